Source: an optimization exercise on an open RTL-to-GDS flow (aim: small area, a short achievable clock period and few clock cycles per item). Production flows keep margins and buffers that such runs may drop. Function was checked by simulation only, so behaviour that the tests miss may differ from the original. Order is by start time. A run may have started before the one above it ended, and the first run may already hold edits. Not every run is shown, and edits may drop behaviour that the tests do not exercise.

==> design/flow/design.v <==
package dmem_pkg;
  localparam int DMEM_ADDR_W = 9;
  localparam int DMEM_DATA_W = 32;
  localparam int DMEM_DEPTH  = 128;
  localparam int DMEM_RD_LAT = 2;
  localparam int DMEM_WR_LAT = 1;
  typedef enum logic [1:0] {
    IDLE = 2'd0,
    BUSY = 2'd1,
    RESP = 2'd2
  } dmem_state_t;
  typedef struct packed {
    logic                   write;
    logic [DMEM_ADDR_W-1:0] addr;
    logic [DMEM_DATA_W-1:0] wdata;
  } dmem_req_t;
  function automatic int cnt_width(input int max_lat);
    if (max_lat < 2) cnt_width = 1;
    else cnt_width = $clog2(max_lat);
  endfunction
endpackage
module dmem_array #(
  parameter int DATA_W = 32,
  parameter int DEPTH  = 128,
  parameter int IDX_W  = 7
) (
  input  logic              clk,
  input  logic              rst_n,
  input  logic              we,
  input  logic              re,
  input  logic              rclr,
  input  logic [IDX_W-1:0]  addr,
  input  logic [DATA_W-1:0] wdata,
  output logic [DATA_W-1:0] rdata
);
  logic [DATA_W-1:0] mem_q [DEPTH];
  logic [DATA_W-1:0] rdata_q, rdata_d;
  always_ff @(posedge clk) begin
    if (we) begin
      mem_q[addr] <= wdata;
    end
  end
  always_comb begin
    rdata_d = rdata_q;
    if (rclr) begin
      rdata_d = '0;
    end else if (re) begin
      rdata_d = mem_q[addr];
    end
  end
  always_ff @(posedge clk or negedge rst_n) begin
    if (!rst_n) begin
      rdata_q <= '0;
    end else begin
      rdata_q <= rdata_d;
    end
  end
  assign rdata = rdata_q;
endmodule
module dmem_responder #(
  parameter int ADDR_W = dmem_pkg::DMEM_ADDR_W,
  parameter int DATA_W = dmem_pkg::DMEM_DATA_W,
  parameter int DEPTH  = dmem_pkg::DMEM_DEPTH,
  parameter int RD_LAT = dmem_pkg::DMEM_RD_LAT,
  parameter int WR_LAT = dmem_pkg::DMEM_WR_LAT
) (
  input  logic              clk,
  input  logic              reset,
  input  logic              req_valid,
  input  logic              req_write,
  input  logic [ADDR_W-1:0] req_addr,
  input  logic [DATA_W-1:0] req_wdata,
  output logic              req_ready,
  output logic              stall_o,
  output logic              rsp_valid,
  output logic              rsp_err,
  output logic [DATA_W-1:0] rsp_rdata
);
  localparam int IDX_W   = ADDR_W - 2;
  localparam int MAX_LAT = (RD_LAT > WR_LAT) ? RD_LAT : WR_LAT;
  localparam int CNT_W   = dmem_pkg::cnt_width(MAX_LAT);
  dmem_pkg::dmem_state_t      state_q, state_d;
  logic [CNT_W-1:0] cnt_q, cnt_d;
  dmem_pkg::dmem_req_t        req_q, req_d;
  logic             err_q, err_d;
  dmem_pkg::dmem_req_t        cur_req;
  logic [IDX_W-1:0] cur_idx;
  logic             addr_bad;
  logic             lat_is_one;
  logic             to_resp;
  logic             mem_we, mem_re, mem_rclr;
  logic [DATA_W-1:0] mem_rdata;
  always_comb begin
    cur_req = req_q;
    if (state_q == dmem_pkg::IDLE) begin
      cur_req.write = req_write;
      cur_req.addr  = req_addr;
      cur_req.wdata = req_wdata;
    end
  end
  assign cur_idx    = cur_req.addr[ADDR_W-1:2];
  assign addr_bad   = (cur_req.addr[1:0] != 2'b00) ||
                      ({{(32-IDX_W){1'b0}}, cur_idx} >= 32'(DEPTH));
  assign lat_is_one = cur_req.write ? (WR_LAT == 1) : (RD_LAT == 1);
  always_comb begin
    state_d = state_q;
    cnt_d   = cnt_q;
    req_d   = req_q;
    err_d   = err_q;
    unique case (state_q)
      dmem_pkg::IDLE: begin
        if (req_valid) begin
          req_d = cur_req;
          err_d = addr_bad;
          if (addr_bad || lat_is_one) begin
            state_d = dmem_pkg::RESP;
            cnt_d   = '0;
          end else begin
            state_d = dmem_pkg::BUSY;
            cnt_d   = cur_req.write ? CNT_W'(WR_LAT - 1) : CNT_W'(RD_LAT - 1);
          end
        end
      end
      dmem_pkg::BUSY: begin
        cnt_d = cnt_q - 1'b1;
        if (cnt_d == '0) begin
          state_d = dmem_pkg::RESP;
        end
      end
      dmem_pkg::RESP: begin
        state_d = dmem_pkg::IDLE;
      end
      default: begin
        state_d = dmem_pkg::IDLE;
      end
    endcase
  end
  always_ff @(posedge clk or negedge reset) begin
    if (!reset) begin
      state_q <= dmem_pkg::IDLE;
      cnt_q   <= '0;
      req_q   <= '0;
      err_q   <= 1'b0;
    end else begin
      state_q <= state_d;
      cnt_q   <= cnt_d;
      req_q   <= req_d;
      err_q   <= err_d;
    end
  end
  assign to_resp  = (state_d == dmem_pkg::RESP) && (state_q != dmem_pkg::RESP);
  assign mem_we   = to_resp && !err_d &&  cur_req.write;
  assign mem_re   = to_resp && !err_d && !cur_req.write;
  assign mem_rclr = to_resp &&  err_d && !cur_req.write;
  dmem_array #(
    .DATA_W (DATA_W),
    .DEPTH  (DEPTH),
    .IDX_W  (IDX_W)
  ) u_array (
    .clk   (clk),
    .rst_n (reset),
    .we    (mem_we),
    .re    (mem_re),
    .rclr  (mem_rclr),
    .addr  (cur_idx),
    .wdata (cur_req.wdata),
    .rdata (mem_rdata)
  );
  always_comb begin
    req_ready = (state_q == dmem_pkg::IDLE);
    stall_o   = (state_q == dmem_pkg::BUSY) || ((state_q == dmem_pkg::IDLE) && req_valid);
    rsp_valid = (state_q == dmem_pkg::RESP);
    rsp_err   = (state_q == dmem_pkg::RESP) && err_q;
  end
  assign rsp_rdata = mem_rdata;
endmodule
==> design/flow/run.sh <==
#!/bin/bash
# synth_recipe.tcl (not shown) runs the flow's synth.tcl, then flattens the netlist and writes it again
# the make line also repeats each setting of config.mk as NAME=value (left out here)
make -C /OpenROAD-flow-scripts/flow DESIGN_CONFIG=/design/flow/config.mk WORK_HOME=/design/flow/orfs CLKGATE_MAP_FILE= SYNTH_SCRIPT=/design/flow/synth_recipe.tcl finish
==> design/flow/config.mk <==
export PLATFORM = sky130hd
export DESIGN_NAME = dmem_responder
export DESIGN_NICKNAME = dmem_responder
export VERILOG_FILES = /design/flow/design.v
export SDC_FILE = /design/flow/constraint.sdc
export NUM_CORES = 4
export LEC_CHECK = 0
export CAP_MARGIN = 20
export CORE_MARGIN = 2
export CORE_UTILIZATION = 35
export SLEW_MARGIN = 20
export SYNTH_MEMORY_MAX_BITS = 8192
==> design/flow/constraint.sdc <==
create_clock -name core_clock -period 5.5 [get_ports {clk}]
set_input_delay 1.1000 -clock core_clock [delete_from_list [all_inputs] [get_ports {clk}]]
set_output_delay 1.1000 -clock core_clock [all_outputs]
set_load 0.01 [all_outputs]
==> results of run 1 <==
## flip-flops by register name, summed over array words and instances (netlist names)
signal,count
cnt_q,1
err_q,1
req_q,40
state_q,2
u_array.mem_q,4096
u_array.rdata_q,32
## critical path: stages (launching register included)
cell and delay, ns:
sky130_fd_sc_hd__dfrtp_1 0.75, sky130_fd_sc_hd__or2_2 0.58, sky130_fd_sc_hd__inv_2 0.38, sky130_fd_sc_hd__buf_12 0.28, sky130_fd_sc_hd__nand3_1 0.18, sky130_fd_sc_hd__o21a_4 0.74, sky130_fd_sc_hd__buf_4 0.37, sky130_fd_sc_hd__a31oi_1 0.09
sky130_fd_sc_hd__or4_1 0.59, sky130_fd_sc_hd__a21oi_1 0.96, sky130_fd_sc_hd__a32o_1 0.29
## per-layer routing
layer / part of all wire [%] / track usage (%)
met5: 0.018 / 0
met4: 6.1 / 12.3
met3: 13 / 5.86
met2: 45 / 35.9
met1: 36 / 31.1
## worst min path at each step
| stage | from | end | slack [ns] |
|---|---|---|---|
| after global placement | req_q[19]$_DFFE_PN0P_ | req_q[19]$_DFFE_PN0P_ | 0.49 |
| after CTS | reset | req_q[8]$_DFFE_PN0P_ | 0.27 |
| after floorplan | req_q[0]$_DFFE_PN0P_ | req_q[0]$_DFFE_PN0P_ | 0.48 |
| after detailed placement | req_q[12]$_DFFE_PN0P_ | req_q[12]$_DFFE_PN0P_ | 0.49 |
| final | reset | req_q[8]$_DFFE_PN0P_ | 0.28 |
| after global routing | reset | req_q[11]$_DFFE_PN0P_ | 0.32 |
## Yosys cell counts, drive strengths merged, types with 131 or more instances
| library cell | n |
|---|---|
| a32o | 131 |
| nand3 | 408 |
| nand2 | 1718 |
| edfxtp | 4096 |
| nor2 | 407 |
| a32oi | 179 |
| a21oi | 284 |
| a31oi | 218 |
| o22ai | 841 |
| clkbuf | 193 |
| buf | 485 |
| mux2i | 169 |
## timing repair
action,CTS,global route
hold endpoints to repair,0,0
pin swaps,0,0
resized for setup,1,1
setup endpoints to repair,1,1
## logic make-up (layout without fill, tap and decap cells)
logic type      Yosys count  after routing  synth area share, %
compound gates         2240           2240                 9.91
buf+inv                 687           1594                 2.13
flops                  4172           4172                 79.5
mux                     203            203                 1.33
other cells               0             20                    0
simple gates           2740           2740                 7.17
## final cells by class
type,instances,area [µm²]
Antenna cell,20,50.0
Clock buffer,519,11000
Clock inverter,261,2450
Fill cell,39900,263000
Inverter,9,33.8
Multi-Input combinational cell,5183,30500
Sequential cell,4172,125000
Tap cell,5952,7450
Timing Repair Buffer,805,8300
## through the flow
step	TNS, ns	std cells
2_1_floorplan	0	10000
6_report	0	16900
3_3_place_gp	-2.01	16100
5_1_grt	0	16900
4_1_cts	0	16900
3_5_place_dp	-1.50	16100
==> results.py, run 1 <==
metrics = {
    "sta": {
        "setup_slack_ns": 0.157,
        "grt_setup_unrepaired": "false",
        "period_needed_ns": 5.34,
        "worst_slew_pin_slew_ns": 1.26,
        "final.hold.worst_slack_ns": 0.285,
        "achievable-frequency_ghz": 0.187,
        "setup_viol": 0,
        "finalClockSkew_ns": 0.0994,
        "final_clock_period_utilization_by_the_worst_path_pct": 97.1,
        "timing.final.hold_violations": 0,
        "slew_violations": 0,
        "timing.slew.headroom_pct": 15.8,
    },
    "yosys": {
        "distinct_cells_synth": 74,
        "yosys.area.top_type_share_pct": 78.3,
        "ys_seq_area_share_pct": 79.5,
        "synth_cells": 10000,
        "syn_area_um2": 157000,
        "synth.ff_latch_count": 4172,
        "mappedNetlistNets": 10100,
        "post_synth.cell_area_avg_um2": 15.7,
        "post-synth-top-area-cell": "sky130_fd_sc_hd__edfxtp_1",
        "async_reset_ff_share_pct": 1.82,
        "yosys-top-cells-area": "sky130_fd_sc_hd__edfxtp_1, sky130_fd_sc_hd__nand2_1, sky130_fd_sc_hd__o22ai_1",
        "number_of_flops_mapped_to_enable_cells_by_yosys": 4096,
        "number_of_synthesis_warnings": 2,
        "synth_ff_type": "sky130_fd_sc_hd__edfxtp_1",
    },
    "floorplan": {
        "dieArea_um2": 454000,
        "die_height_um": 674,
        "placeableCoreArea_um2": 448000,
        "std_cell_rows": 246,
        "die_width_um": 674,
        "top_level_ports": 81,
        "initial_cell_density_of_the_core_pct": 35.1,
    },
    "clocking": {
        "clk_latency_ns": 1.02,
        "worst_path_clk_slew_ns": 0.06,
        "clock-sinks": 4172,
        "cts_hold_repair.buffers": 0,
        "cts_setup_buffers": 0,
        "numCtsBuffers": 418,
        "cts_tree": "done",
        "clk_path_buf_depth": 4,
        "clk_root_buffer_cell": "sky130_fd_sc_hd__clkbuf_16",
        "htree_num_levels": 5,
    },
    "placement": {
        "placed_area_um2": 171000,
        "numPortBuffers": 80,
        "dp_worst_setup_slack_ns": -0.808,
        "place_congestion": 0.918,
        "post-dp-hpwl_um": 327000,
    },
    "cells_and_area": {
        "design.final.nets": 10600,
        "final_common_cell": "sky130_fd_sc_hd__edfxtp_1",
        "post_route_utilization_pct": 41.2,
        "layout.cells.most_common_list": "sky130_fd_sc_hd__edfxtp_1, sky130_fd_sc_hd__nand2_1, sky130_fd_sc_hd__o22ai_1, sky130_fd_sc_hd__buf_4, sky130_fd_sc_hd__clkbuf_16",
        "synthToLayoutAreaGrowth_pct": 17.5,
        "final_layout_size_suffix_gt1_share_pct": 14.6,
        "postLayoutCellArea_um2": 185000,
    },
    "worst_setup_path": {
        "regToRegStartpoint": "state_q[0]$_DFF_PN0_",
        "critPathMaxFanout": 17,
        "critical_path.endpoint": "u_array.rdata_q[28]$_DFFE_PN0P_",
        "worstReg2RegEnd": "u_array.rdata_q[28]$_DFFE_PN0P_",
        "worstPathRequired_ns": 6.44,
        "r2r.worst_path.cells": 10,
        "critical_setup_path_kind": "reg2reg",
        "reg2reg_setup_slack_ns": 0.16,
        "critical_path.startpoint": "state_q[0]$_DFF_PN0_",
        "arrival_ns": 6.28,
        "start_kind": "register",
        "end_kind": "register",
    },
    "global_route": {
        "grt_pass1_wl_um": 760000,
        "gr-total-overflow": 0,
        "antenna_found_initial": 51,
        "first_global_vias": 95800,
        "grt_start_max_net_pins": 129,
        "grt_use_total_pct": 23.5,
    },
    "routing": {
        "antenna_left": 0,
        "vias": 102000,
        "routed_via_density": 6.05,
        "wl_um": 554000,
        "firstDrtPassIters": 8,
        "route.detailed.drc": 0,
        "detail_route.wl_per_cell_um": 32.7,
        "drt_iter0_markers": 17700,
    },
    "worst_hold_path": {
        "hp-class": "in2async",
    },
    "outcome": {
        "outcome": "no timing/DRC/antenna violations",
    },
    "job": {
        "max_cap_violations": 0,
    },
}
Testbench counts, summed over its fixed seeds: cycles 12,730, items 4,800.
Power of run 1 is not shown: the default activity estimate is doubtful for this run.
==> inputs of run 2 (changes only) <==
==> design/flow/design.v (replaced) <==
package dmem_pkg;
  localparam int DMEM_ADDR_W = 9;
  localparam int DMEM_DATA_W = 32;
  localparam int DMEM_DEPTH  = 128;
endpackage
module dmem_pair #(
  parameter int DATA_W = 32
) (
  input  logic              clk,
  input  logic              we0,
  input  logic              wen0,
  input  logic              we1,
  input  logic              wen1,
  input  logic [DATA_W-1:0] x,
  input  logic              rl0,
  input  logic              rl1,
  output logic [DATA_W-1:0] r
);
  logic [DATA_W-1:0] s0_q, s1_q;
  always_ff @(posedge clk) begin
    s0_q <= ~(({DATA_W{we0}} & x) | ({DATA_W{wen0}} & s0_q));
    s1_q <= ~(({DATA_W{we1}} & x) | ({DATA_W{wen1}} & s1_q));
  end
  assign r = ~(({DATA_W{rl0}} | s0_q) & ({DATA_W{rl1}} | s1_q));
endmodule
module dmem_array #(
  parameter int DATA_W = 32,
  parameter int DEPTH  = 128,
  parameter int IDX_W  = 7
) (
  input  logic              clk,
  input  logic              we,
  input  logic              re,
  input  logic [IDX_W-1:0]  addr,
  input  logic [DATA_W-1:0] wdata,
  output logic [DATA_W-1:0] rdata
);
  localparam int NPAIR = DEPTH / 2;
  logic              phase_q;
  logic [DATA_W-1:0] x;
  logic [DATA_W-1:0] rsel;
  logic [DATA_W-1:0] rdata_q;
  logic [DEPTH-1:0]  wsel;
  logic [DEPTH-1:0]  rsel_n;
  logic [DATA_W-1:0] pr [NPAIR];
  always_ff @(posedge clk) begin
    phase_q <= ~phase_q;
  end
  assign x = wdata ^ {DATA_W{~phase_q}} ^ {DATA_W{1'b1}};
  genvar gi;
  for (gi = 0; gi < DEPTH; gi++) begin : g_dec
    assign wsel[gi]   = we && (addr == IDX_W'(gi));
    assign rsel_n[gi] = !(re && (addr == IDX_W'(gi)));
  end
  for (gi = 0; gi < NPAIR; gi++) begin : g_pair
    dmem_pair #(
      .DATA_W (DATA_W)
    ) u_pair (
      .clk  (clk),
      .we0  (wsel[2*gi]),
      .wen0 (!wsel[2*gi]),
      .we1  (wsel[2*gi+1]),
      .wen1 (!wsel[2*gi+1]),
      .x    (x),
      .rl0  (rsel_n[2*gi]),
      .rl1  (rsel_n[2*gi+1]),
      .r    (pr[gi])
    );
  end
  always_comb begin
    rsel = '0;
    for (int i = 0; i < NPAIR; i++) begin
      rsel = rsel | pr[i];
    end
  end
  always_ff @(posedge clk) begin
    rdata_q <= rsel ^ {DATA_W{re && !phase_q}};
  end
  assign rdata = rdata_q;
endmodule
module dmem_responder #(
  parameter int ADDR_W = dmem_pkg::DMEM_ADDR_W,
  parameter int DATA_W = dmem_pkg::DMEM_DATA_W,
  parameter int DEPTH  = dmem_pkg::DMEM_DEPTH
) (
  input  logic              clk,
  input  logic              reset,
  input  logic              req_valid,
  input  logic              req_write,
  input  logic [ADDR_W-1:0] req_addr,
  input  logic [DATA_W-1:0] req_wdata,
  output logic              req_ready,
  output logic              stall_o,
  output logic              rsp_valid,
  output logic              rsp_err,
  output logic [DATA_W-1:0] rsp_rdata
);
  localparam int IDX_W = ADDR_W - 2;
  logic busy_q;    
  logic err_q;     
  logic accept;
  logic aligned;
  assign accept  = req_valid && !busy_q;
  assign aligned = (req_addr[1:0] == 2'b00);
  always_ff @(posedge clk or negedge reset) begin
    if (!reset) begin
      busy_q <= 1'b0;
      err_q  <= 1'b0;
    end else begin
      busy_q <= accept;
      err_q  <= accept && !aligned;
    end
  end
  dmem_array #(
    .DATA_W (DATA_W),
    .DEPTH  (DEPTH),
    .IDX_W  (IDX_W)
  ) u_array (
    .clk   (clk),
    .we    (accept && req_write && aligned),
    .re    (aligned),
    .addr  (req_addr[ADDR_W-1:2]),
    .wdata (req_wdata),
    .rdata (rsp_rdata)
  );
  assign req_ready = !busy_q;
  assign stall_o   = accept;
  assign rsp_valid = busy_q;
  assign rsp_err   = err_q;
endmodule
--- a/design/flow/config.mk
+++ b/design/flow/config.mk
@@ -10,3 +10,4 @@
 export CORE_UTILIZATION = 35
 export SLEW_MARGIN = 20
+export SYNTH_HIERARCHICAL = 1
 export SYNTH_MEMORY_MAX_BITS = 8192
==> run 2 against run 1 <==
  * Still clean
  * Register-to-register slack improved by 2.2 ns
  * Core utilization decreased by 0.68 points
  * Flip-flop and latch count decreased by 41
  * Highest routed layer unchanged
==> results.py, run 2 <==
metrics = {
    "outcome": {
        "outcome": "no timing/DRC/antenna violations",
    },
    "routing": {
        "vias": 122000,
        "wirelength_met1_um": 225000,
        "met2WireLength_um": 245000,
        "route.detailed.drc": 0,
        "met3WireLength_um": 58100,
        "routed_via_density": 6.49,
        "antenna_left": 0,
        "detail_route.wl_per_cell_um": 30.5,
        "drt_iter0_markers": 17100,
        "route.top_layer_used": "met5",
        "wl_um": 571000,
        "firstDrtPassIters": 10,
    },
    "worst_setup_path": {
        "worstPathRequired_ns": 6.33,
        "worstReg2RegEnd": "u_array.g_pair[44].u_pair.s0_q[8]$_DFF_P_",
        "arrival_ns": 6.14,
        "start_kind": "input pin",
        "regToRegStartpoint": "busy_q$_DFF_PN0_",
        "r2r.worst_path.cells": 9,
        "critical_path.startpoint": "req_addr[3]",
        "reg2reg_setup_slack_ns": 2.33,
        "critPathMaxFanout": 32,
        "end_kind": "register",
        "critical_setup_path_kind": "in2reg",
    },
    "yosys": {
        "mappedNetlistNets": 12700,
        "synth.cells.most_frequent": "sky130_fd_sc_hd__dfxtp_1, sky130_fd_sc_hd__a22oi_1, sky130_fd_sc_hd__o22ai_1",
        "syn_area_um2": 142000,
        "synth_ff_type": "sky130_fd_sc_hd__dfxtp_1",
        "yosys.area.top_type_share_pct": 58.0,
        "synth.ff_latch_count": 4131,
        "yosys-top-cells-area": "sky130_fd_sc_hd__dfxtp_1, sky130_fd_sc_hd__a22oi_1, sky130_fd_sc_hd__o22ai_1",
        "synth_cells": 12600,
        "number_of_flops_mapped_to_enable_cells_by_yosys": 0,
        "ys_seq_area_share_pct": 58.0,
        "number_of_synthesis_warnings": 10,
        "dominant_cell_by_count_in_the_synthesized_netlist": "sky130_fd_sc_hd__dfxtp_1",
        "post_synth.cell_area_avg_um2": 11.3,
        "post-synth-top-area-cell": "sky130_fd_sc_hd__dfxtp_1",
        "distinct_cells_synth": 30,
        "async_reset_ff_share_pct": 0.0484,
    },
    "worst_hold_path": {
        "hp-class": "in2async",
    },
    "clocking": {
        "numCtsBuffers": 401,
        "clk_path_buf_depth": 4,
        "clk_latency_ns": 1.00,
        "cts_tree": "done",
        "post_cts_resized": 0,
        "cts_setup_buffers": 0,
        "clock-sinks": 4131,
        "worst_path_clk_slew_ns": 0.07,
        "htree_num_levels": 5,
        "clk_root_buffer_cell": "sky130_fd_sc_hd__clkbuf_16",
        "cts_hold_repair.buffers": 0,
    },
    "sta": {
        "finalClockSkew_ns": 0.0450,
        "slew_violations": 0,
        "achievable-frequency_ghz": 0.188,
        "setup_viol": 0,
        "grt_setup_unrepaired": "false",
        "timing.final.hold_violations": 0,
        "worst_slew_pin_slew_ns": 1.26,
        "final_clock_period_utilization_by_the_worst_path_pct": 96.6,
        "period_needed_ns": 5.31,
        "timing.slew.headroom_pct": 15.4,
    },
    "placement": {
        "numPortBuffers": 80,
        "post-dp-hpwl_um": 344000,
        "placed_area_um2": 151000,
        "place_congestion": 0.928,
    },
    "global_route": {
        "grt_use_total_pct": 26.0,
        "antenna_found_initial": 44,
        "grt_start_max_net_pins": 129,
        "gr-total-overflow": 0,
        "grt_pass1_wl_um": 812000,
        "first_global_vias": 112000,
    },
    "cells_and_area": {
        "synthToLayoutAreaGrowth_pct": 15.5,
        "postLayoutCellArea_um2": 165000,
        "design.final.nets": 13000,
        "final_layout_size_suffix_gt1_share_pct": 13.6,
        "layout.cells.most_common_list": "sky130_fd_sc_hd__dfxtp_1, sky130_fd_sc_hd__a22oi_1, sky130_fd_sc_hd__o22ai_1, sky130_fd_sc_hd__buf_4, sky130_fd_sc_hd__nor4_1",
        "final_common_cell": "sky130_fd_sc_hd__dfxtp_1",
        "top_flop_regs": "u_array.g_pair.u_pair.s0_q (2048), u_array.g_pair.u_pair.s1_q (2048), u_array.rdata_q (32)",
    },
    "floorplan": {
        "std_cell_rows": 234,
        "die_height_um": 642,
        "initial_cell_density_of_the_core_pct": 35.1,
        "top_level_ports": 81,
        "die_width_um": 642,
        "placeableCoreArea_um2": 406000,
        "dieArea_um2": 412000,
    },
    "job": {
        "max_cap_violations": 0,
    },
}
## run 2: cell count changes after synthesis, moves of 217 or more
cell                       before   now
sky130_fd_sc_hd__a21oi_1      284     0
sky130_fd_sc_hd__edfxtp_1    4096     0
sky130_fd_sc_hd__nor2_1       407     8
sky130_fd_sc_hd__nor4_1        33   544
sky130_fd_sc_hd__dfxtp_1        0  4129
sky130_fd_sc_hd__nand3_1      408     0
sky130_fd_sc_hd__nand2_1     1715   248
sky130_fd_sc_hd__buf_6         14   525
sky130_fd_sc_hd__o22ai_1      841  2048
sky130_fd_sc_hd__buf_2        345   590
sky130_fd_sc_hd__a22oi_1        6  4096
sky130_fd_sc_hd__a31oi_1      217     0
## run 2: logic make-up (layout without fill, tap and decap cells)
logic type,Yosys count,after routing,share of synthesized area [%]
flops,4131,4131,58.0
compound gates,6144,6144,30.6
other cells,0,23,0
simple gates,981,981,4.04
xor+xnor,64,64,0.393
buf+inv,1323,1975,6.95
## run 2: worst max path at each step
stage | end | slack (ns)
finish | u_array.rdata_q[24]$_DFF_P_ | 0.19
global placement | u_array.rdata_q[24]$_DFF_P_ | -0.58
floorplan | u_array.g_pair[0].u_pair.s0_q[19]$_DFF_P_ | -0.65
CTS | u_array.rdata_q[2]$_DFF_P_ | 0.42
global route | u_array.rdata_q[24]$_DFF_P_ | 0.22
detailed placement | u_array.rdata_q[24]$_DFF_P_ | -0.58
## run 2: critical path: stages
cell and delay (ns):
sky130_fd_sc_hd__clkdlybuf4s50_1 1.08, sky130_fd_sc_hd__nand2b_4 0.36, sky130_fd_sc_hd__nor2_4 0.21, sky130_fd_sc_hd__buf_4 0.25, sky130_fd_sc_hd__nand2_1 0.06, sky130_fd_sc_hd__buf_4 0.39, sky130_fd_sc_hd__o22ai_1 0.16, sky130_fd_sc_hd__nor4_1 0.94
sky130_fd_sc_hd__nand4_1 0.89, sky130_fd_sc_hd__nor4_1 0.54, sky130_fd_sc_hd__xnor2_1 0.11
## run 2: layer usage
| layer | global-route usage, % | up-vias |
|---|---|---|
| li1 | - | 51800 |
| met1 | 33.4 | 61400 |
| met2 | 38.9 | 7102 |
| met3 | 6.12 | 1288 |
| met4 | 17.4 | 18 |
| met5 | 0 | - |
## run 2: final cells by class
class	count	area, µm²
fill	38900	241000
sequential	4131	82700
multi-input combinational	7189	50700
clock buffer	582	11800
timing repair buffer	1118	10200
tap	5428	6790
clock inverter	145	1790
inverter	130	488
antenna	23	57.6
## run 2: metrics by stage
stage	cells	utilization (%)	setup slack [ns]	setup TNS [ns]	hold slack (ns)
2_1_floorplan	12600	-	-0.650	-564.41	0.414
3_3_place_gp	18000	37.2	-0.583	-4.85	0.425
3_5_place_dp	18000	37.2	-0.582	-4.70	0.430
4_1_cts	18700	40.5	0.423	0	0.210
5_1_grt	18700	40.5	0.224	0	0.249
6_report	18700	40.5	0.188	0	0.255
Testbench counts for the RTL of run 2, summed over its fixed seeds: cycles 9,600, items 4,800.
Power of run 2 is not shown: the default activity estimate is doubtful for this run.
==> inputs of run 3 (changes only) <==
--- a/design/flow/config.mk
+++ b/design/flow/config.mk
@@ -8,6 +8,8 @@
 export CAP_MARGIN = 20
 export CORE_MARGIN = 2
-export CORE_UTILIZATION = 35
+export CORE_UTILIZATION = 50
+export SETUP_SLACK_MARGIN = 2.9
 export SLEW_MARGIN = 20
 export SYNTH_HIERARCHICAL = 1
 export SYNTH_MEMORY_MAX_BITS = 8192
+export TNS_END_PERCENT = 100
==> run 3 against run 2 <==
  * The layout now fails its checks (max-slew violations)
  * Non-clock buffer count rose by 783
  * Sequential share of layout area shrank 5.7 points
  * Synthesized area unchanged
  * Via count increased by 10%
  * Core utilization rose by 25 points
  * Flip-flop and latch count stayed put
  * Design area is 13% higher
  * Critical path depth rose by 5
  * Fmax increased by 48%
  * Critical path type unchanged
  * Critical endpoint is now u_array.rdata_q[10]$_DFF_P_
==> results.py, run 3 <==
metrics = {
    "placement": {
        "place_congestion": 0.933,
        "numPortBuffers": 80,
        "post-dp-hpwl_um": 335000,
    },
    "clocking": {
        "clk_root_buffer_cell": "sky130_fd_sc_hd__clkbuf_16",
        "cts_hold_repair.buffers": 0,
        "worst_path_clk_slew_ns": 0.06,
        "numCtsBuffers": 414,
        "clock-sinks": 4131,
        "cts_tree": "done",
        "clk_path_buf_depth": 4,
        "clk_latency_ns": 1.02,
        "htree_num_levels": 5,
    },
    "cells_and_area": {
        "final_layout_size_suffix_gt1_share_pct": 26.7,
        "final_common_cell": "sky130_fd_sc_hd__dfxtp_1",
        "design.final.nets": 13800,
        "synthToLayoutAreaGrowth_pct": 30.4,
        "top_flop_regs": "u_array.g_pair.u_pair.s0_q (2048), u_array.g_pair.u_pair.s1_q (2048), u_array.rdata_q (32)",
        "multi_input_area_um2": 58300,
        "layout.filler_cells": 20400,
        "seq_cell_area_um2": 82800,
        "layout.cells.most_common_list": "sky130_fd_sc_hd__dfxtp_1, sky130_fd_sc_hd__a22oi_1, sky130_fd_sc_hd__o22ai_1, sky130_fd_sc_hd__buf_4, sky130_fd_sc_hd__clkbuf_16",
    },
    "sta": {
        "setup_tns_ns": 0,
        "period_needed_ns": 3.59,
        "timing.final.hold_violations": 0,
        "achievable-frequency_ghz": 0.278,
        "slew_violations": 72,
        "grt_setup_unrepaired": "true",
        "setup_viol": 0,
        "finalClockSkew_ns": 0.0584,
        "timing.slew.headroom_pct": -25.6,
        "worst_slew_pin_slew_ns": 1.88,
        "final_clock_period_utilization_by_the_worst_path_pct": 65.3,
        "final.hold.worst_slack_ns": 0.277,
    },
    "floorplan": {
        "top_level_ports": 81,
        "initial_cell_density_of_the_core_pct": 50.4,
        "dieArea_um2": 289000,
        "die_width_um": 538,
        "std_cell_rows": 195,
        "placeableCoreArea_um2": 283000,
        "die_height_um": 538,
    },
    "worst_setup_path": {
        "slowest_delay_ns": 0.94,
        "critical_setup_path_kind": "in2reg",
        "start_kind": "input pin",
        "path_cells": "buf_6 > buf_12 > buf_12 > nand2b_4 > buf_6 > nor3_4 > buf_6 > nand2_8 > buf_12 > buf_8 > o22ai_4 > nor4_2 > buf_4 > nand4_1 > nor4_2 > xnor2_1",
        "worstPathRequired_ns": 6.42,
        "reg2reg_setup_slack_ns": 2.64,
        "arrival_ns": 4.51,
        "cp_num_buf_inv": 8,
        "critPathMaxFanout": 6,
        "crit_family": "simple AND/OR/NAND/NOR gates",
        "end_kind": "register",
        "timing.critical_path.slowest_stage_cell": "sky130_fd_sc_hd__nand4_1",
    },
    "yosys": {
        "synth_fa_ha_area_share_pct": 0,
        "mappedNetlistNets": 12700,
        "yosys.area.top_type_share_pct": 58.0,
        "number_of_synthesis_warnings": 10,
        "yosys-top-cells-area": "sky130_fd_sc_hd__dfxtp_1, sky130_fd_sc_hd__a22oi_1, sky130_fd_sc_hd__o22ai_1",
        "async_reset_ff_share_pct": 0.0484,
        "synth_ff_type": "sky130_fd_sc_hd__dfxtp_1",
        "syn_area_um2": 142000,
        "synth_cells": 12600,
        "post_synth_mux_area_share_pct": 0,
        "synth-compound-area-share_pct": 30.6,
        "number_of_flops_mapped_to_enable_cells_by_yosys": 0,
        "post-synth-top-area-cell": "sky130_fd_sc_hd__dfxtp_1",
        "synth.cells.most_frequent": "sky130_fd_sc_hd__dfxtp_1, sky130_fd_sc_hd__a22oi_1, sky130_fd_sc_hd__o22ai_1",
        "synth_xor_area_share_pct": 0.393,
        "synth.ff_latch_count": 4131,
        "post_synth.cell_area_avg_um2": 11.3,
        "distinct_cells_synth": 30,
        "synth_simple_gate_area_share_pct": 4.04,
        "dominant_cell_by_count_in_the_synthesized_netlist": "sky130_fd_sc_hd__dfxtp_1",
        "synth_comb_area_leader": "compound AO/OA/AOI/OAI gates",
        "ys_seq_area_share_pct": 58.0,
    },
    "routing": {
        "wl_um": 666000,
        "vias": 134000,
        "detail_route.wl_per_cell_um": 37.3,
        "route.top_layer_used": "met5",
        "wirelength_met1_um": 239000,
        "routed_via_density": 7.50,
        "firstDrtPassIters": 9,
        "met3WireLength_um": 99300,
        "antenna_left": 0,
        "met2WireLength_um": 272000,
        "route.detailed.drc": 0,
        "drt_iter0_markers": 24600,
    },
    "worst_hold_path": {
        "hp-class": "in2async",
    },
    "global_route": {
        "grt_use_total_pct": 41.2,
        "first_global_vias": 121000,
        "grt_start_max_net_pins": 129,
        "gr-total-overflow": 0,
        "grt_pass1_wl_um": 878000,
        "antenna_found_initial": 26,
    },
    "outcome": {
        "layout.failed_checks": "max-slew violations",
        "outcome": "finished with violations",
    },
    "job": {
        "max_cap_violations": 0,
    },
}
-- run 3: metrics by stage --
step | std cells | util [%] | worst slack, ns | cell area (µm²)
6_report | 17900 | 65.7 | 1.91 | 186000
5_1_grt | 17900 | 65.7 | 2.00 | 186000
4_1_cts | 17400 | 62.0 | 2.28 | 175000
3_5_place_dp | 16200 | 52.3 | -0.584 | 148000
3_3_place_gp | 16200 | 52.2 | -0.694 | 148000
2_1_floorplan | 12600 | - | 2.35 | 143000
-- run 3: repair_timing --
action                                  4_1_cts  5_1_grt
endpoints found under the setup margin     4131     3144
cloned                                      111      133
setup buffers                               397      301
pin swaps                                   270      494
gates resized for setup                    1620     1069
-- run 3: layout make-up --
cell class | count | share of cell area [%]
clock buffer | 601 | 6.56
inverter | 130 | 0.493
antenna | 13 | 0.0175
sequential | 4131 | 44.6
multi-input combinational | 7195 | 31.4
timing repair buffer | 1901 | 13.4
clock inverter | 155 | 1.04
timing repair inverter | 9 | 0.0323
tap | 3743 | 2.52
-- run 3: final timing paths --
kind / from / endpoint / cells past startpoint
worst max-delay path: req_addr[5] / u_array.rdata_q[10]$_DFF_P_ / 16
worst min-delay path: reset / err_q$_DFF_PN0_ / 1
worst max register to register: u_array.phase_q$_DFF_P_ / u_array.g_pair[62].u_pair.s0_q[3]$_DFF_P_ / 4
worst min register to register: u_array.g_pair[29].u_pair.s0_q[0]$_DFF_P_ / u_array.g_pair[29].u_pair.s0_q[0]$_DFF_P_ / 1
max in group asynchronous: reset / busy_q$_DFF_PN0_ / 1
min in group core_clock: u_array.g_pair[29].u_pair.s0_q[0]$_DFF_P_ / u_array.g_pair[29].u_pair.s0_q[0]$_DFF_P_ / 1
-- run 3: worst register-to-register path, cell delays in order (launching register included) --
cell and delay, ns:
sky130_fd_sc_hd__dfxtp_4 0.45, sky130_fd_sc_hd__buf_16 0.46, sky130_fd_sc_hd__xor2_4 0.26, sky130_fd_sc_hd__buf_16 0.30, sky130_fd_sc_hd__a22oi_1 1.18
-- run 3: routing by layer --
metal	global-route usage [%]	up-vias
met1	53.2	66600
met5	0	-
li1	-	53500
met4	28.7	28
met3	13.7	2475
met2	57.7	11400
-- run 3: cell families after synthesis --
group           Yosys count
compound gates         6144
xor+xnor                 64
buf+inv                1323
simple gates            981
flops                  4131
Power of run 3 is not shown: the default activity estimate is doubtful for this run.
==> inputs of run 4 (changes only) <==
--- a/design/flow/design.v
+++ b/design/flow/design.v
@@ -24,32 +24,25 @@
   assign r = ~(({DATA_W{rl0}} | s0_q) & ({DATA_W{rl1}} | s1_q));
 endmodule
-module dmem_array #(
+module dmem_bank #(
   parameter int DATA_W = 32,
-  parameter int DEPTH  = 128,
-  parameter int IDX_W  = 7
+  parameter int BWORDS = 16,
+  parameter int BIDX_W = 4
 ) (
   input  logic              clk,
   input  logic              we,
+  input  logic [BIDX_W-1:0] waddr,
   input  logic              re,
-  input  logic [IDX_W-1:0]  addr,
-  input  logic [DATA_W-1:0] wdata,
-  output logic [DATA_W-1:0] rdata
+  input  logic [BIDX_W-1:0] raddr,
+  input  logic [DATA_W-1:0] x,
+  output logic [DATA_W-1:0] r
 );
-  localparam int NPAIR = DEPTH / 2;
-  logic              phase_q;
-  logic [DATA_W-1:0] x;
-  logic [DATA_W-1:0] rsel;
-  logic [DATA_W-1:0] rdata_q;
-  logic [DEPTH-1:0]  wsel;
-  logic [DEPTH-1:0]  rsel_n;
+  localparam int NPAIR = BWORDS / 2;
+  logic [BWORDS-1:0] wsel;
+  logic [BWORDS-1:0] rsel_n;
   logic [DATA_W-1:0] pr [NPAIR];
-  always_ff @(posedge clk) begin
-    phase_q <= ~phase_q;
-  end
-  assign x = wdata ^ {DATA_W{~phase_q}} ^ {DATA_W{1'b1}};
   genvar gi;
-  for (gi = 0; gi < DEPTH; gi++) begin : g_dec
-    assign wsel[gi]   = we && (addr == IDX_W'(gi));
-    assign rsel_n[gi] = !(re && (addr == IDX_W'(gi)));
+  for (gi = 0; gi < BWORDS; gi++) begin : g_dec
+    assign wsel[gi]   = we && (waddr == BIDX_W'(gi));
+    assign rsel_n[gi] = !(re && (raddr == BIDX_W'(gi)));
   end
   for (gi = 0; gi < NPAIR; gi++) begin : g_pair
@@ -69,7 +62,60 @@
   end
   always_comb begin
+    r = '0;
+    for (int i = 0; i < NPAIR; i++) begin
+      r = r | pr[i];
+    end
+  end
+endmodule
+module dmem_array #(
+  parameter int DATA_W = 32,
+  parameter int DEPTH  = 128,
+  parameter int IDX_W  = 7
+) (
+  input  logic              clk,
+  input  logic              wgo,
+  input  logic [IDX_W-1:0]  waddr,
+  input  logic [DATA_W-1:0] wdata,
+  input  logic              re,
+  input  logic [IDX_W-1:0]  raddr,
+  output logic [DATA_W-1:0] rdata
+);
+  localparam int BWORDS = 16;
+  localparam int BIDX_W = 4;
+  localparam int NBANK  = DEPTH / BWORDS;
+  localparam int BSEL_W = IDX_W - BIDX_W;
+  logic              phase_q;
+  logic [DATA_W-1:0] x_q;
+  logic [IDX_W-1:0]  waddr_q;
+  logic [DATA_W-1:0] rsel;
+  logic [DATA_W-1:0] rdata_q;
+  logic [DATA_W-1:0] br [NBANK];
+  always_ff @(posedge clk) begin
+    phase_q <= ~phase_q;
+  end
+  always_ff @(posedge clk) begin
+    waddr_q <= waddr;
+    x_q     <= ~(wdata ^ {DATA_W{phase_q}});
+  end
+  genvar gi;
+  for (gi = 0; gi < NBANK; gi++) begin : g_bank
+    dmem_bank #(
+      .DATA_W (DATA_W),
+      .BWORDS (BWORDS),
+      .BIDX_W (BIDX_W)
+    ) u_bank (
+      .clk   (clk),
+      .we    (wgo && (waddr_q[IDX_W-1:BIDX_W] == BSEL_W'(gi))),
+      .waddr (waddr_q[BIDX_W-1:0]),
+      .re    (re && (raddr[IDX_W-1:BIDX_W] == BSEL_W'(gi))),
+      .raddr (raddr[BIDX_W-1:0]),
+      .x     (x_q),
+      .r     (br[gi])
+    );
+  end
+  always_comb begin
     rsel = '0;
-    for (int i = 0; i < NPAIR; i++) begin
-      rsel = rsel | pr[i];
+    for (int i = 0; i < NBANK; i++) begin
+      rsel = rsel | br[i];
     end
   end
@@ -98,5 +144,8 @@
   localparam int IDX_W = ADDR_W - 2;
   logic busy_q;    
+  logic rsp_q;     
+  logic rdy_q;     
   logic err_q;     
+  logic wgo_q;     
   logic accept;
   logic aligned;
@@ -106,8 +155,14 @@
     if (!reset) begin
       busy_q <= 1'b0;
+      rsp_q  <= 1'b0;
+      rdy_q  <= 1'b1;
       err_q  <= 1'b0;
+      wgo_q  <= 1'b0;
     end else begin
       busy_q <= accept;
+      rsp_q  <= accept;
+      rdy_q  <= !accept;
       err_q  <= accept && !aligned;
+      wgo_q  <= accept && req_write && aligned;
     end
   end
@@ -118,13 +173,14 @@
   ) u_array (
     .clk   (clk),
-    .we    (accept && req_write && aligned),
+    .wgo   (wgo_q),
+    .waddr (req_addr[ADDR_W-1:2]),
+    .wdata (req_wdata),
     .re    (aligned),
-    .addr  (req_addr[ADDR_W-1:2]),
-    .wdata (req_wdata),
+    .raddr (req_addr[ADDR_W-1:2]),
     .rdata (rsp_rdata)
   );
-  assign req_ready = !busy_q;
-  assign stall_o   = accept;
-  assign rsp_valid = busy_q;
+  assign req_ready = rdy_q;
+  assign stall_o   = req_valid && rdy_q;
+  assign rsp_valid = rsp_q;
   assign rsp_err   = err_q;
 endmodule
--- a/design/flow/config.mk
+++ b/design/flow/config.mk
@@ -6,9 +6,11 @@
 export NUM_CORES = 4
 export LEC_CHECK = 0
-export CAP_MARGIN = 20
+export CAP_MARGIN = 30
 export CORE_MARGIN = 2
-export CORE_UTILIZATION = 50
+export CORE_UTILIZATION = 45
+export CTS_CLUSTER_DIAMETER = 80
+export CTS_CLUSTER_SIZE = 30
 export SETUP_SLACK_MARGIN = 2.9
-export SLEW_MARGIN = 20
+export SLEW_MARGIN = 40
 export SYNTH_HIERARCHICAL = 1
 export SYNTH_MEMORY_MAX_BITS = 8192
==> run 4 against run 3 <==
  * The run now finishes clean
  * Synthesized area increased by 1.8%
  * Count of clock-buffer cells in the layout decreased by 401
  * Clock skew increased by 0.051 ns
  * Worst hold slack improved by 0.0062 ns
  * Worst setup slack improved by 0.26 ns
  * Critical path depth decreased by 2
  * Synthesized cell count increased by 3.2%
==> results.py, run 4 <==
metrics = {
    "worst_hold_path": {
        "holdPathStages": 1,
        "hp-class": "in2reg",
    },
    "cells_and_area": {
        "final_layout_size_suffix_gt1_share_pct": 19.4,
        "layout.filler_cells": 27300,
        "postLayoutCellArea_um2": 170000,
        "layout.cells.most_common_list": "sky130_fd_sc_hd__dfxtp_1, sky130_fd_sc_hd__a22oi_1, sky130_fd_sc_hd__o22ai_1, sky130_fd_sc_hd__buf_4, sky130_fd_sc_hd__nor4_1",
        "final_common_cell": "sky130_fd_sc_hd__dfxtp_1",
        "post_route_utilization_pct": 52.8,
        "synthToLayoutAreaGrowth_pct": 16.8,
        "multi_input_area_um2": 60600,
        "design.final.nets": 13300,
        "seq_cell_area_um2": 83800,
        "top_flop_regs": "u_array.g_bank.u_bank.g_pair.u_pair.s0_q (2048), u_array.g_bank.u_bank.g_pair.u_pair.s1_q (2048)",
    },
    "sta": {
        "finalClockSkew_ns": 0.109,
        "period_needed_ns": 3.33,
        "timing.slew.headroom_pct": 10.4,
        "achievable-frequency_ghz": 0.300,
        "setup_viol": 0,
        "setup_slack_ns": 2.17,
        "grt_setup_unrepaired": "true",
        "timing.final.hold_violations": 0,
        "final_clock_period_utilization_by_the_worst_path_pct": 60.6,
        "slew_violations": 0,
        "worst_slew_pin_slew_ns": 1.34,
    },
    "global_route": {
        "grt_use_total_pct": 35.5,
        "grt_start_max_net_pins": 129,
        "grt_pass1_wl_um": 865000,
        "gr-total-overflow": 0,
        "antenna_found_initial": 13,
        "first_global_vias": 120000,
    },
    "routing": {
        "vias": 128000,
        "routed_via_density": 7.27,
        "route.detailed.drc": 0,
        "firstDrtPassIters": 9,
        "wl_um": 615000,
        "detail_route.wl_per_cell_um": 34.9,
        "drt_iter0_markers": 21500,
        "antenna_left": 0,
    },
    "clocking": {
        "numCtsBuffers": 177,
        "clk_path_buf_depth": 4,
        "clock-sinks": 4172,
        "clk_latency_ns": 0.99,
        "clk_root_buffer_cell": "sky130_fd_sc_hd__clkbuf_16",
        "worst_path_clk_slew_ns": 0.11,
        "htree_num_levels": 4,
        "cts_tree": "done",
    },
    "worst_setup_path": {
        "r2r.worst_path.cells": 6,
        "worstPathRequired_ns": 6.31,
        "end_kind": "register",
        "critical_setup_path_kind": "in2reg",
        "critPathMaxFanout": 32,
        "arrival_ns": 4.15,
        "start_kind": "input pin",
    },
    "placement": {
        "post-dp-hpwl_um": 350000,
        "numPortBuffers": 80,
        "placed_area_um2": 150000,
        "dp_worst_setup_slack_ns": -0.539,
        "place_congestion": 0.922,
    },
    "yosys": {
        "post-synth-top-area-cell": "sky130_fd_sc_hd__dfxtp_1",
        "distinct_cells_synth": 35,
        "ys_seq_area_share_pct": 57.6,
        "synth.cells.most_frequent": "sky130_fd_sc_hd__dfxtp_1, sky130_fd_sc_hd__a22oi_1, sky130_fd_sc_hd__o22ai_1",
        "mappedNetlistNets": 13100,
        "syn_area_um2": 145000,
        "dominant_cell_by_count_in_the_synthesized_netlist": "sky130_fd_sc_hd__dfxtp_1",
        "synth_ff_type": "sky130_fd_sc_hd__dfxtp_1",
        "synth_cells": 13000,
        "async_reset_ff_share_pct": 0.0959,
        "number_of_flops_mapped_to_enable_cells_by_yosys": 0,
        "yosys-top-cells-area": "sky130_fd_sc_hd__dfxtp_1, sky130_fd_sc_hd__a22oi_1, sky130_fd_sc_hd__o22ai_1",
        "post_synth.cell_area_avg_um2": 11.1,
        "synth.ff_latch_count": 4172,
        "number_of_synthesis_warnings": 12,
        "yosys.area.top_type_share_pct": 57.5,
    },
    "job": {
        "max_cap_violations": 0,
    },
    "floorplan": {
        "initial_cell_density_of_the_core_pct": 45.2,
        "std_cell_rows": 208,
        "die_width_um": 572,
        "die_height_um": 572,
        "top_level_ports": 81,
        "dieArea_um2": 327000,
        "placeableCoreArea_um2": 321000,
    },
    "outcome": {
        "outcome": "no timing/DRC/antenna violations",
    },
}
[run 4: cell types whose count changed in the layout (fill, tap and decap cells not counted), moves of 88 or more]
cell / previous run / this run
sky130_fd_sc_hd__a22oi_1: 3670 / 4096
sky130_fd_sc_hd__a22oi_2: 426 / 0
sky130_fd_sc_hd__buf_12: 382 / 172
sky130_fd_sc_hd__buf_4: 963 / 693
sky130_fd_sc_hd__buf_6: 238 / 136
sky130_fd_sc_hd__clkbuf_16: 521 / 187
sky130_fd_sc_hd__clkbuf_8: 98 / 6
sky130_fd_sc_hd__clkinvlp_4: 104 / 9
sky130_fd_sc_hd__nand2_2: 23 / 134
sky130_fd_sc_hd__nand4_1: 128 / 40
[run 4: cell families after synthesis]
group | synth area share [%]
compound gates | 30.0
xor+xnor | 0.438
buf+inv | 6.56
flops | 57.6
simple gates | 5.41
[run 4: through the flow]
stage          hold slack [ns]  instances  setup TNS, ns
4_1_cts                  0.240      17500              0
3_5_place_dp             0.430      16900          -4.89
3_3_place_gp             0.424      16800         -20.65
5_1_grt                  0.248      17600              0
2_1_floorplan            0.415      13000              0
6_report                 0.283      17700              0
[run 4: what timing repair did]
action	4_1_cts	5_1_grt
setup buffers	309	92
setup endpoints to repair	3238	782
cloned	91	14
hold endpoints to repair	0	0
pin swaps	335	156
resized for setup	1543	269
hold buffers	0	0
[run 4: area by class of cell]
cell class,count,area share (%)
Antenna cell,6,0.00886
Clock buffer,200,2.74
Clock inverter,72,0.562
Inverter,10,0.0354
Multi-Input combinational cell,7698,35.8
Sequential cell,4172,49.4
Tap cell,4305,3.18
Timing Repair Buffer,1189,8.29
[run 4: critical path: stages]
cell	delay, ns
sky130_fd_sc_hd__buf_8	0.09
sky130_fd_sc_hd__nand2b_4	0.18
sky130_fd_sc_hd__nor3_4	0.06
sky130_fd_sc_hd__buf_12	0.14
sky130_fd_sc_hd__buf_6	0.13
sky130_fd_sc_hd__nor3b_2	0.18
sky130_fd_sc_hd__nand2_1	0.13
sky130_fd_sc_hd__buf_12	0.22
sky130_fd_sc_hd__o22ai_1	0.13
sky130_fd_sc_hd__nor4_1	0.49
sky130_fd_sc_hd__nand2_2	0.23
sky130_fd_sc_hd__nor4_4	0.65
sky130_fd_sc_hd__nand2_1	0.20
sky130_fd_sc_hd__xnor2_2	0.17
[run 4: path summary, 6_finish.rpt]
check / from / to / slack, ns
min in group asynchronous: reset / err_q$_DFF_PN0_ / 0.35
max in group asynchronous: reset / rdy_q$_DFF_PN1_ / 4.91
worst max-delay path: req_addr[6] / u_array.rdata_q[5]$_DFF_P_ / 2.17
worst min register to register: u_array.g_bank[3].u_bank.g_pair[3].u_pair.s0_q[8]$_DFF_P_ / u_array.g_bank[3].u_bank.g_pair[3].u_pair.s0_q[8]$_DFF_P_ / 0.44
worst min-delay path: req_addr[6] / u_array.waddr_q[4]$_DFF_P_ / 0.28
worst max register to register: u_array.waddr_q[6]$_DFF_P_ / u_array.g_bank[3].u_bank.g_pair[3].u_pair.s1_q[21]$_DFF_P_ / 2.77
[run 4: metal layers]
layer	vias up	global-route usage, %	share of wire (%)
li1	52900	-	-
met1	64400	45.4	37
met2	9300	51.6	42
met3	1791	8.56	12
met4	8	27.2	8.7
met5	-	0	0.0097
Testbench counts for the RTL of run 4, summed over its fixed seeds: cycles 9,600, items 4,800.
Power of run 4 is not shown: the default activity estimate is doubtful for this run.
==> inputs of run 5 (changes only) <==
--- a/design/flow/design.v
+++ b/design/flow/design.v
@@ -24,4 +24,22 @@
   assign r = ~(({DATA_W{rl0}} | s0_q) & ({DATA_W{rl1}} | s1_q));
 endmodule
+module dmem_nor2 #(
+  parameter int DATA_W = 32
+) (
+  input  logic [DATA_W-1:0] a,
+  input  logic [DATA_W-1:0] b,
+  output logic [DATA_W-1:0] y
+);
+  assign y = ~(a | b);
+endmodule
+module dmem_nand2 #(
+  parameter int DATA_W = 32
+) (
+  input  logic [DATA_W-1:0] a,
+  input  logic [DATA_W-1:0] b,
+  output logic [DATA_W-1:0] y
+);
+  assign y = ~(a & b);
+endmodule
 module dmem_bank #(
   parameter int DATA_W = 32,
@@ -35,5 +53,5 @@
   input  logic [BIDX_W-1:0] raddr,
   input  logic [DATA_W-1:0] x,
-  output logic [DATA_W-1:0] r
+  output logic [DATA_W-1:0] r_n
 );
   localparam int NPAIR = BWORDS / 2;
@@ -61,10 +79,13 @@
     );
   end
-  always_comb begin
-    r = '0;
-    for (int i = 0; i < NPAIR; i++) begin
-      r = r | pr[i];
-    end
-  end
+  logic [DATA_W-1:0] t1 [4];
+  logic [DATA_W-1:0] t2 [2];
+  for (gi = 0; gi < 4; gi++) begin : g_t1
+    dmem_nor2 #(.DATA_W(DATA_W)) u_g (.a(pr[2*gi]), .b(pr[2*gi+1]), .y(t1[gi]));
+  end
+  for (gi = 0; gi < 2; gi++) begin : g_t2
+    dmem_nand2 #(.DATA_W(DATA_W)) u_g (.a(t1[2*gi]), .b(t1[2*gi+1]), .y(t2[gi]));
+  end
+  dmem_nor2 #(.DATA_W(DATA_W)) u_t3 (.a(t2[0]), .b(t2[1]), .y(r_n));
 endmodule
 module dmem_array #(
@@ -90,5 +111,7 @@
   logic [DATA_W-1:0] rsel;
   logic [DATA_W-1:0] rdata_q;
-  logic [DATA_W-1:0] br [NBANK];
+  logic [DATA_W-1:0] br_n [NBANK];
+  logic [DATA_W-1:0] u1 [4];
+  logic [DATA_W-1:0] u2 [2];
   always_ff @(posedge clk) begin
     phase_q <= ~phase_q;
@@ -111,13 +134,14 @@
       .raddr (raddr[BIDX_W-1:0]),
       .x     (x_q),
-      .r     (br[gi])
+      .r_n   (br_n[gi])
     );
   end
-  always_comb begin
-    rsel = '0;
-    for (int i = 0; i < NBANK; i++) begin
-      rsel = rsel | br[i];
-    end
-  end
+  for (gi = 0; gi < 4; gi++) begin : g_u1
+    dmem_nand2 #(.DATA_W(DATA_W)) u_g (.a(br_n[2*gi]), .b(br_n[2*gi+1]), .y(u1[gi]));
+  end
+  for (gi = 0; gi < 2; gi++) begin : g_u2
+    dmem_nor2 #(.DATA_W(DATA_W)) u_g (.a(u1[2*gi]), .b(u1[2*gi+1]), .y(u2[gi]));
+  end
+  dmem_nand2 #(.DATA_W(DATA_W)) u_u3 (.a(u2[0]), .b(u2[1]), .y(rsel));
   always_ff @(posedge clk) begin
     rdata_q <= rsel ^ {DATA_W{re && !phase_q}};
--- a/design/flow/config.mk
+++ b/design/flow/config.mk
@@ -15,3 +15,3 @@
 export SYNTH_HIERARCHICAL = 1
 export SYNTH_MEMORY_MAX_BITS = 8192
-export TNS_END_PERCENT = 100
+export TNS_END_PERCENT = 5
==> run 5 against run 4 <==
  * Synthesized area grew 1.9%
  * Critical path type unchanged
  * Synthesized cell count grew 8.8%
  * Non-clock buffer count shrank 455
  * Clock skew shrank 0.025 ns
  * Fmax grew 7.5%
  * Count of clock-buffer cells in the layout grew 8
  * Critical endpoint is now u_array.rdata_q[10]$_DFF_P_
  * Design area shrank 4.8%
  * Via count shrank 2.2%
  * Final cell count grew 4.2%
==> results.py, run 5 <==
metrics = {
    "floorplan": {
        "std_cell_rows": 210,
        "top_level_ports": 81,
        "initial_cell_density_of_the_core_pct": 45.2,
        "die_width_um": 577,
        "die_height_um": 577,
        "dieArea_um2": 333000,
        "placeableCoreArea_um2": 327000,
    },
    "worst_setup_path": {
        "r2r.worst_path.cells": 7,
        "slowest_delay_ns": 0.34,
        "critPathMaxFanout": 32,
        "critical_path.startpoint": "req_addr[2]",
        "worstReg2RegEnd": "u_array.g_bank[0].u_bank.g_pair[2].u_pair.s0_q[19]$_DFF_P_",
        "worstPathRequired_ns": 6.35,
        "regToRegStartpoint": "u_array.waddr_q[6]$_DFF_P_",
        "critical_path.most_common_cell": "sky130_fd_sc_hd__nand2_1",
        "start_kind": "input pin",
        "path_cells": "buf_16 > buf_6 > nor2b_4 > nand3_1 > buf_8 > o22ai_1 > nor2_1 > nand2_1 > nor2_4 > nand2_1 > nor2_4 > nand2_1 > xnor2_1",
        "arrival_ns": 3.96,
        "critical_setup_path_kind": "in2reg",
        "timing.critical_path.slowest_stage_cell": "sky130_fd_sc_hd__nor2_1",
        "end_kind": "register",
        "reg2reg_setup_slack_ns": 2.51,
    },
    "yosys": {
        "synth.ff_latch_count": 4172,
        "distinct_cells_synth": 34,
        "post-synth-top-area-cell": "sky130_fd_sc_hd__dfxtp_1",
        "dominant_cell_by_count_in_the_synthesized_netlist": "sky130_fd_sc_hd__dfxtp_1",
        "async_reset_ff_share_pct": 0.0959,
        "yosys.area.top_type_share_pct": 56.4,
        "mappedNetlistNets": 14200,
        "ys_seq_area_share_pct": 56.5,
        "synth.cells.most_frequent": "sky130_fd_sc_hd__dfxtp_1, sky130_fd_sc_hd__a22oi_1, sky130_fd_sc_hd__o22ai_1",
        "yosys-top-cells-area": "sky130_fd_sc_hd__dfxtp_1, sky130_fd_sc_hd__a22oi_1, sky130_fd_sc_hd__o22ai_1",
        "synth_ff_type": "sky130_fd_sc_hd__dfxtp_1",
        "syn_area_um2": 148000,
        "number_of_flops_mapped_to_enable_cells_by_yosys": 0,
        "synth_cells": 14200,
        "post_synth.cell_area_avg_um2": 10.4,
        "number_of_synthesis_warnings": 18,
    },
    "sta": {
        "grt_setup_unrepaired": "true",
        "setup_slack_ns": 2.40,
        "achievable-frequency_ghz": 0.322,
        "timing.final.hold_violations": 0,
        "slew_violations": 0,
        "timing.slew.headroom_pct": 32.9,
        "final_clock_period_utilization_by_the_worst_path_pct": 56.4,
        "worst_slew_pin_slew_ns": 1.01,
        "period_needed_ns": 3.10,
        "setup_viol": 0,
        "finalClockSkew_ns": 0.0841,
    },
    "global_route": {
        "grt_pass1_wl_um": 812000,
        "met1_usage_pct": 44.6,
        "met2_usage_pct": 47.6,
        "grt_start_max_net_pins": 109,
        "first_global_vias": 114000,
        "antenna_found_initial": 12,
        "grt_use_total_pct": 32.3,
        "gr-total-overflow": 0,
        "grt.busiest_layer": "met2",
        "grtUsageMet3_pct": 5.20,
    },
    "worst_hold_path": {
        "hp-class": "in2reg",
        "timing.hold.worst.start": "req_addr[8]",
        "holdPathStages": 1,
        "whs_endpoint": "u_array.waddr_q[6]$_DFF_P_",
    },
    "routing": {
        "antenna_left": 0,
        "wl_um": 574000,
        "drt_iter0_markers": 17900,
        "firstDrtPassIters": 9,
        "routed_via_density": 6.82,
        "vias": 125000,
        "route.detailed.drc": 0,
        "detail_route.wl_per_cell_um": 31.2,
    },
    "cells_and_area": {
        "top_flop_regs": "u_array.g_bank.u_bank.g_pair.u_pair.s0_q (2048), u_array.g_bank.u_bank.g_pair.u_pair.s1_q (2048)",
        "design.final.nets": 14000,
        "layout.cells.most_common_list": "sky130_fd_sc_hd__dfxtp_1, sky130_fd_sc_hd__a22oi_1, sky130_fd_sc_hd__o22ai_1, sky130_fd_sc_hd__nor2_1, sky130_fd_sc_hd__nand2_1",
        "final_common_cell": "sky130_fd_sc_hd__dfxtp_1",
        "layout.filler_cells": 30100,
        "final_layout_size_suffix_gt1_share_pct": 12.5,
        "synthToLayoutAreaGrowth_pct": 9.16,
    },
    "clocking": {
        "cts_tree": "done",
        "numCtsBuffers": 180,
        "clk_latency_ns": 0.97,
        "cts_hold_repair.buffers": 0,
        "clock-sinks": 4172,
        "clk_path_buf_depth": 4,
        "worst_path_clk_slew_ns": 0.11,
        "clk_root_buffer_cell": "sky130_fd_sc_hd__clkbuf_16",
        "htree_num_levels": 4,
    },
    "placement": {
        "numPortBuffers": 80,
        "post-dp-hpwl_um": 335000,
        "dp_worst_setup_slack_ns": -0.00870,
        "place_congestion": 0.910,
    },
    "outcome": {
        "outcome": "no timing/DRC/antenna violations",
    },
    "job": {
        "max_cap_violations": 0,
    },
}
run 5: timing repair:
action,4_1_cts,5_1_grt
setup buffers,76,62
pin swaps,99,83
endpoints found under the setup margin,1667,2706
gates resized for setup,881,247
gates cloned,25,13
run 5: cells by family after synthesis:
kind of cell              Yosys count  synth area share (%)
xor gates and xnor gates           64                 0.389
DFF                              4172                  56.5
buffers and inverters            1210                  6.43
AOI/OAI and AO/OA                6144                  29.5
and+or+nand+nor                  2608                  7.25
run 5: metal layers:
layer	wire, µm	part of all wire (%)	up-vias
li1	-	-	54200
met1	234000	41	63200
met2	246000	43	6944
met3	56900	9.9	1161
met4	37500	6.5	4
met5	23	0.0040	-
run 5: worst max path at each step:
stage	endpoint	cells after the start
CTS	u_array.g_bank[7].u_bank.g_pair[6].u_pair.s1_q[30]$_DFF_P_	6
floorplan	u_array.rdata_q[29]$_DFF_P_	14
global placement	u_array.rdata_q[21]$_DFF_P_	15
finish	u_array.rdata_q[10]$_DFF_P_	13
detailed placement	u_array.rdata_q[21]$_DFF_P_	15
global route	u_array.rdata_q[10]$_DFF_P_	16
run 5: final cells by class:
class	count	area [µm²]	share of cell area [%]
Antenna cell	11	27.5	0.0170
Multi-Input combinational cell	8833	58200	36.0
Timing Repair Buffer	734	8140	5.04
Inverter	10	57.6	0.0356
Clock inverter	76	1080	0.667
Sequential cell	4172	83800	51.9
Tap cell	4346	5440	3.37
Clock buffer	208	4740	2.94
run 5: metrics by stage:
stage          hold WS (ns)  util, %  std cells  TNS [ns]  area [µm²]
6_report              0.261     49.4      18400         0      161000
5_1_grt               0.238     49.4      18400         0      161000
4_1_cts               0.247     48.7      18300         0      159000
3_5_place_dp          0.430     45.9      17900   -0.0161      150000
3_3_place_gp          0.425     45.7      17900    -0.128      150000
2_1_floorplan         0.415        -      14200         0      148000
run 5: worst max-delay path: cells and delay by family:
kind | cells | cell delay [ns]
buffers and inverters | 3 | 0.79
xor gates and xnor gates | 1 | 0.13
and+or+nand+nor | 8 | 1.64
AOI/OAI and AO/OA | 1 | 0.13
Testbench counts for the RTL of run 5, summed over its fixed seeds: cycles 9,600, items 4,800.
Power of run 5 is not shown: the default activity estimate is doubtful for this run.
==> inputs of run 6 (changes only) <==
--- a/design/flow/config.mk
+++ b/design/flow/config.mk
@@ -8,10 +8,9 @@
 export CAP_MARGIN = 30
 export CORE_MARGIN = 2
-export CORE_UTILIZATION = 45
+export CORE_UTILIZATION = 50
 export CTS_CLUSTER_DIAMETER = 80
-export CTS_CLUSTER_SIZE = 30
+export CTS_CLUSTER_SIZE = 25
 export SETUP_SLACK_MARGIN = 2.9
 export SLEW_MARGIN = 40
 export SYNTH_HIERARCHICAL = 1
 export SYNTH_MEMORY_MAX_BITS = 8192
-export TNS_END_PERCENT = 5
==> run 6 against run 5 <==
  * Final cell count fell by 2.0%
  * Wire length increased by 3.5%
  * Worst setup slack improved by 0.056 ns
  * Register-to-register slack better by 0.28 ns
==> results.py, run 6 <==
metrics = {
    "placement": {
        "numPortBuffers": 80,
        "place_congestion": 0.908,
        "post-dp-hpwl_um": 343000,
    },
    "worst_setup_path": {
        "end_kind": "register",
        "r2r.worst_path.cells": 4,
        "worstPathRequired_ns": 6.34,
        "critPathMaxFanout": 16,
        "reg2reg_setup_slack_ns": 2.79,
        "critical_setup_path_kind": "in2reg",
        "crit_family": "simple AND/OR/NAND/NOR gates",
        "critical_path.startpoint": "req_addr[6]",
        "timing.critical_path.slowest_stage_cell": "sky130_fd_sc_hd__nor2_4",
        "regToRegStartpoint": "u_array.waddr_q[3]$_DFF_P_",
        "cp_num_buf_inv": 5,
        "path_cells": "buf_6 > nand2b_4 > nor2_4 > buf_12 > nor2b_4 > nand4_1 > buf_6 > clkbuf_16 > o22ai_1 > nor2_1 > nand2_2 > nor2_4 > nand2_2 > nor2_4 > buf_6 > nand2_4 > xnor2_1",
        "slowest_delay_ns": 0.43,
        "arrival_ns": 3.88,
        "start_kind": "input pin",
        "worstReg2RegEnd": "u_array.g_bank[6].u_bank.g_pair[7].u_pair.s1_q[0]$_DFF_P_",
    },
    "worst_hold_path": {
        "whs_endpoint": "u_array.waddr_q[6]$_DFF_P_",
        "holdPathStages": 1,
        "hp-class": "in2reg",
        "timing.hold.worst.start": "req_addr[8]",
    },
    "cells_and_area": {
        "synthToLayoutAreaGrowth_pct": 11.6,
        "layout.filler_cells": 25000,
        "top_flop_regs": "u_array.g_bank.u_bank.g_pair.u_pair.s0_q (2048), u_array.g_bank.u_bank.g_pair.u_pair.s1_q (2048)",
        "final_layout_size_suffix_gt1_share_pct": 14.7,
        "post_route_utilization_pct": 56.2,
        "layout.cells.most_common_list": "sky130_fd_sc_hd__dfxtp_1, sky130_fd_sc_hd__a22oi_1, sky130_fd_sc_hd__o22ai_1, sky130_fd_sc_hd__nor2_1, sky130_fd_sc_hd__nand2_1",
        "design.final.nets": 14100,
        "final_common_cell": "sky130_fd_sc_hd__dfxtp_1",
    },
    "yosys": {
        "synth.cells.most_frequent": "sky130_fd_sc_hd__dfxtp_1, sky130_fd_sc_hd__a22oi_1, sky130_fd_sc_hd__o22ai_1",
        "yosys.area.top_type_share_pct": 56.4,
        "async_reset_ff_share_pct": 0.0959,
        "dominant_cell_by_count_in_the_synthesized_netlist": "sky130_fd_sc_hd__dfxtp_1",
        "post_synth.cell_area_avg_um2": 10.4,
        "synth_cells": 14200,
        "syn_area_um2": 148000,
        "number_of_synthesis_warnings": 18,
        "synth_ff_type": "sky130_fd_sc_hd__dfxtp_1",
        "yosys-top-cells-area": "sky130_fd_sc_hd__dfxtp_1, sky130_fd_sc_hd__a22oi_1, sky130_fd_sc_hd__o22ai_1",
        "distinct_cells_synth": 34,
        "synth.ff_latch_count": 4172,
        "ys_seq_area_share_pct": 56.5,
        "number_of_flops_mapped_to_enable_cells_by_yosys": 0,
        "mappedNetlistNets": 14200,
        "post-synth-top-area-cell": "sky130_fd_sc_hd__dfxtp_1",
    },
    "sta": {
        "final_clock_period_utilization_by_the_worst_path_pct": 55.4,
        "setup_viol": 0,
        "slew_violations": 0,
        "achievable-frequency_ghz": 0.328,
        "worst_slew_pin_slew_ns": 1.00,
        "timing.slew.headroom_pct": 33.1,
        "finalClockSkew_ns": 0.0509,
        "grt_setup_unrepaired": "true",
        "final.hold.worst_slack_ns": 0.322,
        "period_needed_ns": 3.05,
        "timing.final.hold_violations": 0,
        "setup_tns_ns": 0,
    },
    "job": {
        "max_cap_violations": 0,
    },
    "routing": {
        "routed_via_density": 7.19,
        "vias": 130000,
        "detail_route.wl_per_cell_um": 33.0,
        "firstDrtPassIters": 9,
        "antenna_left": 0,
        "wl_um": 594000,
        "drt_iter0_markers": 21100,
        "route.detailed.drc": 0,
    },
    "clocking": {
        "numCtsBuffers": 195,
        "cts_hold_repair.buffers": 0,
        "clk_path_buf_depth": 4,
        "clk_root_buffer_cell": "sky130_fd_sc_hd__clkbuf_16",
        "worst_path_clk_slew_ns": 0.10,
        "cts_tree": "done",
        "htree_num_levels": 4,
        "clock-sinks": 4172,
        "clk_latency_ns": 0.95,
    },
    "floorplan": {
        "die_width_um": 548,
        "std_cell_rows": 199,
        "dieArea_um2": 300000,
        "top_level_ports": 81,
        "initial_cell_density_of_the_core_pct": 50.3,
        "die_height_um": 548,
        "placeableCoreArea_um2": 294000,
    },
    "global_route": {
        "grt_pass1_wl_um": 825000,
        "first_global_vias": 118000,
        "grt_use_total_pct": 36.3,
        "gr-total-overflow": 0,
        "grt_start_max_net_pins": 129,
        "antenna_found_initial": 20,
    },
    "outcome": {
        "outcome": "no timing/DRC/antenna violations",
    },
}
==> run 6: cell types whose count changed in the layout (fill, tap and decap cells not counted), moves of 56 or more <==
cell,previous run,this run
sky130_fd_sc_hd__buf_12,105,161
sky130_fd_sc_hd__o22ai_1,2000,1921
sky130_fd_sc_hd__o22ai_2,43,108
sky130_fd_sc_hd__nand2_1,621,549
sky130_fd_sc_hd__nor2_1,1149,1076
sky130_fd_sc_hd__nor2_4,125,204
==> run 6: worst register-to-register path: stages, from the launching register on <==
cell and delay, ns:
sky130_fd_sc_hd__dfxtp_4 0.71, sky130_fd_sc_hd__buf_6 0.43, sky130_fd_sc_hd__and3_2 0.46, sky130_fd_sc_hd__nand3_2 0.61
sky130_fd_sc_hd__a22oi_1 0.42
==> run 6: per-stage QoR <==
step | instances | instance area (µm²) | setup WS (ns)
2_1_floorplan | 14200 | 148000 | 2.53
3_3_place_gp | 17400 | 149000 | -0.606
3_5_place_dp | 17500 | 151000 | -0.457
4_1_cts | 17900 | 161000 | 2.64
5_1_grt | 18000 | 165000 | 2.51
6_report | 18000 | 165000 | 2.45
==> run 6: repair_timing <==
action | CTS | global route
resized for setup | 1036 | 462
gates cloned | 27 | 47
endpoints found under the setup margin | 2506 | 1550
pin swaps | 152 | 182
setup buffers | 84 | 99
==> run 6: kinds of logic after synthesis <==
kind of cell              share of synthesized area (%)
DFF                                                56.5
buffers and inverters                              6.43
AOI/OAI and AO/OA                                  29.5
and+or+nand+nor                                    7.25
xor gates and xnor gates                          0.389
==> run 6: worst max-delay path by stage <==
stage / endpoint / slack (ns) / cells past startpoint
CTS: u_array.rdata_q[25]$_DFF_P_ / 2.64 / 18
global route: u_array.rdata_q[1]$_DFF_P_ / 2.51 / 18
detailed placement: u_array.rdata_q[3]$_DFF_P_ / -0.46 / 14
floorplan: u_array.rdata_q[29]$_DFF_P_ / 2.53 / 14
finish: u_array.rdata_q[22]$_DFF_P_ / 2.45 / 17
global placement: u_array.rdata_q[26]$_DFF_P_ / -0.61 / 14
==> run 6: metal layers <==
| metal | GRT usage (%) | part of all wire [%] | wire length (µm) |
|---|---|---|---|
| met2 | 52.4 | 42 | 249000 |
| met1 | 50.0 | 39 | 232000 |
| met3 | 7.34 | 12 | 71300 |
| met5 | 0 | 0.014 | 81 |
| met4 | 22.0 | 7.0 | 41500 |
==> run 6: final cells by class <==
class	instances	area, µm²	area share [%]
clock inverter	24	315	0.191
multi-input combinational	8847	60200	36.4
inverter	10	57.6	0.0349
sequential	4172	83800	50.7
antenna	5	12.5	0.00758
timing repair buffer	819	10700	6.46
clock buffer	227	5240	3.17
tap	3919	4900	2.97
Power of run 6 is not shown: the default activity estimate is doubtful for this run.
==> inputs of run 7 (changes only) <==
--- a/design/flow/design.v
+++ b/design/flow/design.v
@@ -131,5 +131,5 @@
       .we    (wgo && (waddr_q[IDX_W-1:BIDX_W] == BSEL_W'(gi))),
       .waddr (waddr_q[BIDX_W-1:0]),
-      .re    (re && (raddr[IDX_W-1:BIDX_W] == BSEL_W'(gi))),
+      .re    (raddr[IDX_W-1:BIDX_W] == BSEL_W'(gi)),
       .raddr (raddr[BIDX_W-1:0]),
       .x     (x_q),
@@ -145,5 +145,5 @@
   dmem_nand2 #(.DATA_W(DATA_W)) u_u3 (.a(u2[0]), .b(u2[1]), .y(rsel));
   always_ff @(posedge clk) begin
-    rdata_q <= rsel ^ {DATA_W{re && !phase_q}};
+    rdata_q <= {DATA_W{re}} & (rsel ^ {DATA_W{!phase_q}});
   end
   assign rdata = rdata_q;
--- a/design/flow/config.mk
+++ b/design/flow/config.mk
@@ -8,9 +8,10 @@
 export CAP_MARGIN = 30
 export CORE_MARGIN = 2
-export CORE_UTILIZATION = 50
+export CORE_UTILIZATION = 45
 export CTS_CLUSTER_DIAMETER = 80
-export CTS_CLUSTER_SIZE = 25
+export CTS_CLUSTER_SIZE = 28
 export SETUP_SLACK_MARGIN = 2.9
 export SLEW_MARGIN = 40
 export SYNTH_HIERARCHICAL = 1
 export SYNTH_MEMORY_MAX_BITS = 8192
+export TNS_END_PERCENT = 5
==> run 7 against run 6 <==
  * Count of clock-buffer cells in the layout shrank 19
  * Clock skew grew 0.0047 ns
  * Die area grew 11%
  * Non-clock buffer count shrank 15
  * Synthesized cell count grew 0.20%
  * Critical path type unchanged
==> results.py, run 7 <==
metrics = {
    "cells_and_area": {
        "synthToLayoutAreaGrowth_pct": 10.9,
        "post_route_utilization_pct": 50.2,
        "layout.filler_cells": 29900,
        "top_flop_regs": "u_array.g_bank.u_bank.g_pair.u_pair.s0_q (2048), u_array.g_bank.u_bank.g_pair.u_pair.s1_q (2048)",
        "layout.cells.most_common_list": "sky130_fd_sc_hd__dfxtp_1, sky130_fd_sc_hd__a22oi_1, sky130_fd_sc_hd__o22ai_1, sky130_fd_sc_hd__nor2_1, sky130_fd_sc_hd__nand2_1",
        "final_common_cell": "sky130_fd_sc_hd__dfxtp_1",
        "design.final.nets": 14100,
        "final_layout_size_suffix_gt1_share_pct": 14.8,
    },
    "worst_setup_path": {
        "worstPathRequired_ns": 6.37,
        "crit_family": "simple AND/OR/NAND/NOR gates",
        "critical_path.startpoint": "req_addr[8]",
        "slowest_delay_ns": 0.67,
        "critical_setup_path_kind": "in2reg",
        "timing.critical_path.slowest_stage_cell": "sky130_fd_sc_hd__or4_4",
        "end_kind": "register",
        "cp_num_buf_inv": 5,
        "critical_path.most_common_cell": "sky130_fd_sc_hd__nor2_1",
        "critPathMaxFanout": 8,
        "path_cells": "buf_12 > buf_12 > nor3b_4 > buf_4 > buf_6 > nand2_8 > or4_4 > o22ai_2 > nor2_1 > nand2_1 > nor2_1 > nand2_1 > nor2_1 > buf_4 > nand2_2 > xnor2_1 > and2_1",
        "regToRegStartpoint": "wgo_q$_DFF_PN0_",
        "start_kind": "input pin",
        "arrival_ns": 3.96,
    },
    "clocking": {
        "worst_path_clk_slew_ns": 0.11,
        "cts_tree": "done",
        "clk_path_buf_depth": 4,
        "clk_root_buffer_cell": "sky130_fd_sc_hd__clkbuf_16",
        "numCtsBuffers": 185,
        "clock-sinks": 4172,
        "htree_num_levels": 4,
        "clk_latency_ns": 0.97,
        "cts_hold_repair.buffers": 0,
    },
    "routing": {
        "detail_route.wl_per_cell_um": 31.1,
        "routed_via_density": 6.82,
        "antenna_left": 0,
        "wl_um": 575000,
        "vias": 126000,
        "firstDrtPassIters": 7,
        "drt_iter0_markers": 18000,
        "route.detailed.drc": 0,
    },
    "sta": {
        "grt_setup_unrepaired": "true",
        "setup_slack_ns": 2.42,
        "slew_violations": 0,
        "worst_slew_pin_slew_ns": 1.07,
        "timing.final.hold_violations": 0,
        "period_needed_ns": 3.08,
        "finalClockSkew_ns": 0.0557,
        "final.hold.worst_slack_ns": 0.275,
        "final_clock_period_utilization_by_the_worst_path_pct": 56.0,
        "achievable-frequency_ghz": 0.325,
        "setup_tns_ns": 0,
        "timing.slew.headroom_pct": 28.6,
        "setup_viol": 0,
    },
    "yosys": {
        "synth.cells.most_frequent": "sky130_fd_sc_hd__dfxtp_1, sky130_fd_sc_hd__a22oi_1, sky130_fd_sc_hd__o22ai_1",
        "distinct_cells_synth": 34,
        "async_reset_ff_share_pct": 0.0959,
        "number_of_synthesis_warnings": 18,
        "dominant_cell_by_count_in_the_synthesized_netlist": "sky130_fd_sc_hd__dfxtp_1",
        "mappedNetlistNets": 14300,
        "synth.ff_latch_count": 4172,
        "number_of_flops_mapped_to_enable_cells_by_yosys": 0,
        "synth_ff_type": "sky130_fd_sc_hd__dfxtp_1",
        "post-synth-top-area-cell": "sky130_fd_sc_hd__dfxtp_1",
        "post_synth.cell_area_avg_um2": 10.4,
        "yosys.area.top_type_share_pct": 56.3,
        "ys_seq_area_share_pct": 56.4,
        "synth_cells": 14200,
        "yosys-top-cells-area": "sky130_fd_sc_hd__dfxtp_1, sky130_fd_sc_hd__a22oi_1, sky130_fd_sc_hd__o22ai_1",
        "syn_area_um2": 148000,
    },
    "global_route": {
        "gr-total-overflow": 0,
        "grt_start_max_net_pins": 118,
        "first_global_vias": 114000,
        "grt_pass1_wl_um": 819000,
        "antenna_found_initial": 9,
        "grt_use_total_pct": 32.6,
    },
    "floorplan": {
        "dieArea_um2": 334000,
        "die_height_um": 578,
        "die_width_um": 578,
        "std_cell_rows": 210,
        "placeableCoreArea_um2": 327000,
        "initial_cell_density_of_the_core_pct": 45.2,
        "top_level_ports": 81,
    },
    "worst_hold_path": {
        "hp-class": "in2async",
    },
    "outcome": {
        "outcome": "no timing/DRC/antenna violations",
    },
    "job": {
        "max_cap_violations": 0,
    },
    "placement": {
        "numPortBuffers": 80,
        "place_congestion": 0.905,
        "dp_worst_setup_slack_ns": 0.128,
        "post-dp-hpwl_um": 328000,
    },
}
run 7: logic make-up (layout without fill, tap and decap cells):
logic type             after synthesis  in the layout  synth area share [%]
AO/OA/AOI/OAI                     6144           6144                  29.4
XOR/XNOR                            64             64                 0.379
buffers and inverters             1212           1080                  6.42
flip-flops                        4172           4172                  56.4
other                                0              3                     0
AND/OR/NAND/NOR                   2635           2670                  7.37
run 7: repair_timing:
item                                    4_1_cts  5_1_grt
pin swaps                                   228      148
endpoints found under the setup margin     2919     2345
setup buffers                               125       30
gates resized for setup                    1138      299
cloned                                       54        3
run 7: per-layer routing:
metal / GRT usage [%] / share of wire [%] / wire length (µm) / up-vias
met2: 46.7 / 42 / 241000 / 7280
met5: 0 / 0 / 0 / -
met1: 46.1 / 41 / 237000 / 63200
met4: 17.2 / 5.8 / 33500 / 0
met3: 6.47 / 11 / 63400 / 1114
li1: - / - / - / 54500
run 7: metrics by stage:
step	std cells	cell area [µm²]
global placement	18000	151000
floorplan	14200	148000
global route	18500	164000
finish	18500	164000
CTS	18400	162000
detailed placement	18000	151000
run 7: final timing paths:
path                                                                        endpoint  slack [ns]  cells past startpoint
max                                                      u_array.rdata_q[30]$_DFF_P_        2.42                     17
min                                                                  err_q$_DFF_PN0_        0.28                      1
max reg2reg                u_array.g_bank[2].u_bank.g_pair[4].u_pair.s1_q[6]$_DFF_P_        2.55                      6
min reg2reg                u_array.g_bank[0].u_bank.g_pair[0].u_pair.s0_q[1]$_DFF_P_        0.44                      1
max in group asynchronous                                            rdy_q$_DFF_PN1_        4.95                      1
min in group core_clock                                   u_array.waddr_q[6]$_DFF_P_        0.42                      2
run 7: worst register-to-register path, delay by kind of cell (launching register included):
family | cells | cell delay (ns)
and+or+nand+nor | 4 | 1.67
DFF | 1 | 0.54
buffers and inverters | 1 | 0.43
AOI/OAI and AO/OA | 1 | 0.14
run 7: area by class of cell:
class	instances	area, µm²	area share, %
timing repair buffer	804	9330	5.68
inverter	10	57.6	0.0350
multi-input combinational	8878	59900	36.5
antenna	3	7.51	0.00457
clock inverter	58	866	0.527
clock buffer	208	4800	2.92
sequential	4172	83800	51.0
tap	4346	5440	3.31
Testbench counts for the RTL of run 7, summed over its fixed seeds: cycles 9,600, items 4,800.
Power of run 7 is not shown: the default activity estimate is doubtful for this run.
==> inputs of run 8 (changes only) <==
--- a/design/flow/design.v
+++ b/design/flow/design.v
@@ -131,5 +131,5 @@
       .we    (wgo && (waddr_q[IDX_W-1:BIDX_W] == BSEL_W'(gi))),
       .waddr (waddr_q[BIDX_W-1:0]),
-      .re    (raddr[IDX_W-1:BIDX_W] == BSEL_W'(gi)),
+      .re    (re && (raddr[IDX_W-1:BIDX_W] == BSEL_W'(gi))),
       .raddr (raddr[BIDX_W-1:0]),
       .x     (x_q),
@@ -145,5 +145,5 @@
   dmem_nand2 #(.DATA_W(DATA_W)) u_u3 (.a(u2[0]), .b(u2[1]), .y(rsel));
   always_ff @(posedge clk) begin
-    rdata_q <= {DATA_W{re}} & (rsel ^ {DATA_W{!phase_q}});
+    rdata_q <= rsel ^ {DATA_W{re && !phase_q}};
   end
   assign rdata = rdata_q;
--- a/design/flow/config.mk
+++ b/design/flow/config.mk
@@ -8,5 +8,5 @@
 export CAP_MARGIN = 30
 export CORE_MARGIN = 2
-export CORE_UTILIZATION = 45
+export CORE_UTILIZATION = 42
 export CTS_CLUSTER_DIAMETER = 80
 export CTS_CLUSTER_SIZE = 28
==> run 8 against run 7 <==
  * Flip-flop and latch count is the same
  * Sequential share of layout area shrank 0.69 points
  * Synthesized cell count shrank 0.20%
==> results.py, run 8 <==
metrics = {
    "placement": {
        "dp_worst_setup_slack_ns": 0.264,
        "numPortBuffers": 80,
        "place_congestion": 0.873,
        "post-dp-hpwl_um": 326000,
    },
    "sta": {
        "achievable-frequency_ghz": 0.334,
        "worst_slew_pin_slew_ns": 1.05,
        "timing.final.hold_violations": 0,
        "setup_tns_ns": 0,
        "period_needed_ns": 3.00,
        "setup_slack_ns": 2.50,
        "setup_viol": 0,
        "final_clock_period_utilization_by_the_worst_path_pct": 54.5,
        "finalClockSkew_ns": 0.0670,
        "grt_setup_unrepaired": "true",
        "timing.slew.headroom_pct": 30.1,
        "slew_violations": 0,
    },
    "yosys": {
        "yosys-top-cells-area": "sky130_fd_sc_hd__dfxtp_1, sky130_fd_sc_hd__a22oi_1, sky130_fd_sc_hd__o22ai_1",
        "synth_cells": 14200,
        "post-synth-top-area-cell": "sky130_fd_sc_hd__dfxtp_1",
        "synth_ff_type": "sky130_fd_sc_hd__dfxtp_1",
        "number_of_flops_mapped_to_enable_cells_by_yosys": 0,
        "ys_seq_area_share_pct": 56.5,
        "mappedNetlistNets": 14200,
        "number_of_synthesis_warnings": 18,
        "synth.cells.most_frequent": "sky130_fd_sc_hd__dfxtp_1, sky130_fd_sc_hd__a22oi_1, sky130_fd_sc_hd__o22ai_1",
        "post_synth.cell_area_avg_um2": 10.4,
        "synth.ff_latch_count": 4172,
        "dominant_cell_by_count_in_the_synthesized_netlist": "sky130_fd_sc_hd__dfxtp_1",
        "syn_area_um2": 148000,
        "async_reset_ff_share_pct": 0.0959,
        "yosys.area.top_type_share_pct": 56.4,
        "distinct_cells_synth": 34,
    },
    "worst_setup_path": {
        "timing.critical_path.slowest_stage_cell": "sky130_fd_sc_hd__bufbuf_16",
        "worstReg2RegEnd": "u_array.g_bank[6].u_bank.g_pair[4].u_pair.s1_q[30]$_DFF_P_",
        "arrival_ns": 3.87,
        "regToRegStartpoint": "u_array.waddr_q[0]$_DFF_P_",
        "critical_path.most_common_cell": "sky130_fd_sc_hd__nor2_4",
        "critPathMaxFanout": 4,
        "critical_path.startpoint": "req_addr[0]",
        "reg2reg_setup_slack_ns": 2.65,
        "path_cells": "buf_6 > nor2_4 > buf_12 > nand2_8 > nor3_4 > buf_12 > buf_8 > buf_6 > nor3b_4 > nand2_4 > bufbuf_16 > o22ai_1 > nor2_1 > nand2_1 > nor2_4 > nand2_4 > nor2_4 > nand2_2 > xnor2_2",
        "worstPathRequired_ns": 6.37,
        "critical_setup_path_kind": "in2reg",
        "start_kind": "input pin",
        "critical_path.endpoint": "u_array.rdata_q[24]$_DFF_P_",
        "slowest_delay_ns": 0.28,
        "r2r.worst_path.cells": 5,
        "end_kind": "register",
    },
    "global_route": {
        "antenna_found_initial": 21,
        "first_global_vias": 115000,
        "met2_usage_pct": 45.2,
        "gr-total-overflow": 0,
        "grtUsageMet3_pct": 6.42,
        "grt_pass1_wl_um": 827000,
        "met1_usage_pct": 42.3,
        "grt.busiest_layer": "met2",
        "grt_use_total_pct": 30.8,
        "grt_start_max_net_pins": 113,
    },
    "outcome": {
        "outcome": "no timing/DRC/antenna violations",
    },
    "cells_and_area": {
        "top_flop_regs": "u_array.g_bank.u_bank.g_pair.u_pair.s0_q (2048), u_array.g_bank.u_bank.g_pair.u_pair.s1_q (2048)",
        "synthToLayoutAreaGrowth_pct": 12.5,
        "final_common_cell": "sky130_fd_sc_hd__dfxtp_1",
        "final_layout_size_suffix_gt1_share_pct": 15.6,
        "layout.cells.most_common_list": "sky130_fd_sc_hd__dfxtp_1, sky130_fd_sc_hd__a22oi_1, sky130_fd_sc_hd__o22ai_1, sky130_fd_sc_hd__nor2_1, sky130_fd_sc_hd__nand2_1",
        "design.final.nets": 14000,
    },
    "routing": {
        "wl_um": 582000,
        "detail_route.wl_per_cell_um": 31.1,
        "routed_via_density": 6.78,
        "firstDrtPassIters": 8,
        "route.detailed.drc": 0,
        "drt_iter0_markers": 18000,
        "antenna_left": 0,
        "vias": 127000,
    },
    "floorplan": {
        "dieArea_um2": 357000,
        "std_cell_rows": 217,
        "die_height_um": 597,
        "initial_cell_density_of_the_core_pct": 42.3,
        "placeableCoreArea_um2": 350000,
        "die_width_um": 597,
        "top_level_ports": 81,
    },
    "clocking": {
        "htree_num_levels": 4,
        "cts_hold_repair.buffers": 0,
        "clock-sinks": 4172,
        "clk_latency_ns": 0.98,
        "clk_root_buffer_cell": "sky130_fd_sc_hd__clkbuf_16",
        "clk_path_buf_depth": 4,
        "worst_path_clk_slew_ns": 0.11,
        "numCtsBuffers": 186,
        "cts_tree": "done",
    },
    "job": {
        "max_cap_violations": 0,
    },
    "worst_hold_path": {
        "hp-class": "in2async",
    },
}
run 8: repair_timing:
item                                    4_1_cts  5_1_grt
gates cloned                                 66        9
setup buffers                               169       12
gates resized for setup                    1486      266
pin swaps                                   369      151
endpoints found under the hold margin         0        0
endpoints found under the setup margin     3350     1338
run 8: cells by family after synthesis:
group                  share of synthesized area [%]
AO/OA/AOI/OAI                                   29.5
XOR/XNOR                                       0.389
buffers and inverters                           6.43
flip-flops                                      56.5
AND/OR/NAND/NOR                                 7.25
run 8: through the flow:
stage	utilization [%]	hold WS, ns	instances	area (µm²)
global placement	42.8	0.425	18100	150000
finish	47.5	0.313	18700	166000
detailed placement	43.0	0.430	18100	151000
global route	47.5	0.321	18700	166000
floorplan	-	0.415	14200	148000
CTS	47.1	0.278	18600	165000
run 8: worst min path at each step:
stage                                                                 endpoint  slack [ns]  depth (start not counted)
floorplan           u_array.g_bank[0].u_bank.g_pair[0].u_pair.s1_q[31]$_DFF_P_        0.41                          1
global placement    u_array.g_bank[3].u_bank.g_pair[3].u_pair.s0_q[31]$_DFF_P_        0.42                          1
detailed placement  u_array.g_bank[6].u_bank.g_pair[3].u_pair.s1_q[31]$_DFF_P_        0.43                          1
CTS                                                           busy_q$_DFF_PN0_        0.28                          1
global route                                                  busy_q$_DFF_PN0_        0.32                          1
finish                                                        busy_q$_DFF_PN0_        0.31                          1
run 8: critical path, delay by kind of cell:
| family | cells | cell delay [ns] |
|---|---|---|
| buf+inv | 6 | 0.85 |
| compound gates | 1 | 0.08 |
| simple gates | 11 | 1.66 |
| xor+xnor | 1 | 0.16 |
run 8: layout make-up:
| type | instances | area (µm²) |
|---|---|---|
| Tap cell | 4599 | 5750 |
| Sequential cell | 4172 | 83700 |
| Multi-Input combinational cell | 8839 | 61100 |
| Inverter | 10 | 57.6 |
| Timing Repair Buffer | 782 | 9870 |
| Antenna cell | 24 | 60.1 |
| Clock inverter | 52 | 852 |
| Clock buffer | 208 | 4910 |
| Fill cell | 32100 | 184000 |
run 8: metal layers:
metal | share of wire (%) | wire length (µm) | vias up
met1 | 41 | 236000 | 63700
met2 | 42 | 246000 | 7623
met5 | 0.013 | 73 | -
met3 | 11 | 65100 | 1159
met4 | 5.9 | 34300 | 14
li1 | - | - | 54300
Testbench counts for the RTL of run 8, summed over its fixed seeds: cycles 9,600, items 4,800.
Power of run 8 is not shown: the default activity estimate is doubtful for this run.
==> inputs of run 9 (changes only) <==
--- a/design/flow/config.mk
+++ b/design/flow/config.mk
@@ -8,8 +8,8 @@
 export CAP_MARGIN = 30
 export CORE_MARGIN = 2
-export CORE_UTILIZATION = 42
+export CORE_UTILIZATION = 40
 export CTS_CLUSTER_DIAMETER = 80
 export CTS_CLUSTER_SIZE = 28
-export SETUP_SLACK_MARGIN = 2.9
+export SETUP_SLACK_MARGIN = 3.0
 export SLEW_MARGIN = 40
 export SYNTH_HIERARCHICAL = 1
==> run 9 against run 8 <==
  * First-iteration DRC count is 1.1% higher
  * Worst hold slack worse by 0.010 ns
  * Non-clock buffer count is 22 lower
  * Critical endpoint is now u_array.rdata_q[8]$_DFF_P_
  * Critical path type unchanged
  * Wire length is 0.22% higher
  * Highest routed layer unchanged
  * Via count is 0.55% lower
  * Critical path depth is 1 higher
  * Clock skew is 0.0084 ns higher
  * Still clean
  * Count of clock-buffer cells in the layout is 3 higher
  * Fmax hardly changed
  * Die area is 5.0% higher
==> results.py, run 9 <==
metrics = {
    "outcome": {
        "outcome": "no timing/DRC/antenna violations",
    },
    "yosys": {
        "synth_comb_area_leader": "compound AO/OA/AOI/OAI gates",
        "number_of_synthesis_warnings": 18,
        "synth_ff_type": "sky130_fd_sc_hd__dfxtp_1",
        "yosys.area.top_type_share_pct": 56.4,
        "distinct_cells_synth": 34,
        "synth-compound-area-share_pct": 29.5,
        "number_of_flops_mapped_to_enable_cells_by_yosys": 0,
        "synth.cells.most_frequent": "sky130_fd_sc_hd__dfxtp_1, sky130_fd_sc_hd__a22oi_1, sky130_fd_sc_hd__o22ai_1",
        "synth_simple_gate_area_share_pct": 7.25,
        "dominant_cell_by_count_in_the_synthesized_netlist": "sky130_fd_sc_hd__dfxtp_1",
        "synth_cells": 14200,
        "yosys-top-cells-area": "sky130_fd_sc_hd__dfxtp_1, sky130_fd_sc_hd__a22oi_1, sky130_fd_sc_hd__o22ai_1",
        "async_reset_ff_share_pct": 0.0959,
        "ys_seq_area_share_pct": 56.5,
        "post_synth_mux_area_share_pct": 0,
        "synth_xor_area_share_pct": 0.389,
        "synth_fa_ha_area_share_pct": 0,
        "syn_area_um2": 148000,
        "synth.ff_latch_count": 4172,
        "post-synth-top-area-cell": "sky130_fd_sc_hd__dfxtp_1",
        "post_synth.cell_area_avg_um2": 10.4,
        "mappedNetlistNets": 14200,
    },
    "global_route": {
        "antenna_found_initial": 16,
        "grt_use_total_pct": 29.5,
        "grt_start_max_net_pins": 113,
        "gr-total-overflow": 0,
        "grt_pass1_wl_um": 830000,
        "first_global_vias": 114000,
    },
    "placement": {
        "post-dp-hpwl_um": 331000,
        "place_congestion": 0.887,
        "placedCellCount": 18500,
        "numPortBuffers": 80,
        "dp_worst_setup_slack_ns": 0.0780,
    },
    "worst_setup_path": {
        "critPathMaxFanout": 7,
        "start_kind": "input pin",
        "end_kind": "register",
        "arrival_ns": 3.85,
        "critical_setup_path_kind": "in2reg",
        "worstPathRequired_ns": 6.35,
    },
    "routing": {
        "firstDrtPassIters": 7,
        "route.detailed.drc": 0,
        "routed_via_density": 6.63,
        "drt_iter0_markers": 18200,
        "antenna_left": 0,
        "wl_um": 583000,
        "vias": 126000,
        "detail_route.wl_per_cell_um": 30.7,
    },
    "cells_and_area": {
        "synthToLayoutAreaGrowth_pct": 11.6,
        "layout.cells.non_filler": 19000,
        "design.final.nets": 14000,
        "final_layout_size_suffix_gt1_share_pct": 14.7,
        "layout.cells.most_common_list": "sky130_fd_sc_hd__dfxtp_1, sky130_fd_sc_hd__a22oi_1, sky130_fd_sc_hd__o22ai_1, sky130_fd_sc_hd__nor2_1, sky130_fd_sc_hd__nand2_1",
        "top_flop_regs": "u_array.g_bank.u_bank.g_pair.u_pair.s0_q (2048), u_array.g_bank.u_bank.g_pair.u_pair.s1_q (2048)",
        "final_common_cell": "sky130_fd_sc_hd__dfxtp_1",
    },
    "sta": {
        "finalClockSkew_ns": 0.0754,
        "final_clock_period_utilization_by_the_worst_path_pct": 54.5,
        "worst_slew_pin_slew_ns": 0.930,
        "achievable-frequency_ghz": 0.334,
        "setup_viol": 0,
        "period_needed_ns": 3.00,
        "timing.slew.headroom_pct": 37.8,
        "slew_violations": 0,
        "timing.final.hold_violations": 0,
        "final.hold.worst_slack_ns": 0.303,
        "setup_tns_ns": 0,
        "setup_slack_ns": 2.50,
        "grt_setup_unrepaired": "true",
    },
    "floorplan": {
        "top_level_ports": 81,
        "placeableCoreArea_um2": 369000,
        "initial_cell_density_of_the_core_pct": 40.1,
        "die_height_um": 612,
        "dieArea_um2": 375000,
        "die_width_um": 612,
        "std_cell_rows": 223,
    },
    "clocking": {
        "numCtsBuffers": 186,
        "clk_latency_ns": 0.99,
        "clk_root_buffer_cell": "sky130_fd_sc_hd__clkbuf_16",
        "worst_path_clk_slew_ns": 0.11,
        "htree_num_levels": 4,
        "clk_path_buf_depth": 4,
        "cts_tree": "done",
        "clock-sinks": 4172,
    },
    "worst_hold_path": {
        "hp-class": "in2reg",
    },
    "job": {
        "max_cap_violations": 0,
    },
}
run 9: path summary, 6_finish.rpt:
path                                                                             from                                                          to  slack (ns)  depth (start not counted)
setup / recovery                                                          req_addr[0]                                  u_array.rdata_q[8]$_DFF_P_        2.50                         20
hold / removal                                                            req_addr[7]                                  u_array.waddr_q[5]$_DFF_P_        0.30                          1
setup reg to reg                                                      wgo_q$_DFF_PN0_  u_array.g_bank[2].u_bank.g_pair[7].u_pair.s1_q[27]$_DFF_P_        2.61                          6
hold reg to reg            u_array.g_bank[5].u_bank.g_pair[5].u_pair.s1_q[31]$_DFF_P_  u_array.g_bank[5].u_bank.g_pair[5].u_pair.s1_q[31]$_DFF_P_        0.44                          1
max in group asynchronous                                                       reset                                             rdy_q$_DFF_PN1_        4.94                          1
min in group asynchronous                                                       reset                                            busy_q$_DFF_PN0_        0.33                          1
run 9: metrics by stage:
stage | area, µm² | utilization, %
2_1_floorplan | 148000 | -
3_3_place_gp | 150000 | 40.8
3_5_place_dp | 151000 | 41.0
4_1_cts | 164000 | 44.6
5_1_grt | 165000 | 44.8
6_report | 165000 | 44.8
run 9: worst max-delay path, cell delays in order:
cell	delay, ns
sky130_fd_sc_hd__buf_6	0.07
sky130_fd_sc_hd__nor2_4	0.04
sky130_fd_sc_hd__buf_12	0.13
sky130_fd_sc_hd__nand2b_4	0.12
sky130_fd_sc_hd__nor2_4	0.05
sky130_fd_sc_hd__buf_12	0.14
sky130_fd_sc_hd__buf_6	0.12
sky130_fd_sc_hd__nor2b_4	0.13
sky130_fd_sc_hd__buf_6	0.13
sky130_fd_sc_hd__nand3_4	0.13
sky130_fd_sc_hd__buf_4	0.13
sky130_fd_sc_hd__bufbuf_16	0.25
sky130_fd_sc_hd__o22ai_1	0.11
sky130_fd_sc_hd__nor2_2	0.31
sky130_fd_sc_hd__nand2_2	0.16
sky130_fd_sc_hd__nor2_1	0.13
sky130_fd_sc_hd__nand2_1	0.16
sky130_fd_sc_hd__nor2_2	0.22
sky130_fd_sc_hd__nand2_2	0.07
sky130_fd_sc_hd__xnor2_1	0.12
run 9: timing repair:
item,4_1_cts,5_1_grt
hold buffers,0,0
setup buffers,124,30
cloned,67,1
pin swaps,314,19
endpoints found under the setup margin,3320,2971
gates resized for setup,1484,81
run 9: kinds of logic (layout without fill, tap and decap cells):
group / after synthesis / count (layout)
AOI/OAI and AO/OA: 6144 / 6144
xor gates and xnor gates: 64 / 64
buffers and inverters: 1210 / 1032
DFF: 4172 / 4172
other: 0 / 11
and+or+nand+nor: 2608 / 2630
run 9: layer usage:
layer	GRT usage, %	vias up	wire [µm]	share of wire [%]
li1	-	54300	-	-
met1	41.3	63500	241000	41
met2	41.6	7176	239000	41
met3	7.20	1072	68100	12
met4	15.6	14	35300	6.1
met5	0	-	106	0.018
run 9: area by class of cell:
| class | instances | area, µm² |
|---|---|---|
| Antenna cell | 11 | 27.5 |
| Clock buffer | 211 | 4920 |
| Clock inverter | 51 | 674 |
| Fill cell | 34600 | 204000 |
| Inverter | 10 | 57.6 |
| Multi-Input combinational cell | 8838 | 60000 |
| Sequential cell | 4172 | 83800 |
| Tap cell | 4950 | 6190 |
| Timing Repair Buffer | 760 | 9400 |
Power of run 9 is not shown: the default activity estimate is doubtful for this run.
==> inputs of run 10 (changes only) <==
--- a/design/flow/design.v
+++ b/design/flow/design.v
@@ -131,5 +131,5 @@
       .we    (wgo && (waddr_q[IDX_W-1:BIDX_W] == BSEL_W'(gi))),
       .waddr (waddr_q[BIDX_W-1:0]),
-      .re    (re && (raddr[IDX_W-1:BIDX_W] == BSEL_W'(gi))),
+      .re    (raddr[IDX_W-1:BIDX_W] == BSEL_W'(gi)),
       .raddr (raddr[BIDX_W-1:0]),
       .x     (x_q),
@@ -145,5 +145,5 @@
   dmem_nand2 #(.DATA_W(DATA_W)) u_u3 (.a(u2[0]), .b(u2[1]), .y(rsel));
   always_ff @(posedge clk) begin
-    rdata_q <= rsel ^ {DATA_W{re && !phase_q}};
+    rdata_q <= {DATA_W{re}} & (rsel ^ {DATA_W{!phase_q}});
   end
   assign rdata = rdata_q;
--- a/design/flow/config.mk
+++ b/design/flow/config.mk
@@ -8,8 +8,8 @@
 export CAP_MARGIN = 30
 export CORE_MARGIN = 2
-export CORE_UTILIZATION = 40
+export CORE_UTILIZATION = 42
 export CTS_CLUSTER_DIAMETER = 80
 export CTS_CLUSTER_SIZE = 28
-export SETUP_SLACK_MARGIN = 3.0
+export SETUP_SLACK_MARGIN = 2.9
 export SLEW_MARGIN = 40
 export SYNTH_HIERARCHICAL = 1
==> run 10 against run 9 <==
  * Final cell count fell by 1.1%
  * Flip-flop and latch count did not move
  * Non-clock buffer count rose by 75
  * Die area fell by 4.6%
  * Clock skew barely moved
  * Global-route usage rose by 0.45 points
  * Core utilization rose by 1.9 points
  * Register-to-register slack got worse by 0.09 ns
  * Wire length fell by 2.3%
  * Critical path depth fell by 3
  * Via count fell by 0.24%
==> results.py, run 10 <==
metrics = {
    "routing": {
        "detail_route.wl_per_cell_um": 30.3,
        "firstDrtPassIters": 8,
        "drt_iter0_markers": 17700,
        "route.detailed.drc": 0,
        "vias": 126000,
        "wl_um": 569000,
        "routed_via_density": 6.69,
        "antenna_left": 0,
    },
    "worst_hold_path": {
        "hp-class": "in2async",
    },
    "worst_setup_path": {
        "worstReg2RegEnd": "u_array.g_bank[2].u_bank.g_pair[1].u_pair.s0_q[25]$_DFF_P_",
        "r2r.worst_path.cells": 6,
        "critPathMaxFanout": 8,
        "end_kind": "register",
        "timing.critical_path.slowest_stage_cell": "sky130_fd_sc_hd__or4_4",
        "regToRegStartpoint": "u_array.waddr_q[5]$_DFF_P_",
        "slowest_delay_ns": 0.55,
        "critical_path.startpoint": "req_addr[8]",
        "arrival_ns": 3.99,
        "critical_setup_path_kind": "in2reg",
        "crit_family": "simple AND/OR/NAND/NOR gates",
        "path_cells": "buf_12 > buf_12 > buf_16 > nor3b_4 > nand2_4 > buf_6 > or4_4 > buf_4 > o22ai_1 > nor2_1 > nand2_1 > nor2_1 > nand2_2 > nor2_4 > nand2_1 > xnor2_1 > and2_1",
        "reg2reg_setup_slack_ns": 2.52,
        "start_kind": "input pin",
        "cp_num_buf_inv": 5,
        "worstPathRequired_ns": 6.37,
    },
    "yosys": {
        "syn_area_um2": 148000,
        "mappedNetlistNets": 14300,
        "synth_fa_ha_area_share_pct": 0,
        "synth_simple_gate_area_share_pct": 7.37,
        "synth_ff_type": "sky130_fd_sc_hd__dfxtp_1",
        "ys_seq_area_share_pct": 56.4,
        "synth_xor_area_share_pct": 0.379,
        "synth-compound-area-share_pct": 29.4,
        "number_of_synthesis_warnings": 18,
        "number_of_flops_mapped_to_enable_cells_by_yosys": 0,
        "post-synth-top-area-cell": "sky130_fd_sc_hd__dfxtp_1",
        "synth.ff_latch_count": 4172,
        "yosys-top-cells-area": "sky130_fd_sc_hd__dfxtp_1, sky130_fd_sc_hd__a22oi_1, sky130_fd_sc_hd__o22ai_1",
        "async_reset_ff_share_pct": 0.0959,
        "yosys.area.top_type_share_pct": 56.3,
        "synth_cells": 14200,
        "post_synth_mux_area_share_pct": 0,
        "distinct_cells_synth": 34,
        "synth.cells.most_frequent": "sky130_fd_sc_hd__dfxtp_1, sky130_fd_sc_hd__a22oi_1, sky130_fd_sc_hd__o22ai_1",
        "dominant_cell_by_count_in_the_synthesized_netlist": "sky130_fd_sc_hd__dfxtp_1",
        "post_synth.cell_area_avg_um2": 10.4,
        "synth_comb_area_leader": "compound AO/OA/AOI/OAI gates",
    },
    "cells_and_area": {
        "top_flop_regs": "u_array.g_bank.u_bank.g_pair.u_pair.s0_q (2048), u_array.g_bank.u_bank.g_pair.u_pair.s1_q (2048)",
        "post_route_utilization_pct": 46.7,
        "layout.cells.most_common_list": "sky130_fd_sc_hd__dfxtp_1, sky130_fd_sc_hd__a22oi_1, sky130_fd_sc_hd__o22ai_1, sky130_fd_sc_hd__nor2_1, sky130_fd_sc_hd__nand2_1",
        "layout.filler_cells": 32900,
        "synthToLayoutAreaGrowth_pct": 10.9,
        "final_layout_size_suffix_gt1_share_pct": 14.2,
        "design.final.nets": 14100,
        "final_common_cell": "sky130_fd_sc_hd__dfxtp_1",
    },
    "global_route": {
        "gr-total-overflow": 0,
        "grt_start_max_net_pins": 113,
        "first_global_vias": 114000,
        "grt_use_total_pct": 30.0,
        "grt_pass1_wl_um": 809000,
        "antenna_found_initial": 14,
    },
    "floorplan": {
        "die_height_um": 598,
        "dieArea_um2": 357000,
        "placeableCoreArea_um2": 352000,
        "initial_cell_density_of_the_core_pct": 42.1,
        "top_level_ports": 81,
        "std_cell_rows": 218,
        "die_width_um": 598,
    },
    "clocking": {
        "htree_num_levels": 4,
        "clock-sinks": 4172,
        "worst_path_clk_slew_ns": 0.11,
        "numCtsBuffers": 187,
        "clk_path_buf_depth": 4,
        "cts_hold_repair.buffers": 0,
        "clk_latency_ns": 0.96,
        "cts_tree": "done",
        "clk_root_buffer_cell": "sky130_fd_sc_hd__clkbuf_16",
    },
    "placement": {
        "place_congestion": 0.927,
        "post-dp-hpwl_um": 334000,
        "numPortBuffers": 80,
    },
    "sta": {
        "setup_tns_ns": 0,
        "worst_slew_pin_slew_ns": 1.39,
        "achievable-frequency_ghz": 0.321,
        "grt_setup_unrepaired": "true",
        "finalClockSkew_ns": 0.0752,
        "slew_violations": 0,
        "final_clock_period_utilization_by_the_worst_path_pct": 56.7,
        "timing.slew.headroom_pct": 7.19,
        "timing.final.hold_violations": 0,
        "setup_viol": 0,
        "period_needed_ns": 3.12,
    },
    "outcome": {
        "outcome": "no timing/DRC/antenna violations",
    },
    "job": {
        "max_cap_violations": 0,
    },
}
[run 10: how the worst max path moves through the flow]
stage | endpoint | slack (ns) | cells past startpoint
2_1_floorplan | u_array.rdata_q[3]$_DFF_P_ | 2.69 | 13
3_3_place_gp | u_array.rdata_q[13]$_DFF_P_ | 0.34 | 16
3_5_place_dp | u_array.rdata_q[13]$_DFF_P_ | 0.42 | 15
4_1_cts | rsp_valid | 2.56 | 1
5_1_grt | u_array.rdata_q[24]$_DFF_P_ | 2.44 | 19
6_report | u_array.rdata_q[8]$_DFF_P_ | 2.38 | 17
[run 10: area by class of cell]
| type | instances | area [µm²] | area share, % |
|---|---|---|---|
| Multi-Input combinational cell | 8862 | 59400 | 36.1 |
| Inverter | 10 | 57.6 | 0.0350 |
| Clock inverter | 55 | 779 | 0.475 |
| Antenna cell | 33 | 82.6 | 0.0503 |
| Tap cell | 4620 | 5780 | 3.52 |
| Sequential cell | 4172 | 83800 | 51.0 |
| Timing Repair Buffer | 835 | 9460 | 5.76 |
| Clock buffer | 213 | 4930 | 3.00 |
[run 10: what timing repair did]
item	4_1_cts	5_1_grt
endpoints found under the hold margin	0	0
gates cloned	33	10
setup buffers	92	34
pin swaps	188	77
setup endpoints to repair	1004	1562
gates resized for setup	962	246
[run 10: cell families after synthesis]
family,count (synthesis)
AND/OR/NAND/NOR,2635
XOR/XNOR,64
buffers and inverters,1212
flip-flops,4172
AO/OA/AOI/OAI,6144
[run 10: stage by stage]
stage | worst slack [ns] | hold WS (ns) | instance area (µm²) | cells
final | 2.38 | 0.113 | 164000 | 18800
after global routing | 2.44 | 0.0740 | 164000 | 18800
after CTS | 2.56 | 0.0675 | 163000 | 18700
after detailed placement | 0.421 | 0.430 | 152000 | 18300
after global placement | 0.337 | 0.425 | 152000 | 18300
after floorplan | 2.69 | 0.415 | 148000 | 14200
[run 10: per-layer routing]
metal / part of all wire (%) / GRT usage, % / wire [µm]
met3: 9.9 / 5.53 / 56600
met1: 41 / 41.4 / 235000
met4: 5.6 / 15.7 / 31900
met5: 0.0016 / 0 / 9
met2: 43 / 44.3 / 245000
Testbench counts for the RTL of run 10, summed over its fixed seeds: cycles 9,600, items 4,800.
Power of run 10 is not shown: the default activity estimate is doubtful for this run.
==> inputs of run 11 (changes only) <==
--- a/design/flow/design.v
+++ b/design/flow/design.v
@@ -131,5 +131,5 @@
       .we    (wgo && (waddr_q[IDX_W-1:BIDX_W] == BSEL_W'(gi))),
       .waddr (waddr_q[BIDX_W-1:0]),
-      .re    (raddr[IDX_W-1:BIDX_W] == BSEL_W'(gi)),
+      .re    (re && (raddr[IDX_W-1:BIDX_W] == BSEL_W'(gi))),
       .raddr (raddr[BIDX_W-1:0]),
       .x     (x_q),
@@ -145,5 +145,5 @@
   dmem_nand2 #(.DATA_W(DATA_W)) u_u3 (.a(u2[0]), .b(u2[1]), .y(rsel));
   always_ff @(posedge clk) begin
-    rdata_q <= {DATA_W{re}} & (rsel ^ {DATA_W{!phase_q}});
+    rdata_q <= rsel ^ {DATA_W{re && !phase_q}};
   end
   assign rdata = rdata_q;
--- a/design/flow/config.mk
+++ b/design/flow/config.mk
@@ -11,5 +11,5 @@
 export CTS_CLUSTER_DIAMETER = 80
 export CTS_CLUSTER_SIZE = 28
-export SETUP_SLACK_MARGIN = 2.9
+export SETUP_SLACK_MARGIN = 3.0
 export SLEW_MARGIN = 40
 export SYNTH_HIERARCHICAL = 1
==> run 11 against run 10 <==
  * Worst setup slack better by 0.17 ns
  * Non-clock buffer count is 121 lower
  * Sequential share of layout area is 0.34 points higher
  * Final cell count is 1.0% lower
  * Register-to-register slack better by 0.23 ns
  * Clock skew is 0.013 ns lower
  * Critical endpoint is now u_array.rdata_q[10]$_DFF_P_
  * Highest routed layer unchanged
==> results.py, run 11 <==
metrics = {
    "clocking": {
        "htree_num_levels": 4,
        "numCtsBuffers": 186,
        "clk_path_buf_depth": 4,
        "cts_hold_repair.buffers": 0,
        "cts_tree": "done",
        "worst_path_clk_slew_ns": 0.11,
        "clk_root_buffer_cell": "sky130_fd_sc_hd__clkbuf_16",
        "clock-sinks": 4172,
        "clk_latency_ns": 0.98,
    },
    "sta": {
        "final.hold.worst_slack_ns": 0.315,
        "final_clock_period_utilization_by_the_worst_path_pct": 53.6,
        "setup_tns_ns": 0,
        "achievable-frequency_ghz": 0.339,
        "finalClockSkew_ns": 0.0626,
        "timing.slew.headroom_pct": 30.7,
        "worst_slew_pin_slew_ns": 1.04,
        "grt_setup_unrepaired": "true",
        "setup_viol": 0,
        "slew_violations": 0,
        "timing.final.hold_violations": 0,
        "period_needed_ns": 2.95,
    },
    "global_route": {
        "grt_start_max_net_pins": 113,
        "gr-total-overflow": 0,
        "grt_pass1_wl_um": 813000,
        "antenna_found_initial": 16,
        "first_global_vias": 114000,
        "grt_use_total_pct": 30.2,
    },
    "worst_setup_path": {
        "regToRegStartpoint": "u_array.waddr_q[1]$_DFF_P_",
        "slowest_delay_ns": 0.26,
        "critical_path.startpoint": "req_addr[1]",
        "reg2reg_setup_slack_ns": 2.75,
        "crit_cells": 20,
        "cp_num_buf_inv": 7,
        "start_kind": "input pin",
        "worstPathRequired_ns": 6.37,
        "worstReg2RegEnd": "u_array.g_bank[3].u_bank.g_pair[3].u_pair.s0_q[10]$_DFF_P_",
        "critical_path.endpoint": "u_array.rdata_q[10]$_DFF_P_",
        "path_cells": "buf_6 > nor2_4 > buf_12 > nand2_8 > nor3_4 > buf_12 > buf_8 > buf_6 > nor3b_4 > buf_4 > nand3_4 > buf_8 > o22ai_1 > nor2_1 > nand2_1 > nor2_4 > nand2_4 > nor2_4 > nand2_2 > xnor2_1",
        "crit_family": "simple AND/OR/NAND/NOR gates",
        "r2r.worst_path.cells": 5,
        "critical_setup_path_kind": "in2reg",
        "arrival_ns": 3.82,
        "timing.critical_path.slowest_stage_cell": "sky130_fd_sc_hd__nor2_1",
        "critPathMaxFanout": 13,
        "critical_path.most_common_cell": "sky130_fd_sc_hd__nor2_4",
        "end_kind": "register",
    },
    "placement": {
        "place_congestion": 0.873,
        "placedCellCount": 18100,
        "numPortBuffers": 80,
        "post-dp-hpwl_um": 326000,
    },
    "yosys": {
        "synth.cells.most_frequent": "sky130_fd_sc_hd__dfxtp_1, sky130_fd_sc_hd__a22oi_1, sky130_fd_sc_hd__o22ai_1",
        "dominant_cell_by_count_in_the_synthesized_netlist": "sky130_fd_sc_hd__dfxtp_1",
        "synth_cells": 14200,
        "post-synth-top-area-cell": "sky130_fd_sc_hd__dfxtp_1",
        "synth.ff_latch_count": 4172,
        "post_synth.cell_area_avg_um2": 10.4,
        "number_of_synthesis_warnings": 18,
        "yosys-top-cells-area": "sky130_fd_sc_hd__dfxtp_1, sky130_fd_sc_hd__a22oi_1, sky130_fd_sc_hd__o22ai_1",
        "distinct_cells_synth": 34,
        "ys_seq_area_share_pct": 56.5,
        "yosys.area.top_type_share_pct": 56.4,
        "synth_ff_type": "sky130_fd_sc_hd__dfxtp_1",
        "syn_area_um2": 148000,
        "number_of_flops_mapped_to_enable_cells_by_yosys": 0,
        "async_reset_ff_share_pct": 0.0959,
        "mappedNetlistNets": 14200,
    },
    "routing": {
        "wl_um": 573000,
        "drt_iter0_markers": 18100,
        "route.detailed.drc": 0,
        "routed_via_density": 6.76,
        "detail_route.wl_per_cell_um": 30.8,
        "firstDrtPassIters": 6,
        "vias": 126000,
        "antenna_left": 0,
    },
    "floorplan": {
        "initial_cell_density_of_the_core_pct": 42.3,
        "dieArea_um2": 357000,
        "std_cell_rows": 217,
        "die_width_um": 597,
        "die_height_um": 597,
        "top_level_ports": 81,
        "placeableCoreArea_um2": 350000,
    },
    "cells_and_area": {
        "layout.cells.most_common_list": "sky130_fd_sc_hd__dfxtp_1, sky130_fd_sc_hd__a22oi_1, sky130_fd_sc_hd__o22ai_1, sky130_fd_sc_hd__nor2_1, sky130_fd_sc_hd__nand2_1",
        "final_common_cell": "sky130_fd_sc_hd__dfxtp_1",
        "top_flop_regs": "u_array.g_bank.u_bank.g_pair.u_pair.s0_q (2048), u_array.g_bank.u_bank.g_pair.u_pair.s1_q (2048)",
        "final_layout_size_suffix_gt1_share_pct": 13.2,
        "layout.cells.non_filler": 18600,
        "synthToLayoutAreaGrowth_pct": 10.3,
        "design.final.nets": 14000,
    },
    "outcome": {
        "outcome": "no timing/DRC/antenna violations",
    },
    "worst_hold_path": {
        "hp-class": "in2async",
    },
    "job": {
        "max_cap_violations": 0,
    },
}
run 11: cell types whose count changed in the layout (fill, tap and decap cells not counted), moves of 12 or more:
cell and change:
sky130_fd_sc_hd__nor2_2 -16, sky130_fd_sc_hd__nor2_4 +30, sky130_fd_sc_hd__o22ai_1 +51, sky130_fd_sc_hd__o22ai_2 -52, sky130_fd_sc_hd__buf_6 -20, sky130_fd_sc_hd__dfxtp_4 -17, sky130_fd_sc_hd__nand2_4 +18, sky130_fd_sc_hd__diode_2 -14
sky130_fd_sc_hd__buf_4 -115, sky130_fd_sc_hd__buf_16 -12, sky130_fd_sc_hd__and2_1 -32
run 11: logic make-up (layout without fill, tap and decap cells):
| family | after synthesis | in the layout | synth area share (%) |
|---|---|---|---|
| compound gates | 6144 | 6144 | 29.5 |
| xor+xnor | 64 | 64 | 0.389 |
| buf+inv | 1210 | 984 | 6.43 |
| flops | 4172 | 4172 | 56.5 |
| other cells | 0 | 19 | 0 |
| simple gates | 2608 | 2629 | 7.25 |
run 11: how the worst min path moves through the flow:
stage,from,end,depth (start not counted)
5_1_grt,reset,busy_q$_DFF_PN0_,1
3_5_place_dp,u_array.g_bank[6].u_bank.g_pair[3].u_pair.s1_q[31]$_DFF_P_,u_array.g_bank[6].u_bank.g_pair[3].u_pair.s1_q[31]$_DFF_P_,1
3_3_place_gp,u_array.g_bank[3].u_bank.g_pair[3].u_pair.s0_q[31]$_DFF_P_,u_array.g_bank[3].u_bank.g_pair[3].u_pair.s0_q[31]$_DFF_P_,1
2_1_floorplan,u_array.g_bank[0].u_bank.g_pair[0].u_pair.s1_q[31]$_DFF_P_,u_array.g_bank[0].u_bank.g_pair[0].u_pair.s1_q[31]$_DFF_P_,1
6_report,reset,busy_q$_DFF_PN0_,1
4_1_cts,reset,busy_q$_DFF_PN0_,1
run 11: cell type report:
class | count | area, µm²
Fill cell | 32500 | 187000
Sequential cell | 4172 | 83700
Multi-Input combinational cell | 8837 | 59200
Timing Repair Buffer | 714 | 8510
Tap cell | 4599 | 5750
Clock buffer | 208 | 4910
Clock inverter | 52 | 852
Inverter | 10 | 57.6
Antenna cell | 19 | 47.5
run 11: timing repair:
item                                    in CTS  in global routing
gates resized for setup                   1043                252
pin swaps                                  175                 94
endpoints found under the setup margin    3970               2142
setup buffers                               94                 42
cloned                                      34                 14
run 11: through the flow:
step                      utilization [%]  cell area [µm²]  setup WS, ns
after floorplan                         -           148000          2.53
after global placement               42.8           150000         0.243
after detailed placement             43.0           151000         0.264
after CTS                            46.1           161000          2.63
after global routing                 46.6           163000          2.56
final                                46.6           163000          2.55
run 11: metal layers:
layer / share of wire, % / track usage, % / vias to the layer above
met5: 0.014 / 0 / -
met4: 5.6 / 15.4 / 8
met3: 11 / 6.09 / 1041
met2: 43 / 44.4 / 7212
met1: 41 / 41.8 / 63400
li1: - / - / 54200
Testbench counts for the RTL of run 11, summed over its fixed seeds: cycles 9,600, items 4,800.
Power of run 11 is not shown: the default activity estimate is doubtful for this run.

-- port drivers added, routing unchanged --
The flow's constraints put no driver on any port. The routed layouts listed below were extracted and timed again, unchanged, in two steps. Step 1 assumes that a clkbuf_16 drives the clock port and a buf_2 every other input. Step 2 adds t to the input delays and takes it off the output delays; t is the mean of the earliest and latest rising clock arrival at the registers after step 1. Input paths then give back, and output paths get back, about the clock's delay inside the block. Three values: ideal ports, drivers, drivers and shift; two values: the first two.
run	t (ns)	setup WS [ns]	hold WS [ns]	worst setup path at the end	worst data-port slew with drivers (ns)
run 1	1.088	0.157 / 0.157 / -0.643	0.285 / 0.195 / 0.506	input to register	0.11
run 2	1.108	0.188 / 0.292 / -0.816	0.255 / 0.162 / 0.436	input to register	0.23
run 3	1.101	1.907 / 1.984 / 0.882	0.277 / 0.193 / 0.436	input to register	0.07
run 4	1.044	2.165 / 1.980 / 0.936	0.283 / 0.228 / 0.444	input to register	0.44
run 5	1.032	2.399 / 2.135 / 1.103	0.261 / 0.210 / 0.440	input to register	0.58
run 6	1.030	2.455 / 2.397 / 1.366	0.322 / 0.294 / 0.440	input to register	0.33
run 7	1.048	2.419 / 2.235 / 1.187	0.275 / 0.215 / 0.441	input to register	0.39
run 8	1.070	2.505 / 2.310 / 1.240	0.313 / 0.221 / 0.442	input to register	0.46
run 9	1.052	2.505 / 2.317 / 1.265	0.303 / 0.256 / 0.442	input to register	0.39
run 10	1.050	2.383 / 2.282 / 1.233	0.113 / 0.023 / 0.443	input to register	0.38
run 11	1.056	2.551 / 2.549 / 1.493	0.315 / 0.237 / 0.443	input to register	0.22
Met with ideal ports but missed after step 2: setup timing in run 1 and run 2. The setup slack of run 5, which loses most, moves by -0.264 ns with the drivers and by -1.296 ns with both steps.
